What follows belongs to an exercise in optimizing a design on an open flow for small area; a production flow would make more cautious choices. In this exercise RTL edits were held to simulation tests only and were not proved equivalent to the original. Order is by start time. A run may have started before the one above it ended, and the first run may already hold edits. The series may have gaps, and a smaller design here may also do less where the tests do not look.

--- flow/design.v ---
`timescale 1ns/1ps
module lowbit #(
   parameter int IN_WIDTH  = 8,
   parameter int OUT_WIDTH = 3
) (
   input  logic [IN_WIDTH-1:0]  in,
   output logic [OUT_WIDTH-1:0] out,
   output logic                 found
);
   always_comb begin
      out = '0;
      for (int i = IN_WIDTH - 1; i >= 0; i--) begin
         if (in[i]) begin
            out = OUT_WIDTH'(i);
         end
      end
   end
   assign found = |in;
endmodule
`timescale 1ns/1ps
module running_hint_table #(
   parameter int NUM_CORES = 4
) (
   input  logic        clk,
   input  logic        rstn,
   input  logic        grant_valid,
   input  logic [3:0]  grant_core,
   input  logic [15:0] grant_hint,
   input  logic        fin_valid,
   input  logic [3:0]  fin_core,
   input  logic [15:0] enq_hint,
   output logic        enq_conflict,
   output logic [15:0] fin_hint,
   output logic        fin_hint_valid,
   output logic        all_cores_idle
);
   localparam int HINT_RO_BIT = 15;
   logic [NUM_CORES-1:0][15:0] run_hint;
   logic [NUM_CORES-1:0]       run_valid;
   logic [NUM_CORES-1:0]       grant_sel;
   logic [NUM_CORES-1:0]       fin_sel;
   logic [NUM_CORES-1:0]       run_match;
   logic [15:0]                enq_hint_rw;
   always_comb begin
      for (int i = 0; i < NUM_CORES; i++) begin
         grant_sel[i] = grant_valid && (grant_core == 4'(i));
         fin_sel[i]   = fin_valid && (fin_core == 4'(i));
      end
   end
   always_ff @(posedge clk) begin
      if (!rstn) begin
         run_valid <= '0;
      end else begin
         for (int i = 0; i < NUM_CORES; i++) begin
            if (grant_sel[i]) begin
               run_valid[i] <= 1'b1;
            end else if (fin_sel[i]) begin
               run_valid[i] <= 1'b0;
            end
         end
      end
   end
   always_ff @(posedge clk) begin
      for (int i = 0; i < NUM_CORES; i++) begin
         if (grant_sel[i]) begin
            run_hint[i] <= grant_hint;
         end
      end
   end
   always_comb begin
      enq_hint_rw = enq_hint;
      enq_hint_rw[HINT_RO_BIT] = 1'b0;
   end
   always_comb begin
      fin_hint = '0;
      for (int i = 0; i < NUM_CORES; i++) begin
         run_match[i] = run_valid[i] && (run_hint[i] == enq_hint_rw) && !fin_sel[i];
         if (fin_sel[i]) begin
            fin_hint = run_hint[i];
         end
      end
   end
   assign enq_conflict   = |run_match;
   assign fin_hint_valid = |(fin_sel & run_valid);
   assign all_cores_idle = (run_valid == '0);
endmodule
`timescale 1ns/1ps
module ready_list #(
   parameter int LIST_DEPTH        = 8,
   parameter int ALMOST_FULL_LEVEL = 6
) (
   input  logic                           clk,
   input  logic                           rstn,
   input  logic                           m_valid,
   input  logic [33:0]                    m_task,
   input  logic [3:0]                     m_slot,
   output logic                           m_ready,
   input  logic                           enq_conflict,
   input  logic [15:0]                    fin_hint,
   input  logic                           fin_hint_valid,
   input  logic                           grant_valid,
   input  logic [3:0]                     grant_index,
   output logic [LIST_DEPTH-1:0]          ent_valid,
   output logic [LIST_DEPTH-1:0]          ent_conflict,
   output logic [LIST_DEPTH-1:0][1:0]     ent_type,
   output logic [33:0]                    granted_task,
   output logic [3:0]                     granted_slot,
   output logic                           almost_full
);
   localparam int IDX_W       = $clog2(LIST_DEPTH);
   localparam int HINT_RO_BIT = 15;
   localparam logic [IDX_W:0] AF_LEVEL = ALMOST_FULL_LEVEL[IDX_W:0];
   logic [LIST_DEPTH-1:0]        valid_q;
   logic [LIST_DEPTH-1:0]        valid_d;
   logic [LIST_DEPTH-1:0]        confl_q;
   logic [LIST_DEPTH-1:0]        confl_d;
   logic [LIST_DEPTH-1:0][33:0]  task_q;
   logic [LIST_DEPTH-1:0][33:0]  task_d;
   logic [LIST_DEPTH-1:0][3:0]   slot_q;
   logic [LIST_DEPTH-1:0][3:0]   slot_d;
   logic [33:0]                  enq_task;
   logic                         new_confl;
   logic [LIST_DEPTH-1:0]        free_vec;
   logic [LIST_DEPTH-1:0]        list_match;
   logic [LIST_DEPTH-1:0]        clr_vec;
   logic [IDX_W-1:0]             ins_idx;
   logic [IDX_W-1:0]             clr_idx;
   logic [IDX_W-1:0]             rem_idx;
   logic [IDX_W-1:0]             push_idx;
   logic                         ins_found;
   logic                         clr_found;
   logic                         push;
   logic                         rem;
   logic [IDX_W:0]               count_q;
   always_comb begin
      enq_task = m_task;
      enq_task[16 + HINT_RO_BIT] = 1'b0;
   end
   always_comb begin
      for (int i = 0; i < LIST_DEPTH; i++) begin
         free_vec[i]   = !valid_q[i];
         list_match[i] = valid_q[i] && (task_q[i][31:16] == enq_task[31:16]);
         clr_vec[i]    = fin_hint_valid && valid_q[i] && (task_q[i][31:16] == fin_hint);
      end
   end
   assign new_confl = enq_conflict || (list_match != '0);
   lowbit #(
      .IN_WIDTH  (LIST_DEPTH),
      .OUT_WIDTH (IDX_W)
   ) ins_sel_i (
      .in    (free_vec),
      .out   (ins_idx),
      .found (ins_found)
   );
   lowbit #(
      .IN_WIDTH  (LIST_DEPTH),
      .OUT_WIDTH (IDX_W)
   ) clr_sel_i (
      .in    (clr_vec),
      .out   (clr_idx),
      .found (clr_found)
   );
   assign m_ready  = m_valid && ins_found;
   assign push     = m_valid && m_ready;
   assign rem      = grant_valid;
   assign rem_idx  = grant_index[IDX_W-1:0];
   assign push_idx = rem ? ins_idx - 1'b1 : ins_idx;
   always_comb begin
      valid_d = valid_q;
      confl_d = confl_q;
      task_d  = task_q;
      slot_d  = slot_q;
      for (int i = 0; i < LIST_DEPTH; i++) begin
         if (clr_found && (clr_idx == IDX_W'(i))) begin
            confl_d[i] = 1'b0;
         end
      end
      if (rem) begin
         for (int i = 0; i < LIST_DEPTH - 1; i++) begin
            if (i >= int'(rem_idx)) begin
               valid_d[i] = valid_d[i+1];
               confl_d[i] = confl_d[i+1];
               task_d[i]  = task_d[i+1];
               slot_d[i]  = slot_d[i+1];
            end
         end
         valid_d[LIST_DEPTH-1] = 1'b0;
         confl_d[LIST_DEPTH-1] = 1'b0;
      end
      if (push) begin
         for (int i = 0; i < LIST_DEPTH; i++) begin
            if (push_idx == IDX_W'(i)) begin
               valid_d[i] = 1'b1;
               confl_d[i] = new_confl;
               task_d[i]  = enq_task;
               slot_d[i]  = m_slot;
            end
         end
      end
   end
   always_ff @(posedge clk) begin
      if (!rstn) begin
         valid_q <= '0;
         confl_q <= '0;
      end else begin
         valid_q <= valid_d;
         confl_q <= confl_d;
      end
   end
   always_ff @(posedge clk) begin
      if (rstn) begin
         task_q <= task_d;
         slot_q <= slot_d;
      end
   end
   always_ff @(posedge clk) begin
      if (!rstn) begin
         count_q <= '0;
      end else begin
         case ({push, rem})
            2'b10:   count_q <= count_q + 1'b1;
            2'b01:   count_q <= count_q - 1'b1;
            default: count_q <= count_q;
         endcase
      end
   end
   always_comb begin
      for (int i = 0; i < LIST_DEPTH; i++) begin
         ent_type[i] = task_q[i][33:32];
      end
   end
   assign ent_valid    = valid_q;
   assign ent_conflict = confl_q;
   assign almost_full  = (count_q >= AF_LEVEL);
   assign granted_task = task_q[rem_idx];
   assign granted_slot = slot_q[rem_idx];
endmodule
`timescale 1ns/1ps
module dispatch_arbiter #(
   parameter int NUM_CORES  = 4,
   parameter int LIST_DEPTH = 8
) (
   input  logic                           clk,
   input  logic                           rstn,
   input  logic [NUM_CORES-1:0]           s_req,
   input  logic [NUM_CORES-1:0][1:0]      s_req_type,
   input  logic [LIST_DEPTH-1:0]          ent_valid,
   input  logic [LIST_DEPTH-1:0]          ent_conflict,
   input  logic [LIST_DEPTH-1:0][1:0]     ent_type,
   output logic                           grant_valid,
   output logic [3:0]                     grant_core,
   output logic [3:0]                     grant_index,
   output logic [NUM_CORES-1:0]           s_grant
);
   localparam int CORE_W  = $clog2(NUM_CORES);
   localparam int IDX_W   = $clog2(LIST_DEPTH);
   localparam int N_TYPES = 4;
   localparam logic [1:0] TASK_TYPE_ALL = 2'd3;
   logic [N_TYPES-1:0][LIST_DEPTH-1:0] type_ready;
   logic [LIST_DEPTH-1:0]              pend_ok;
   logic [NUM_CORES-1:0]               can_take;
   logic [LIST_DEPTH-1:0]              core_ready;
   logic [CORE_W-1:0]                  core_sel;
   logic [IDX_W-1:0]                   entry_sel;
   logic [IDX_W-1:0]                   last_idx;
   logic                               core_found;
   logic                               entry_found;
   assign last_idx = grant_index[IDX_W-1:0];
   always_comb begin
      for (int j = 0; j < LIST_DEPTH; j++) begin
         pend_ok[j] = ent_valid[j] && !ent_conflict[j] &&
                      !(grant_valid && (last_idx == IDX_W'(j)));
      end
      for (int t = 0; t < N_TYPES; t++) begin
         for (int j = 0; j < LIST_DEPTH; j++) begin
            if (t == int'(TASK_TYPE_ALL)) begin
               type_ready[t][j] = pend_ok[j] && (ent_type[j] < TASK_TYPE_ALL);
            end else begin
               type_ready[t][j] = pend_ok[j] && (ent_type[j] == 2'(t));
            end
         end
      end
   end
   always_comb begin
      for (int i = 0; i < NUM_CORES; i++) begin
         can_take[i] = s_req[i] && (type_ready[s_req_type[i]] != '0) &&
                       !(grant_valid && (grant_core == 4'(i)));
      end
   end
   lowbit #(
      .IN_WIDTH  (NUM_CORES),
      .OUT_WIDTH (CORE_W)
   ) core_sel_i (
      .in    (can_take),
      .out   (core_sel),
      .found (core_found)
   );
   assign core_ready = type_ready[s_req_type[core_sel]];
   lowbit #(
      .IN_WIDTH  (LIST_DEPTH),
      .OUT_WIDTH (IDX_W)
   ) entry_sel_i (
      .in    (core_ready),
      .out   (entry_sel),
      .found (entry_found)
   );
   always_ff @(posedge clk) begin
      if (!rstn) begin
         grant_valid <= 1'b0;
      end else begin
         grant_valid <= core_found && entry_found;
         grant_core  <= 4'(core_sel);
         if (grant_valid && (entry_sel > last_idx)) begin
            grant_index <= 4'(entry_sel - 1'b1);
         end else begin
            grant_index <= 4'(entry_sel);
         end
      end
   end
   always_comb begin
      for (int i = 0; i < NUM_CORES; i++) begin
         s_grant[i] = grant_valid && (grant_core == 4'(i));
      end
   end
endmodule
`timescale 1ns/1ps
module conflict_serializer #(
   parameter int NUM_CORES         = 8,
   parameter int LIST_DEPTH        = 16,
   parameter int ALMOST_FULL_LEVEL = 12
) (
   input  logic                      clk,
   input  logic                      rstn,
   input  logic                      m_valid,
   input  logic [33:0]               m_task,
   input  logic [3:0]                m_slot,
   output logic                      m_ready,
   input  logic [NUM_CORES-1:0]      s_req,
   input  logic [2*NUM_CORES-1:0]    s_req_type,
   output logic [NUM_CORES-1:0]      s_grant,
   output logic [33:0]               s_task,
   output logic [3:0]                s_slot,
   input  logic                      fin_valid,
   input  logic [3:0]                fin_core,
   output logic                      almost_full,
   output logic                      all_cores_idle
);
   logic [LIST_DEPTH-1:0]      ent_valid;
   logic [LIST_DEPTH-1:0]      ent_conflict;
   logic [LIST_DEPTH-1:0][1:0] ent_type;
   logic                       grant_valid;
   logic [3:0]                 grant_core;
   logic [3:0]                 grant_index;
   logic [15:0]                fin_hint;
   logic                       fin_hint_valid;
   logic                       enq_conflict;
   running_hint_table #(
      .NUM_CORES (NUM_CORES)
   ) hint_table_i (
      .clk            (clk),
      .rstn           (rstn),
      .grant_valid    (grant_valid),
      .grant_core     (grant_core),
      .grant_hint     (s_task[31:16]),
      .fin_valid      (fin_valid),
      .fin_core       (fin_core),
      .enq_hint       (m_task[31:16]),
      .enq_conflict   (enq_conflict),
      .fin_hint       (fin_hint),
      .fin_hint_valid (fin_hint_valid),
      .all_cores_idle (all_cores_idle)
   );
   ready_list #(
      .LIST_DEPTH        (LIST_DEPTH),
      .ALMOST_FULL_LEVEL (ALMOST_FULL_LEVEL)
   ) ready_list_i (
      .clk            (clk),
      .rstn           (rstn),
      .m_valid        (m_valid),
      .m_task         (m_task),
      .m_slot         (m_slot),
      .m_ready        (m_ready),
      .enq_conflict   (enq_conflict),
      .fin_hint       (fin_hint),
      .fin_hint_valid (fin_hint_valid),
      .grant_valid    (grant_valid),
      .grant_index    (grant_index),
      .ent_valid      (ent_valid),
      .ent_conflict   (ent_conflict),
      .ent_type       (ent_type),
      .granted_task   (s_task),
      .granted_slot   (s_slot),
      .almost_full    (almost_full)
   );
   dispatch_arbiter #(
      .NUM_CORES  (NUM_CORES),
      .LIST_DEPTH (LIST_DEPTH)
   ) arbiter_i (
      .clk          (clk),
      .rstn         (rstn),
      .s_req        (s_req),
      .s_req_type   (s_req_type),
      .ent_valid    (ent_valid),
      .ent_conflict (ent_conflict),
      .ent_type     (ent_type),
      .grant_valid  (grant_valid),
      .grant_core   (grant_core),
      .grant_index  (grant_index),
      .s_grant      (s_grant)
   );
endmodule
--- flow/run.sh ---
#!/bin/bash
# synth_recipe.tcl (not shown) runs the flow's synth.tcl, then flattens the netlist and writes it again
# the make line also repeats each setting of config.mk as NAME=value (left out here)
make -C /OpenROAD-flow-scripts/flow DESIGN_CONFIG=/design/flow/config.mk WORK_HOME=/design/flow/orfs CLKGATE_MAP_FILE= SYNTH_SCRIPT=/design/flow/synth_recipe.tcl finish
--- flow/config.mk ---
export PLATFORM = sky130hd
export DESIGN_NAME = conflict_serializer
export DESIGN_NICKNAME = conflict_serializer
export VERILOG_FILES = /design/flow/design.v
export SDC_FILE = /design/flow/constraint.sdc
export NUM_CORES = 4
export LEC_CHECK = 0
export CAP_MARGIN = 20
export CORE_MARGIN = 2
export CORE_UTILIZATION = 40
export PLACE_DENSITY = 0.6
export SLEW_MARGIN = 20
--- flow/constraint.sdc ---
create_clock -name core_clock -period 7.0 [get_ports {clk}]
set_input_delay 1.4000 -clock core_clock [delete_from_list [all_inputs] [get_ports {clk}]]
set_output_delay 1.4000 -clock core_clock [all_outputs]
set_load 0.01 [all_outputs]
==> results of run 1 <==
[worst min-delay path by stage]
| stage | slack [ns] | to | cells past startpoint | startpoint |
|---|---|---|---|---|
| finish | 0.49 | ready_list_i.count_q[4]$_SDFFE_PN0P_ | 2 | ready_list_i.count_q[4]$_SDFFE_PN0P_ |
| global route | 0.57 | hint_table_i.run_valid[0]$_SDFFE_PN0P_ | 2 | hint_table_i.run_valid[0]$_SDFFE_PN0P_ |
| CTS | 0.50 | ready_list_i.count_q[4]$_SDFFE_PN0P_ | 2 | ready_list_i.count_q[4]$_SDFFE_PN0P_ |
| detailed placement | 0.49 | ready_list_i.count_q[4]$_SDFFE_PN0P_ | 2 | ready_list_i.count_q[4]$_SDFFE_PN0P_ |
| global placement | 0.47 | ready_list_i.count_q[4]$_SDFFE_PN0P_ | 2 | ready_list_i.count_q[4]$_SDFFE_PN0P_ |
| floorplan | 0.46 | ready_list_i.count_q[4]$_SDFFE_PN0P_ | 2 | ready_list_i.count_q[4]$_SDFFE_PN0P_ |
[registers in the layout, summed over array words and instances, names as in the netlist, 3 cells and up]
name and flops:
ready_list_i.task_q 543, hint_table_i.run_hint 128, ready_list_i.slot_q 64, ready_list_i.confl_q 16, ready_list_i.valid_q 16, hint_table_i.run_valid 8
ready_list_i.count_q 5, arbiter_i.grant_index 4, arbiter_i.grant_core 3
[final cells by class]
class / instances / share of cell area [%]
Sequential cell: 788 / 39.75
Tap cell: 1662 / 3.562
Multi-Input combinational cell: 3570 / 46.40
Antenna cell: 2 / 0.008574
Timing Repair Buffer: 307 / 4.535
Clock inverter: 48 / 0.9495
Clock buffer: 124 / 4.452
Inverter: 54 / 0.3494
[metal layers]
| layer | part of all wire, % | wire [um] |
|---|---|---|
| met1 | 42 | 74010 |
| met2 | 46 | 82460 |
| met3 | 7.4 | 13150 |
| met4 | 4.4 | 7864 |
| met5 | 0.034 | 61 |
[logic make-up after synthesis]
group           count (synthesis)
buf+inv                       435
mux                           737
xor+xnor                      626
fa+ha+maj                      11
flops                         788
simple gates                 1336
compound gates                860
[through the flow]
step	cell area [sq um]	std cells	hold WS (ns)	setup slack [ns]
floorplan	51600	4793	0.4583	1.177
global placement	55150	6379	0.4681	0.1333
detailed placement	55170	6380	0.4895	0.1812
CTS	58330	6552	0.4973	0.2137
global route	58370	6553	0.5655	0.01023
finish	58370	6555	0.4923	0.3558
[worst register-to-register path, delay by kind of cell (launching register included)]
| family | cells | cell delay [ns] |
|---|---|---|
| AO/OA/AOI/OAI | 11 | 2.36 |
| AND/OR/NAND/NOR | 10 | 1.42 |
| multiplexers | 3 | 0.98 |
| buffers and inverters | 5 | 0.83 |
| flip-flops | 1 | 0.50 |
| adder cells (fa/ha/maj) | 1 | 0.23 |
| XOR/XNOR | 1 | 0.07 |
[cells in the final DEF (no fill, tap or decap), drive strengths merged, types with 12 or more instances in the layout]
cell type / Yosys / layout
nor3: 65 / 65
mux4: 199 / 199
or4: 16 / 16
a211oi: 34 / 34
o22ai: 19 / 19
clkdlybuf4s50: 0 / 100
buf: 82 / 207
o31ai: 13 / 13
clkinv: 1 / 39
nand2: 571 / 571
mux2: 12 / 12
xor2: 250 / 250
dfxtp: 46 / 46
inv: 53 / 52
mux2i: 526 / 526
nor4: 74 / 74
o21ai: 382 / 382
a21oi: 228 / 228
nand3: 37 / 37
clkbuf: 299 / 124
edfxtp: 742 / 742
nand3b: 16 / 16
nor3b: 16 / 16
nor2: 328 / 328
and2: 25 / 25
a31oi: 88 / 88
xnor2: 376 / 376
nand4: 117 / 117
nor2b: 27 / 27
a2111oi: 15 / 15
nand2b: 14 / 14
[repair_timing]
action                                  4_1_cts  5_1_grt
setup buffers                                 0        1
hold buffers                                  0        0
resized for setup                             0        6
endpoints found under the setup margin        0        4
endpoints found under the hold margin         0        0
==> reports/metrics.yaml, run 1 <==
timing:
  rsz0062_at_grt: "false"
  finalHoldViolCount: 0
  timing.final.crit_share_pct: 94.92
  clock_skew_ns: 0.05106
  max_freq_mhz: 150.5
  setup_tns_ns: 0
  slew-limit-headroom_pct: 23.60
  worstMarginPinSlew_ns: 1.146
  period_needed_ns: 6.644
  setup_viol: 0
  drv_slew: 0
clock_tree:
  cts_tree: "done"
  cts_htree_levels: 3
  clk_latency_ns: 0.74
  clock-sinks: 788
  path_clk_slew_ns: 0.06
  numCtsBuffers: 93
  clk_path_buf_depth: 3
  cts_root_buf: "clkbuf_16"
yosys:
  synthMuxAreaShare_pct: 19.18
  ys.flop_type: "edfxtp_1"
  synth_top_cell_by_area: "edfxtp_1"
  syn-num-nets: 4874
  ys_seq_area_share_pct: 44.97
  yosys_warnings: 5
  synthXorXnorAreaFrac_pct: 10.63
  synth_adder_area_share_pct: 0.2813
  synth_comb_area_leader: "multiplexers"
  synth-simple-area-share_pct: 11.94
  yosysTopAreaCellShare_pct: 43.18
  synth-edff-count: 742
  synth_compound_area_share_pct: 9.690
  ys_types: 92
  synth_common_cells: "742 x edfxtp_1, 570 x nand2_1, 524 x mux2i_1"
  async_flop_share_pct: 0
  ys_top_cells_by_area: "edfxtp_1 43%, mux2i_1 10%, mux4_2 8.7%, xnor2_1 6.4%, xor2_1 4.2%"
  yosysMostFrequentCell: "edfxtp_1"
  avgSynthCellArea_sq_um: 10.77
  synth_cells: 4793
  synth_seq_cells: 788
  mappedNetlistArea_sq_mm: 0.05160
worst_setup_path:
  critPathSlowestCell: "mux4_2"
  start_kind: "flop"
  rr_worst_depth: 31
  crit_top_cell: "buf_4"
  crit_fanout: 17
  worstPathRequired_ns: 7.45
  crit_buf_inv: 5
  cp_top_family: "compound AO/OA/AOI/OAI gates"
  path_class: "flop to flop"
  end_kind: "flop"
  cp_num_cells: 31
  endpoint: "arbiter_i.grant_index[3]$_DFFE_PP_"
  worstSetupStartpoint: "arbiter_i.grant_index[0]$_DFFE_PP_"
  reg2reg_from: "arbiter_i.grant_index[0]$_DFFE_PP_"
  reg2reg_to: "arbiter_i.grant_index[3]$_DFFE_PP_"
  arrival_ns: 7.09
  max_stage_delay_ns: 0.59
  regToRegSetupSlack_ns: 0.36
routing:
  wire_per_inst_um: 27.08
  drt_iter0_drc: 4405
  finalWirelength_mm: 177.5
  firstDrtPassIters: 6
  via_per_inst: 6.063
  vias: 39750
  route.detailed.drc: 0
  drtAntennaViolNets: 0
die:
  rows: 131
  core_sq_mm: 0.1278
  die_y_um: 363.2
  start_util_pct: 40.36
  io_pins: 119
  chipWidth_um: 363.2
  dieArea_sq_mm: 0.1319
final_layout:
  multiInputGateArea_sq_mm: 0.02708
  nets: 4895
  fin_util_pct: 45.66
  area_growth_pct: 13.13
  seq_area_sq_mm: 0.02320
  fillers: 11800
  drive_gt1_share_pct: 13.41
global_routing:
  grt_use_met3_pct: 4.345
  antenna_found_initial: 11
  grt_overflow_total: 0
  met2_usage_pct: 42.05
  grt_pass1_wl_mm: 259.1
  track_usage_pct: 26.34
  top_usage_layer: "met2"
  grt_max_degree: 168
  grt_pass1_vias: 38230
  grt_use_met1_pct: 35.48
placed_design:
  portBuffers: 117
  place_congestion: 0.9766
  dp_hpwl_mm: 118.7
flow_run:
  maxCapViolCount: 0
worst_hold_path:
  hp-class: "flop to flop"
outcome:
  status: "no timing/DRC/antenna violations"
Power of run 1 is not shown: the default activity estimate is doubtful for this run.
==> run 2: changes to the inputs <==
==> flow/design.v (replaced) <==
`timescale 1ns/1ps
module conflict_serializer #(
   parameter int NUM_CORES         = 8,
   parameter int LIST_DEPTH        = 16,
   parameter int ALMOST_FULL_LEVEL = 12
) (
   input  logic                      clk,
   input  logic                      rstn,
   input  logic                      m_valid,
   input  logic [33:0]               m_task,
   input  logic [3:0]                m_slot,
   output logic                      m_ready,
   input  logic [NUM_CORES-1:0]      s_req,
   input  logic [2*NUM_CORES-1:0]    s_req_type,
   output logic [NUM_CORES-1:0]      s_grant,
   output logic [33:0]               s_task,
   output logic [3:0]                s_slot,
   input  logic                      fin_valid,
   input  logic [3:0]                fin_core,
   output logic                      almost_full,
   output logic                      all_cores_idle
);
   localparam int LD = LIST_DEPTH;
   localparam int NC = NUM_CORES;
   localparam int EW = 37;
   logic [LD-1:0]         valid_q;
   logic [LD-1:0]         confl_q;
   logic [LD-1:0][EW-1:0] ent_q;
   logic [4:0]            count_q;
   logic [NC-1:0]         gcore_q;
   logic [LD-1:0]         gpos_q;
   logic [NC-1:0]         run_valid_q;
   logic [NC-1:0][14:0]   run_key_q;
   logic [EW-1:0]         enq_ent;
   logic [14:0]           enq_key;
   logic [EW-1:0]         gnt_ent;
   logic                  grant_valid;
   logic                  push;
   logic [LD-1:0]         valid_r;
   logic [LD-1:0]         shift;
   logic [NC-1:0]         fin_sel;
   logic [14:0]           fin_key;
   logic                  fin_key_valid;
   logic [LD-1:0]         list_match;
   logic [NC-1:0]         run_match;
   logic                  new_confl;
   logic [LD-1:0]         clr_vec;
   logic [LD-1:0]         clr_one;
   logic [LD-1:0]         confl_c;
   logic [LD-1:0]         pend;
   logic [3:0][LD-1:0]    type_ready;
   logic [3:0]            type_any;
   logic [NC-1:0]         can_take;
   logic [NC-1:0]         core_one;
   logic                  core_found;
   logic [1:0]            sel_type;
   logic [LD-1:0]         core_ready;
   logic [LD-1:0]         ent_one;
   logic [LD-1:0]         gpos_d;
   assign enq_key = m_task[30:16];
   assign enq_ent = {m_slot, m_task[33:32], m_task[30:0]};
   always_comb begin
      gnt_ent = '0;
      for (int p = 0; p < LD; p++) begin
         gnt_ent = gnt_ent | ({EW{gpos_q[p]}} & ent_q[p]);
      end
   end
   assign grant_valid = |gcore_q;
   assign s_grant     = gcore_q;
   assign s_task      = {gnt_ent[32:31], 1'b0, gnt_ent[30:0]};
   assign s_slot      = gnt_ent[36:33];
   assign m_ready        = m_valid && !count_q[4];
   assign push           = m_valid && !count_q[4];
   assign almost_full    = count_q[4] || (count_q[3] && count_q[2]);
   assign all_cores_idle = (run_valid_q == '0);
   assign valid_r = valid_q & ~gpos_q;
   always_comb begin
      logic all_below;
      all_below = 1'b1;
      for (int p = 0; p < LD; p++) begin
         all_below = all_below && valid_r[p];
         shift[p]  = !all_below;
      end
   end
   always_comb begin
      fin_key = '0;
      for (int i = 0; i < NC; i++) begin
         fin_sel[i] = fin_valid && (fin_core == 4'(i));
         fin_key    = fin_key | ({15{fin_sel[i]}} & run_key_q[i]);
      end
   end
   assign fin_key_valid = |(fin_sel & run_valid_q);
   always_comb begin
      for (int p = 0; p < LD; p++) begin
         list_match[p] = valid_q[p] && (ent_q[p][30:16] == enq_key);
         clr_vec[p]    = fin_key_valid && valid_q[p] && (ent_q[p][30:16] == fin_key);
      end
      for (int i = 0; i < NC; i++) begin
         run_match[i] = run_valid_q[i] && !fin_sel[i] && (run_key_q[i] == enq_key);
      end
   end
   assign new_confl = (list_match != '0) || (run_match != '0);
   assign clr_one = clr_vec & ~(clr_vec - 1'b1);
   assign confl_c = confl_q & ~clr_one;
   always_comb begin
      for (int p = 0; p < LD; p++) begin
         pend[p]          = valid_r[p] && !confl_q[p];
         type_ready[0][p] = pend[p] && (ent_q[p][32:31] == 2'd0);
         type_ready[1][p] = pend[p] && (ent_q[p][32:31] == 2'd1);
         type_ready[2][p] = pend[p] && (ent_q[p][32:31] == 2'd2);
         type_ready[3][p] = pend[p];
      end
      for (int t = 0; t < 4; t++) type_any[t] = |type_ready[t];
      for (int i = 0; i < NC; i++) begin
         can_take[i] = s_req[i] && type_any[s_req_type[2*i +: 2]] && !gcore_q[i];
      end
   end
   assign core_one   = can_take & ~(can_take - 1'b1);
   assign core_found = |can_take;
   always_comb begin
      sel_type = '0;
      for (int i = 0; i < NC; i++) begin
         sel_type = sel_type | ({2{core_one[i]}} & s_req_type[2*i +: 2]);
      end
   end
   assign core_ready = type_ready[sel_type];
   assign ent_one    = core_ready & ~(core_ready - 1'b1);
   always_comb begin
      for (int p = 0; p < LD; p++) begin
         if (p == LD - 1) gpos_d[p] = ent_one[p] && !shift[p];
         else             gpos_d[p] = shift[p] ? ent_one[p+1] : ent_one[p];
      end
   end
   always_ff @(posedge clk) begin
      if (!rstn) begin
         gcore_q <= '0;
         gpos_q  <= '0;
      end else begin
         gcore_q <= core_one;
         gpos_q  <= core_found ? gpos_d : '0;
      end
   end
   always_ff @(posedge clk) begin
      for (int p = 0; p < LD - 1; p++) begin
         if (shift[p]) begin
            ent_q[p]   <= ent_q[p+1];
            confl_q[p] <= confl_c[p+1];
         end else begin
            confl_q[p] <= confl_c[p];
         end
      end
      if (shift[LD-1]) begin
         ent_q[LD-1]   <= enq_ent;
         confl_q[LD-1] <= new_confl;
      end else begin
         confl_q[LD-1] <= confl_c[LD-1];
      end
   end
   always_ff @(posedge clk) begin
      if (!rstn) begin
         valid_q <= '0;
         count_q <= '0;
      end else begin
         for (int p = 0; p < LD - 1; p++) begin
            valid_q[p] <= shift[p] ? valid_r[p+1] : valid_r[p];
         end
         valid_q[LD-1] <= shift[LD-1] ? push : valid_r[LD-1];
         case ({push, grant_valid})
            2'b10:   count_q <= count_q + 1'b1;
            2'b01:   count_q <= count_q - 1'b1;
            default: count_q <= count_q;
         endcase
      end
   end
   always_ff @(posedge clk) begin
      if (!rstn) begin
         run_valid_q <= '0;
      end else begin
         for (int i = 0; i < NC; i++) begin
            if (gcore_q[i])      run_valid_q[i] <= 1'b1;
            else if (fin_sel[i]) run_valid_q[i] <= 1'b0;
         end
      end
   end
   always_ff @(posedge clk) begin
      for (int i = 0; i < NC; i++) begin
         if (gcore_q[i]) run_key_q[i] <= gnt_ent[30:16];
      end
   end
endmodule
==> run 2 against run 1 <==
Effect of this change: critical endpoint is now ent_q[564]$_DFFE_PN_; critical path type unchanged; first-iteration DRC count grew 4.9%; hold slack lost 0.047 ns; synthesized cell count shrank 40%; still clean on timing, DRC and antenna; utilization grew 0.97 points; register-to-register slack gained 0.36 ns; largest cell class is now registers.
==> reports/metrics.yaml, run 2 <==
outcome:
  status: "no timing/DRC/antenna violations"
final_layout:
  fillers: 8268
  area_growth_pct: 16.01
  top_register: "ent_q"
  largest_register_ffs: 592
  stdcell_count: 4322
  top_regs: "ent_q (592), run_key_q (120)"
  drive_gt1_share_pct: 11.22
  final_common_cell: "edfxtp_1"
  layout_common_cells: "712 x edfxtp_1, 430 x xnor2_1, 207 x nand4_1, 174 x xor2_1, 152 x nand3_1"
  nets: 3069
routing:
  wl_met3_mm: 19.74
  route.detailed.drc: 0
  drtAntennaViolNets: 0
  wire_per_inst_um: 35.55
  vias: 28270
  via_per_inst: 6.541
  finalWirelength_mm: 153.6
  drt_iter0_drc: 4620
  highest_layer: "met5"
  firstDrtPassIters: 6
  wl_met1_mm: 60.70
  wl_met2_mm: 65.73
timing:
  clock_skew_ns: 0.07185
  holdWs_ns: 0.4455
  slew-limit-headroom_pct: 22.79
  setup_tns_ns: 0
  timing.final.crit_share_pct: 89.79
  max_freq_mhz: 159.1
  drv_slew: 0
  setup_viol: 0
  rsz0062_at_grt: "false"
  period_needed_ns: 6.285
  worstMarginPinSlew_ns: 1.158
  finalHoldViolCount: 0
placed_design:
  place_congestion: 1.034
  post-place-cells: 4161
  portBuffers: 116
  dp_hpwl_mm: 99.87
yosys:
  syn-num-nets: 2929
  avgSynthCellArea_sq_um: 13.11
  synth_seq_cells: 781
  synth_common_cells: "712 x edfxtp_1, 430 x xnor2_1, 207 x nand4_1"
  ys_types: 93
  yosysTopAreaCellShare_pct: 57.16
  ys_seq_area_share_pct: 60.85
  async_flop_share_pct: 0
  mappedNetlistArea_sq_mm: 0.03740
  yosys_warnings: 1
  synth-edff-count: 712
  yosysMostFrequentCell: "edfxtp_1"
  synth_top_cell_by_area: "edfxtp_1"
  ys.flop_type: "edfxtp_1"
  ys_top_cells_by_area: "edfxtp_1 57%, xnor2_1 10%, xor2_1 4.1%, dfxtp_1 3.7%, a221oi_1 3.5%"
  synth_cells: 2854
worst_setup_path:
  arrival_ns: 6.64
  cp_num_cells: 14
  path_cells: "and2b_2 > clkinvlp_4 > nor2_2 > nand2_4 > or2_2 > or3_4 > nand2b_4 > or2_4 > nand2b_4 > or3_4 > nand2b_4 > nor2_1 > clkinvlp_4 > buf_4"
  worstSetupStartpoint: "valid_q[0]$_SDFF_PN0_"
  worstPathRequired_ns: 7.35
  critPathSlowestCell: "or3_4"
  crit_top_cell: "nand2b_4"
  crit_fanout: 40
  path_class: "flop to flop"
  regToRegSetupSlack_ns: 0.71
  cp_top_family: "simple AND/OR/NAND/NOR gates"
  max_stage_delay_ns: 0.71
  start_kind: "flop"
  reg2reg_from: "valid_q[0]$_SDFF_PN0_"
  reg2reg_to: "ent_q[564]$_DFFE_PN_"
  rr_worst_depth: 14
  endpoint: "ent_q[564]$_DFFE_PN_"
  end_kind: "flop"
  crit_buf_inv: 3
die:
  chipWidth_um: 309.8
  io_pins: 119
  dieArea_sq_mm: 0.09597
  start_util_pct: 40.20
  rows: 112
  core_sq_mm: 0.09305
  die_y_um: 309.8
clock_tree:
  clock-sinks: 781
  clk_path_buf_depth: 3
  cts_htree_levels: 3
  cts_tree: "done"
  clk_latency_ns: 0.69
  path_clk_slew_ns: 0.06
  ctsHoldBuffers: 0
  cts_resized: 0
  cts_root_buf: "clkbuf_16"
  numCtsBuffers: 85
  cts_setup_buffers: 0
worst_hold_path:
  whs_path_depth: 0
  hp-class: "flop to flop"
global_routing:
  grt_pass1_vias: 27670
  grt_max_degree: 69
  grt_overflow_total: 0
  grt_pass1_wl_mm: 212.6
  track_usage_pct: 31.57
  antenna_found_initial: 6
flow_run:
  maxCapViolCount: 0
[run 2: worst min path at each step]
| stage | start | to | slack, ns |
|---|---|---|---|
| 2_1_floorplan | ent_q[220]$_DFFE_PN_ | ent_q[183]$_DFFE_PN_ | 0.43 |
| 3_3_place_gp | ent_q[371]$_DFFE_PN_ | ent_q[334]$_DFFE_PN_ | 0.43 |
| 3_5_place_dp | ent_q[366]$_DFFE_PN_ | ent_q[329]$_DFFE_PN_ | 0.44 |
| 4_1_cts | ent_q[456]$_DFFE_PN_ | ent_q[419]$_DFFE_PN_ | 0.44 |
| 5_1_grt | ent_q[450]$_DFFE_PN_ | ent_q[413]$_DFFE_PN_ | 0.45 |
| 6_report | ent_q[450]$_DFFE_PN_ | ent_q[413]$_DFFE_PN_ | 0.45 |
[run 2: area by class of cell]
type	count	area, sq um	area share (%)
Sequential cell	781	22780	52.50
Multi-Input combinational cell	1863	13980	32.21
Clock buffer	98	2186	5.037
Timing Repair Buffer	229	1979	4.562
Tap cell	1254	1569	3.616
Clock inverter	61	758.2	1.747
Inverter	34	135.1	0.3114
Antenna cell	2	5.005	0.01153
[run 2: cell families after synthesis]
family / synth area share (%)
compound gates: 10.74
other cells: 0.01003
flops: 60.85
mux: 0.3813
simple gates: 11.46
buf+inv: 2.224
fa+ha+maj: 0.1873
xor+xnor: 14.14
[run 2: through the flow]
| step | utilization (%) | cell area, sq um | setup WS, ns |
|---|---|---|---|
| after floorplan | - | 37460 | 0.004165 |
| final | 46.63 | 43390 | 0.7148 |
| after global routing | 46.63 | 43390 | 0.5489 |
| after detailed placement | 43.46 | 40440 | 0.7412 |
| after global placement | 43.44 | 40420 | 0.8268 |
| after CTS | 46.63 | 43390 | 0.7451 |
[run 2: per-layer routing]
layer | up-vias | track usage (%)
met5 | - | 0
met4 | 4 | 13.70
met3 | 413 | 8.341
met2 | 2171 | 46.13
met1 | 14240 | 44.19
li1 | 11440 | -
[run 2: worst reg2reg max path: stages, from the launching register on]
cell and delay, ns:
dfxtp_1 0.48, and2b_2 0.26, clkinvlp_4 0.11, nor2_2 0.33, nand2_4 0.08, or2_2 0.35, or3_4 0.40, nand2b_4 0.15
or2_4 0.54, nand2b_4 0.27, or3_4 0.71, nand2b_4 0.69, nor2_1 0.58, clkinvlp_4 0.55, buf_4 0.44
Power of run 2 is not shown: the default activity estimate is doubtful for this run.
==> run 3: changes to the inputs <==
--- a/flow/config.mk
+++ b/flow/config.mk
@@ -8,5 +8,6 @@
 export CAP_MARGIN = 20
 export CORE_MARGIN = 2
 export CORE_UTILIZATION = 40
+export CTS_BUF_LIST = sky130_fd_sc_hd__clkbuf_4
 export PLACE_DENSITY = 0.6
 export SLEW_MARGIN = 20
==> run 3 against run 2 <==
Effect of this change: design area shrank 0.30%; sequential share of layout area increased by 0.16 points; maximum frequency shrank 2.0%; largest cell class unchanged; global-route usage rose by 0.37 points; highest routed layer unchanged; clock-buffer cell count increased by 209; via count up 3.5%.
==> reports/metrics.yaml, run 3 <==
timing:
  timing.final.crit_share_pct: 91.59
  setup_tns_ns: 0
  clock_skew_ns: 0.08053
  drv_slew: 0
  period_needed_ns: 6.411
  rsz0062_at_grt: "false"
  worstMarginPinSlew_ns: 1.187
  slew-limit-headroom_pct: 20.15
  setup_viol: 0
  finalHoldViolCount: 0
  max_freq_mhz: 156.0
final_layout:
  final_common_cell: "edfxtp_1"
  fin_util_pct: 46.49
  drive_gt1_share_pct: 16.79
  area_growth_pct: 15.66
  top_register: "ent_q"
  fillers: 8434
  top_regs: "ent_q (592), run_key_q (120)"
  multiInputGateArea_sq_mm: 0.01398
  nets: 3188
  seq_area_sq_mm: 0.02278
  largest_register_ffs: 592
  layout_common_cells: "712 x edfxtp_1, 430 x xnor2_1, 307 x clkbuf_4, 207 x nand4_1, 174 x xor2_1"
routing:
  drtAntennaViolNets: 0
  firstDrtPassIters: 6
  vias: 29270
  wire_per_inst_um: 34.22
  route.detailed.drc: 0
  drt_iter0_drc: 4694
  finalWirelength_mm: 155.2
  via_per_inst: 6.452
worst_hold_path:
  hp-start: "ent_q[273]$_DFFE_PN_"
  whs_path_depth: 0
  hp-class: "flop to flop"
  min_to: "ent_q[236]$_DFFE_PN_"
worst_setup_path:
  crit_fanout: 40
  cp_top_family: "simple AND/OR/NAND/NOR gates"
  rr_worst_depth: 14
  end_kind: "flop"
  max_stage_delay_ns: 0.74
  critPathSlowestCell: "or3_4"
  crit_buf_inv: 3
  arrival_ns: 7.18
  reg2reg_to: "ent_q[567]$_DFFE_PN_"
  path_cells: "and2b_2 > clkinvlp_4 > nor2_2 > nand2_4 > or2_2 > or3_4 > nand2b_4 > or2_4 > nand2b_4 > or3_4 > nand2b_4 > nor2_1 > clkinvlp_4 > buf_4"
  crit_top_cell: "nand2b_4"
  regToRegSetupSlack_ns: 0.59
  start_kind: "flop"
  path_class: "flop to flop"
  reg2reg_from: "valid_q[0]$_SDFF_PN0_"
  worstPathRequired_ns: 7.77
yosys:
  ys_top_cells_by_area: "edfxtp_1 57%, xnor2_1 10%, xor2_1 4.1%, dfxtp_1 3.7%, a221oi_1 3.5%"
  avgSynthCellArea_sq_um: 13.11
  yosysTopAreaCellShare_pct: 57.16
  synth_common_cells: "712 x edfxtp_1, 430 x xnor2_1, 207 x nand4_1"
  yosysMostFrequentCell: "edfxtp_1"
  syn-num-nets: 2929
  yosys_warnings: 1
  async_flop_share_pct: 0
  mappedNetlistArea_sq_mm: 0.03740
  ys_seq_area_share_pct: 60.85
  synth_top_cell_by_area: "edfxtp_1"
  ys.flop_type: "edfxtp_1"
  ys_types: 93
  synth_cells: 2854
  synth_seq_cells: 781
  synth-edff-count: 712
clock_tree:
  ctsHoldBuffers: 0
  cts_root_buf: "clkbuf_4"
  path_clk_slew_ns: 0.07
  clk_latency_ns: 1.14
  cts_htree_levels: 4
  cts_tree: "done"
  clk_path_buf_depth: 3
  clock-sinks: 781
  numCtsBuffers: 204
  cts_resized: 0
  cts_setup_buffers: 0
global_routing:
  grt_max_degree: 69
  track_usage_pct: 31.94
  antenna_found_initial: 8
  grt_overflow_total: 0
  grt_pass1_wl_mm: 215.0
  grt_pass1_vias: 28700
die:
  chipWidth_um: 309.8
  io_pins: 119
  rows: 112
  dieArea_sq_mm: 0.09597
  start_util_pct: 40.20
  core_sq_mm: 0.09305
  die_y_um: 309.8
placed_design:
  portBuffers: 116
  dp_hpwl_mm: 99.87
  place_congestion: 1.034
outcome:
  status: "no timing/DRC/antenna violations"
flow_run:
  maxCapViolCount: 0
## run 3: cell types whose count changed in the layout (fill, tap and decap cells not counted), moves of 5 or more
cell / delta
clkbuf_4: +307
clkbuf_16: -85
clkinv_1: +16
clkbuf_1: -12
clkinv_2: -11
clkinv_16: -6
bufinv_16: -5
## run 3: worst max path at each step
stage,slack (ns),from,cells after the start,to
after floorplan,0.004,gpos_q[0]$_SDFF_PN0_,14,ent_q[555]$_DFFE_PN_
after global placement,0.83,valid_q[0]$_SDFF_PN0_,14,ent_q[567]$_DFFE_PN_
after detailed placement,0.74,valid_q[0]$_SDFF_PN0_,14,ent_q[567]$_DFFE_PN_
after CTS,0.65,valid_q[0]$_SDFF_PN0_,14,ent_q[588]$_DFFE_PN_
after global routing,0.44,valid_q[0]$_SDFF_PN0_,14,ent_q[563]$_DFFE_PN_
final,0.59,valid_q[0]$_SDFF_PN0_,14,ent_q[567]$_DFFE_PN_
## run 3: final cells by class
cell class	instances	area share, %
Sequential cell	781	52.66
Clock inverter	62	1.154
Antenna cell	6	0.03471
Multi-Input combinational cell	1863	32.31
Clock buffer	307	5.327
Inverter	34	0.3123
Tap cell	1254	3.627
Timing Repair Buffer	229	4.575
## run 3: kinds of logic (layout without fill, tap and decap cells)
kind of cell             Yosys count  in the layout  share of synthesized area, %
AO/OA/AOI/OAI                    495            495                         10.74
XOR/XNOR                         604            604                         14.14
adder cells (fa/ha/maj)            5              5                        0.1873
buffers and inverters            210            632                         2.224
flip-flops                       781            781                         60.85
multiplexers                      14             14                        0.3813
other                              1              7                       0.01003
AND/OR/NAND/NOR                  744            744                         11.46
## run 3: per-layer routing
metal | global-route usage, % | vias up | wire length, um
met5 | 0 | - | 30
met3 | 9.714 | 410 | 21340
met4 | 14.10 | 6 | 6857
met1 | 44.02 | 14580 | 60390
li1 | - | 11800 | -
met2 | 46.36 | 2473 | 66630
## run 3: through the flow
step | hold WS (ns) | setup WS [ns] | cells | cell area [sq um]
after floorplan | 0.4264 | 0.004165 | 2854 | 37460
after global placement | 0.4293 | 0.8268 | 4160 | 40420
after detailed placement | 0.4372 | 0.7412 | 4161 | 40440
after CTS | 0.4366 | 0.6517 | 4530 | 43250
after global routing | 0.4409 | 0.4382 | 4534 | 43260
final | 0.4382 | 0.5890 | 4536 | 43260
## run 3: worst register-to-register path, delay by kind of cell, from the launching register on
kind | cells | cell delay (ns)
flip-flops | 1 | 0.48
AND/OR/NAND/NOR | 11 | 4.38
buffers and inverters | 3 | 1.12
Power of run 3 is not shown: the default activity estimate is doubtful for this run.
==> run 4: changes to the inputs <==
==> flow/flow/run.sh (new file) <==
#!/bin/bash
# standard layout, with clock tree synthesis told not to add dummy loads
bash standard.sh "CTS_ARGS=-sink_clustering_enable -repair_clock_nets -dont_use_dummy_load -buf_list sky130_fd_sc_hd__clkbuf_4" finish > standard.log 2>&1
==> flow/standard.sh (new file) <==
#!/bin/bash
# synth_recipe.tcl (not shown) runs the flow's synth.tcl, then flattens the netlist and writes it again
# the make line also repeats each setting of config.mk as NAME=value (left out here)
make -C /OpenROAD-flow-scripts/flow DESIGN_CONFIG=/design/flow/config.mk WORK_HOME=/design/flow/orfs CLKGATE_MAP_FILE= SYNTH_SCRIPT=/design/flow/synth_recipe.tcl "${@:-finish}"
--- a/flow/config.mk
+++ b/flow/config.mk
@@ -7,7 +7,6 @@
 export LEC_CHECK = 0
 export CAP_MARGIN = 20
 export CORE_MARGIN = 2
-export CORE_UTILIZATION = 40
-export CTS_BUF_LIST = sky130_fd_sc_hd__clkbuf_4
-export PLACE_DENSITY = 0.6
+export CORE_UTILIZATION = 60
+export PLACE_DENSITY = 0.75
 export SLEW_MARGIN = 20
removed: flow/run.sh
==> run 4 against run 3 <==
Effect of this change: register-to-register slack lost 0.02 ns; critical path depth shrank 1; sequential share of layout area grew 2.4 points; design area shrank 4.3%; setup slack lost 0.017 ns; maximum frequency shrank 0.27%; clock skew grew 0.043 ns; clock-buffer cell count shrank 108; flip-flop and latch count is the same; global-route usage grew 12 points; die area shrank 33%; synthesized cell count is the same.
==> reports/metrics.yaml, run 4 <==
outcome:
  status: "no timing/DRC/antenna violations"
final_layout:
  top_register: "ent_q"
  fillers: 4660
  area_growth_pct: 10.66
  final_common_cell: "edfxtp_1"
  seq_area_sq_mm: 0.02278
  largest_register_ffs: 592
  multiInputGateArea_sq_mm: 0.01397
  nets: 3178
  layout_common_cells: "712 x edfxtp_1, 430 x xnor2_1, 207 x nand4_1, 199 x clkbuf_4, 174 x xor2_1"
  top_regs: "ent_q (592), run_key_q (120)"
  drive_gt1_share_pct: 13.12
yosys:
  yosysMostFrequentCell: "edfxtp_1"
  syn-num-nets: 2929
  mappedNetlistArea_sq_mm: 0.03740
  ys_seq_area_share_pct: 60.85
  yosys_warnings: 1
  synth_cells: 2854
  synth_common_cells: "712 x edfxtp_1, 430 x xnor2_1, 207 x nand4_1"
  ys_types: 93
  async_flop_share_pct: 0
  yosysTopAreaCellShare_pct: 57.16
  ys_top_cells_by_area: "edfxtp_1 57%, xnor2_1 10%, xor2_1 4.1%, dfxtp_1 3.7%, a221oi_1 3.5%"
  avgSynthCellArea_sq_um: 13.11
  synth_top_cell_by_area: "edfxtp_1"
  synth_seq_cells: 781
  synth-edff-count: 712
  ys.flop_type: "edfxtp_1"
worst_setup_path:
  end_kind: "flop"
  worstPathRequired_ns: 7.68
  max_stage_delay_ns: 0.72
  path_class: "flop to flop"
  start_kind: "flop"
  critPathSlowestCell: "or3_4"
  arrival_ns: 7.10
  crit_top_cell: "nand2b_4"
  crit_buf_inv: 2
  regToRegSetupSlack_ns: 0.57
  path_cells: "nand2b_1 > nor2_2 > nand2_4 > or2_2 > or3_4 > nand2b_4 > or2_4 > nand2b_4 > or3_4 > nand2b_4 > nor2_1 > clkinvlp_4 > buf_4"
  cp_top_family: "simple AND/OR/NAND/NOR gates"
  crit_fanout: 40
clock_tree:
  cts_htree_levels: 4
  clock-sinks: 781
  path_clk_slew_ns: 0.06
  cts_tree: "done"
  cts_resized: 0
  clk_path_buf_depth: 3
  ctsHoldBuffers: 0
  numCtsBuffers: 199
  clk_latency_ns: 1.10
  cts_setup_buffers: 0
  cts_root_buf: "clkbuf_4"
timing:
  max_freq_mhz: 155.6
  drv_slew: 0
  clock_skew_ns: 0.1234
  rsz0062_at_grt: "false"
  timing.final.crit_share_pct: 91.83
  period_needed_ns: 6.428
  slew-limit-headroom_pct: 19.21
  setup_viol: 0
  worstMarginPinSlew_ns: 1.195
  setup_tns_ns: 0
  finalHoldViolCount: 0
  fin_ws_ns: 0.5718
placed_design:
  portBuffers: 116
  place_congestion: 1.110
  post-place-ws_ns: 0.7013
  dp_hpwl_mm: 92.47
routing:
  drt_iter0_drc: 4668
  vias: 29090
  via_per_inst: 7.373
  firstDrtPassIters: 6
  route.detailed.drc: 0
  wire_per_inst_um: 35.96
  finalWirelength_mm: 141.9
  drtAntennaViolNets: 0
flow_run:
  maxCapViolCount: 0
die:
  dieArea_sq_mm: 0.06435
  io_pins: 119
  start_util_pct: 60.61
  core_sq_mm: 0.06171
  die_y_um: 253.7
  chipWidth_um: 253.7
  rows: 91
worst_hold_path:
  hp-class: "flop to flop"
global_routing:
  grt_pass1_vias: 28120
  grt_max_degree: 69
  grt_pass1_wl_mm: 198.6
  grt_overflow_total: 0
  antenna_found_initial: 5
  track_usage_pct: 43.92
[run 4: changes by cell type in the layout (fill, tap and decap cells not counted), sizes merged, moves of 2 or more]
| cell | before | now |
|---|---|---|
| clkinv | 46 | 1 |
| buf | 128 | 119 |
| bufinv | 7 | 0 |
| clkinvlp | 4 | 2 |
| clkbuf | 307 | 199 |
| inv | 39 | 31 |
| clkdlybuf4s50 | 101 | 105 |
[run 4: layer usage]
metal,wire (um),track usage (%),up-vias
met2,58520,60.91,2788
li1,-,-,11640
met4,6880,19.88,8
met5,59,0,-
met3,24560,18.86,522
met1,51840,59.83,14130
[run 4: cell type report]
type,count,area share (%)
inverter,34,0.3265
sequential,781,55.04
tap,837,2.530
timing repair buffer,224,4.691
antenna,7,0.04232
clock buffer,199,3.609
multi-input combinational,1863,33.76
[run 4: worst reg2reg max path, delay by kind of cell, from the launching register on]
| kind | cells | cell delay (ns) |
|---|---|---|
| flip-flops | 1 | 0.68 |
| AND/OR/NAND/NOR | 11 | 4.44 |
| buffers and inverters | 2 | 0.91 |
[run 4: kinds of logic after synthesis]
kind of cell | synth area share, %
simple gates | 11.46
other cells | 0.01003
flops | 60.85
buf+inv | 2.224
compound gates | 10.74
xor+xnor | 14.14
fa+ha+maj | 0.1873
mux | 0.3813
[run 4: path summary, 6_finish.rpt]
path                        start              endpoint  depth (start not counted)
min reg2reg  ent_q[186]$_DFFE_PN_  ent_q[149]$_DFFE_PN_                          0
min          ent_q[186]$_DFFE_PN_  ent_q[149]$_DFFE_PN_                          0
max          gpos_q[1]$_SDFF_PN0_  ent_q[563]$_DFFE_PN_                         13
max reg2reg  gpos_q[1]$_SDFF_PN0_  ent_q[563]$_DFFE_PN_                         13
[run 4: metrics by stage]
stage	utilization [%]	hold WS (ns)	instances	cell area [sq um]
final	67.07	0.3501	3945	41390
after global routing	67.05	0.3839	3940	41380
after CTS	67.04	0.3690	3938	41370
after detailed placement	64.62	0.4365	3739	39880
after global placement	64.61	0.4291	3739	39870
after floorplan	-	0.4264	2854	37460
Power of run 4 is not shown: the default activity estimate is doubtful for this run.
==> run 5: changes to the inputs <==
==> flow/flow/run.sh (replaced) <==
#!/bin/bash
# standard layout; clock tree without dummy loads and with larger sink clusters; small port buffers
bash standard.sh "BUFFER_PORTS_ARGS=-buffer_cell sky130_fd_sc_hd__buf_1" "CTS_ARGS=-sink_clustering_enable -repair_clock_nets -dont_use_dummy_load -sink_clustering_size 30 -sink_clustering_max_diameter 60 -buf_list sky130_fd_sc_hd__clkbuf_16" finish > standard.log 2>&1
==> run 5 against run 4 <==
Effect of this change: still clean on timing, DRC and antenna; cell count shrank 4.1%; global-route usage shrank 1.3 points; area after synthesis is the same; synthesized cell count is the same; critical path depth is the same; flip-flop and latch count is the same; utilization shrank 1.6 points; critical path type unchanged; largest cell class unchanged.
==> reports/metrics.yaml, run 5 <==
outcome:
  status: "no timing/DRC/antenna violations"
timing:
  max_freq_mhz: 156.8
  timing.final.crit_share_pct: 91.08
  drv_slew: 0
  worstMarginPinSlew_ns: 1.191
  slew-limit-headroom_pct: 19.49
  rsz0062_at_grt: "false"
  setup_viol: 0
  clock_skew_ns: 0.05226
  setup_tns_ns: 0
  period_needed_ns: 6.376
  finalHoldViolCount: 0
clock_tree:
  ctsHoldBuffers: 0
  clock-sinks: 781
  path_clk_slew_ns: 0.10
  numCtsBuffers: 51
  clk_latency_ns: 0.64
  clk_path_buf_depth: 3
  cts_htree_levels: 2
  cts_resized: 0
  cts_root_buf: "clkbuf_16"
  cts_tree: "done"
  cts_setup_buffers: 0
die:
  io_pins: 119
  chipWidth_um: 253.7
  rows: 91
  dieArea_sq_mm: 0.06435
  core_sq_mm: 0.06171
  start_util_pct: 60.61
  die_y_um: 253.7
global_routing:
  antenna_found_initial: 1
  grt_overflow_total: 0
  grt_pass1_vias: 26620
  grt_max_degree: 69
  grt_pass1_wl_mm: 193.5
  track_usage_pct: 42.62
routing:
  finalWirelength_mm: 138.7
  drt_iter0_drc: 5254
  route.detailed.drc: 0
  via_per_inst: 7.483
  wire_per_inst_um: 36.68
  vias: 28310
  firstDrtPassIters: 8
  drtAntennaViolNets: 0
final_layout:
  fin_util_pct: 65.50
  final_area_sq_mm: 0.04042
  final_common_cell: "edfxtp_1"
  multiInputGateArea_sq_mm: 0.01395
  top_regs: "ent_q (592), run_key_q (120)"
  area_growth_pct: 8.062
  layout_common_cells: "712 x edfxtp_1, 430 x xnor2_1, 207 x nand4_1, 174 x xor2_1, 152 x nand3_1"
  nets: 3022
  top_register: "ent_q"
  seq_area_sq_mm: 0.02278
  largest_register_ffs: 592
  drive_gt1_share_pct: 8.693
  fillers: 4646
yosys:
  synth_seq_cells: 781
  synth_cells: 2854
  avgSynthCellArea_sq_um: 13.11
  mappedNetlistArea_sq_mm: 0.03740
  syn-num-nets: 2929
  synth_top_cell_by_area: "edfxtp_1"
  synth_common_cells: "712 x edfxtp_1, 430 x xnor2_1, 207 x nand4_1"
  ys_seq_area_share_pct: 60.85
  yosysMostFrequentCell: "edfxtp_1"
  ys.flop_type: "edfxtp_1"
  async_flop_share_pct: 0
  yosysTopAreaCellShare_pct: 57.16
  synth-edff-count: 712
  yosys_warnings: 1
  ys_top_cells_by_area: "edfxtp_1 57%, xnor2_1 10%, xor2_1 4.1%, dfxtp_1 3.7%, a221oi_1 3.5%"
  ys_types: 93
placed_design:
  dp_hpwl_mm: 91.83
  portBuffers: 116
  place_congestion: 1.094
  place_area_sq_mm: 0.03913
worst_setup_path:
  reg2reg_from: "gpos_q[1]$_SDFF_PN0_"
  arrival_ns: 6.67
  rr_worst_depth: 13
  regToRegSetupSlack_ns: 0.62
  crit_fanout: 40
  path_class: "flop to flop"
  reg2reg_to: "ent_q[562]$_DFFE_PN_"
  worstSetupStartpoint: "gpos_q[1]$_SDFF_PN0_"
  endpoint: "ent_q[562]$_DFFE_PN_"
  start_kind: "flop"
  end_kind: "flop"
  worstPathRequired_ns: 7.29
worst_hold_path:
  hp-class: "flop to flop"
flow_run:
  maxCapViolCount: 0
-- run 5: cell counts after synthesis --
Identical to the previous run, type by type.
-- run 5: worst min-delay path by stage --
stage                               startpoint  depth (start not counted)                   end
final                     ent_q[229]$_DFFE_PN_                          0  ent_q[192]$_DFFE_PN_
after global routing      ent_q[229]$_DFFE_PN_                          0  ent_q[192]$_DFFE_PN_
after CTS                 ent_q[229]$_DFFE_PN_                          0  ent_q[192]$_DFFE_PN_
after detailed placement  ent_q[194]$_DFFE_PN_                          0  ent_q[157]$_DFFE_PN_
after global placement    ent_q[444]$_DFFE_PN_                          0  ent_q[407]$_DFFE_PN_
after floorplan           ent_q[220]$_DFFE_PN_                          0  ent_q[183]$_DFFE_PN_
-- run 5: stage by stage --
step / instances / hold WS, ns / worst slack, ns
after detailed placement: 3731 / 0.4353 / 0.7821
after global placement: 3731 / 0.4296 / 0.8687
after global routing: 3782 / 0.3960 / 0.4531
after CTS: 3782 / 0.3945 / 0.7204
after floorplan: 2854 / 0.4264 / 0.004165
final: 3783 / 0.3961 / 0.6241
-- run 5: area by class of cell --
type	instances	share of cell area (%)
Inverter	34	0.3374
Tap cell	837	2.591
Timing Repair Buffer	216	3.043
Sequential cell	781	56.36
Antenna cell	1	0.006191
Multi-Input combinational cell	1863	34.50
Clock buffer	51	3.157
-- run 5: worst max-delay path: stages (launching register included) --
cell        delay (ns)
dfxtp_2           0.65
nand2b_1          0.33
nor2_2            0.33
nand2_4           0.08
or2_2             0.34
or3_4             0.39
nand2b_4          0.15
or2_4             0.54
nand2b_4          0.26
or3_4             0.72
nand2b_4          0.65
nor2_1            0.56
clkinvlp_4        0.53
buf_4             0.45
-- run 5: kinds of logic after synthesis --
logic type | share of synthesized area (%)
buffers and inverters | 2.224
and+or+nand+nor | 11.46
DFF | 60.85
adders and majority gates | 0.1873
xor gates and xnor gates | 14.14
other | 0.01003
AOI/OAI and AO/OA | 10.74
muxes | 0.3813
-- run 5: layer usage --
metal / share of wire [%] / vias to the layer above / GRT usage (%)
met5: 0.0072 / - / 0
met4: 5.0 / 2 / 18.24
met3: 17 / 450 / 14.91
met2: 41 / 2679 / 58.79
met1: 37 / 13920 / 61.12
li1: - / 11260 / -
Power of run 5 is not shown: the default activity estimate is doubtful for this run.
==> run 6: changes to the inputs <==
==> flow/flow/run.sh (replaced) <==
#!/bin/bash
# standard layout; clock tree without dummy loads and with larger sink clusters; small port buffers
bash standard.sh "BUFFER_PORTS_ARGS=-buffer_cell sky130_fd_sc_hd__buf_1" "CTS_ARGS=-sink_clustering_enable -repair_clock_nets -dont_use_dummy_load -sink_clustering_size 16 -sink_clustering_max_diameter 50 -buf_list sky130_fd_sc_hd__clkbuf_8" finish > standard.log 2>&1
==> run 6 against run 5 <==
Effect of this change: critical path depth did not move; design area fell by 0.33%; synthesized cell count did not move; non-clock buffer count did not move; setup slack got worse by 0.0069 ns; via count rose by 0.67%; sequential share of layout area rose by 0.19 points; clock-buffer cell count rose by 32; flip-flop and latch count did not move; utilization fell by 0.22 points; cell count rose by 0.85%; maximum frequency fell by 0.11%; critical endpoint is now ent_q[590]$_DFFE_PN_; highest routed layer unchanged.
==> reports/metrics.yaml, run 6 <==
global_routing:
  grt_pass1_wl_mm: 194.5
  grt_max_degree: 69
  track_usage_pct: 42.91
  antenna_found_initial: 6
  grt_pass1_vias: 26890
  grt_overflow_total: 0
yosys:
  syn-num-nets: 2929
  synthMuxAreaShare_pct: 0.3813
  synth_top_cell_by_area: "edfxtp_1"
  synth_seq_cells: 781
  synth_common_cells: "712 x edfxtp_1, 430 x xnor2_1, 207 x nand4_1"
  synth_compound_area_share_pct: 10.74
  mappedNetlistArea_sq_mm: 0.03740
  avgSynthCellArea_sq_um: 13.11
  ys_types: 93
  synth-edff-count: 712
  yosysTopAreaCellShare_pct: 57.16
  yosys_warnings: 1
  synth_cells: 2854
  ys_seq_area_share_pct: 60.85
  synth_comb_area_leader: "XOR/XNOR gates"
  async_flop_share_pct: 0
  ys_top_cells_by_area: "edfxtp_1 57%, xnor2_1 10%, xor2_1 4.1%, dfxtp_1 3.7%, a221oi_1 3.5%"
  yosysMostFrequentCell: "edfxtp_1"
  synth_adder_area_share_pct: 0.1873
  synthXorXnorAreaFrac_pct: 14.14
  ys.flop_type: "edfxtp_1"
  synth-simple-area-share_pct: 11.46
worst_setup_path:
  start_kind: "flop"
  crit_fanout: 40
  path_cells: "nand2b_1 > nor2_2 > nand2_4 > or2_2 > or3_4 > nand2b_4 > or2_4 > nand2b_4 > or3_4 > nand2b_4 > nor2_1 > clkinvlp_4 > buf_4"
  end_kind: "flop"
  crit_buf_inv: 2
  critPathSlowestCell: "or3_4"
  max_stage_delay_ns: 0.72
  cp_top_family: "simple AND/OR/NAND/NOR gates"
  crit_top_cell: "nand2b_4"
  worstPathRequired_ns: 7.36
  arrival_ns: 6.74
  path_class: "flop to flop"
die:
  start_util_pct: 60.61
  dieArea_sq_mm: 0.06435
  io_pins: 119
  die_y_um: 253.7
  core_sq_mm: 0.06171
  rows: 91
  chipWidth_um: 253.7
final_layout:
  area_growth_pct: 7.704
  drive_gt1_share_pct: 9.674
  layout_common_cells: "712 x edfxtp_1, 430 x xnor2_1, 207 x nand4_1, 174 x xor2_1, 152 x nand3_1"
  largest_register_ffs: 592
  top_regs: "ent_q (592), run_key_q (120)"
  top_register: "ent_q"
  final_common_cell: "edfxtp_1"
  nets: 3054
  fillers: 4672
routing:
  via_per_inst: 7.470
  firstDrtPassIters: 8
  vias: 28500
  finalWirelength_mm: 139.3
  drt_iter0_drc: 4922
  wire_per_inst_um: 36.51
  route.detailed.drc: 0
  drtAntennaViolNets: 0
timing:
  finalHoldViolCount: 0
  timing.final.crit_share_pct: 91.18
  fin_ws_ns: 0.6172
  rsz0062_at_grt: "false"
  period_needed_ns: 6.383
  drv_slew: 0
  clock_skew_ns: 0.08940
  setup_viol: 0
  worstMarginPinSlew_ns: 1.182
  slew-limit-headroom_pct: 20.11
  setup_tns_ns: 0
  max_freq_mhz: 156.7
clock_tree:
  path_clk_slew_ns: 0.10
  clock-sinks: 781
  cts_htree_levels: 3
  clk_latency_ns: 0.72
  cts_resized: 0
  ctsHoldBuffers: 0
  clk_path_buf_depth: 3
  cts_tree: "done"
  cts_setup_buffers: 0
  numCtsBuffers: 83
  cts_root_buf: "clkbuf_8"
placed_design:
  portBuffers: 116
  dp_hpwl_mm: 91.83
  place_congestion: 1.094
  post-place-ws_ns: 0.7821
outcome:
  status: "no timing/DRC/antenna violations"
worst_hold_path:
  hp-class: "flop to flop"
flow_run:
  maxCapViolCount: 0
-- run 6: cell counts after synthesis --
Identical to the previous run, type by type.
-- run 6: cell type report --
type                    count  area [sq um]  share of cell area, %
repair buffers            216          1230                  3.053
multi-input cells        1863         13950                  34.62
well taps                 837          1047                  2.600
flip-flops and latches    781         22780                  56.55
clock buffers              83          1142                  2.836
diodes                      1         2.502               0.006212
inverters                  34         136.4                 0.3385
-- run 6: cells by family after synthesis --
kind of cell / Yosys count
flops: 781
simple gates: 744
xor+xnor: 604
compound gates: 495
buf+inv: 210
mux: 14
fa+ha+maj: 5
other cells: 1
-- run 6: path summary, 6_finish.rpt --
check	from	to	slack [ns]	cells after the start
setup reg to reg	gpos_q[1]$_SDFF_PN0_	ent_q[590]$_DFFE_PN_	0.62	13
setup / recovery	gpos_q[1]$_SDFF_PN0_	ent_q[590]$_DFFE_PN_	0.62	13
hold / removal	ent_q[262]$_DFFE_PN_	ent_q[225]$_DFFE_PN_	0.44	0
hold reg to reg	ent_q[262]$_DFFE_PN_	ent_q[225]$_DFFE_PN_	0.44	0
-- run 6: per-stage QoR --
stage	hold WS (ns)	util, %	cells	area (sq um)
final	0.4366	65.28	3815	40290
after floorplan	0.4264	-	2854	37460
after detailed placement	0.4353	63.41	3731	39130
after CTS	0.4368	65.27	3814	40280
after global routing	0.4384	65.28	3815	40290
after global placement	0.4296	63.41	3731	39130
-- run 6: metal layers --
metal / GRT usage [%] / up-vias / part of all wire [%]
li1: - / 11320 / -
met1: 61.80 / 13960 / 37
met2: 58.75 / 2726 / 41
met3: 15.35 / 487 / 17
met4: 18.08 / 8 / 5.2
met5: 0 / - / 0.037
Power of run 6 is not shown: the default activity estimate is doubtful for this run.
==> run 7: changes to the inputs <==
==> flow/flow/run.sh (replaced) <==
#!/bin/bash
# standard layout; clock tree without dummy loads and with larger sink clusters; small port buffers
bash standard.sh "BUFFER_PORTS_ARGS=-buffer_cell sky130_fd_sc_hd__buf_1" "CTS_ARGS=-sink_clustering_enable -repair_clock_nets -dont_use_dummy_load -sink_clustering_size 20 -sink_clustering_max_diameter 40 -buf_list sky130_fd_sc_hd__clkbuf_8" finish > standard.log 2>&1
==> run 7 against run 6 <==
Effect of this change: still clean on timing, DRC and antenna; design area is 0.86% higher; via count is 0.51% higher; synthesized cell count stayed put; routed wire length is 0.11% higher; clock-buffer cell count is 25 higher; cell count is 0.68% higher; die area stayed put.
==> reports/metrics.yaml, run 7 <==
outcome:
  status: "no timing/DRC/antenna violations"
yosys:
  avgSynthCellArea_sq_um: 13.11
  ys_top_cells_by_area: "edfxtp_1 57%, xnor2_1 10%, xor2_1 4.1%, dfxtp_1 3.7%, a221oi_1 3.5%"
  mappedNetlistArea_sq_mm: 0.03740
  ys_seq_area_share_pct: 60.85
  synth_common_cells: "712 x edfxtp_1, 430 x xnor2_1, 207 x nand4_1"
  ys_types: 93
  syn-num-nets: 2929
  synth_cells: 2854
  ys.flop_type: "edfxtp_1"
  async_flop_share_pct: 0
  synth_top_cell_by_area: "edfxtp_1"
  synth-edff-count: 712
  yosys_warnings: 1
  yosysTopAreaCellShare_pct: 57.16
  synth_seq_cells: 781
  yosysMostFrequentCell: "edfxtp_1"
worst_hold_path:
  hp-class: "flop to flop"
  whs_path_depth: 0
  hp-start: "ent_q[228]$_DFFE_PN_"
  min_to: "ent_q[191]$_DFFE_PN_"
global_routing:
  grt_overflow_total: 0
  antenna_found_initial: 4
  grt_pass1_wl_mm: 194.8
  grt_max_degree: 69
  grt_pass1_vias: 27140
  track_usage_pct: 42.93
placed_design:
  place_congestion: 1.094
  portBuffers: 116
  dp_hpwl_mm: 91.83
clock_tree:
  clock-sinks: 781
  clk_latency_ns: 0.76
  cts_tree: "done"
  clk_path_buf_depth: 3
  cts_setup_buffers: 0
  cts_root_buf: "clkbuf_8"
  cts_resized: 0
  path_clk_slew_ns: 0.09
  ctsHoldBuffers: 0
  numCtsBuffers: 108
  cts_htree_levels: 3
routing:
  firstDrtPassIters: 7
  vias: 28650
  wire_per_inst_um: 36.31
  drtAntennaViolNets: 0
  route.detailed.drc: 0
  drt_iter0_drc: 4904
  via_per_inst: 7.458
  finalWirelength_mm: 139.5
die:
  die_y_um: 253.7
  rows: 91
  chipWidth_um: 253.7
  core_sq_mm: 0.06171
  io_pins: 119
  dieArea_sq_mm: 0.06435
  start_util_pct: 60.61
worst_setup_path:
  start_kind: "flop"
  crit_fanout: 40
  arrival_ns: 6.71
  regToRegSetupSlack_ns: 0.68
  worstPathRequired_ns: 7.38
  end_kind: "flop"
  path_class: "flop to flop"
  reg2reg_to: "ent_q[590]$_DFFE_PN_"
  rr_worst_depth: 13
  reg2reg_from: "gpos_q[1]$_SDFF_PN0_"
final_layout:
  nets: 3079
  drive_gt1_share_pct: 10.43
  area_growth_pct: 8.630
  final_common_cell: "edfxtp_1"
  largest_register_ffs: 592
  top_register: "ent_q"
  top_regs: "ent_q (592), run_key_q (120)"
  layout_common_cells: "712 x edfxtp_1, 430 x xnor2_1, 207 x nand4_1, 174 x xor2_1, 152 x nand3_1"
timing:
  max_freq_mhz: 158.1
  holdWs_ns: 0.4195
  setup_tns_ns: 0
  finalHoldViolCount: 0
  drv_slew: 0
  timing.final.crit_share_pct: 90.35
  clock_skew_ns: 0.08822
  period_needed_ns: 6.324
  rsz0062_at_grt: "false"
  worstMarginPinSlew_ns: 1.158
  slew-limit-headroom_pct: 22.78
  setup_viol: 0
flow_run:
  maxCapViolCount: 0
## run 7: per-stage QoR
stage | setup slack [ns] | cell area (sq um) | std cells | utilization, %
5_1_grt | 0.4977 | 40630 | 3840 | 65.84
4_1_cts | 0.7517 | 40620 | 3839 | 65.82
3_3_place_gp | 0.8687 | 39130 | 3731 | 63.41
2_1_floorplan | 0.004165 | 37460 | 2854 | -
3_5_place_dp | 0.7821 | 39130 | 3731 | 63.41
6_report | 0.6755 | 40630 | 3841 | 65.84
## run 7: worst max-delay path by stage
stage | cells past startpoint | endpoint | startpoint
2_1_floorplan | 14 | ent_q[555]$_DFFE_PN_ | gpos_q[0]$_SDFF_PN0_
3_3_place_gp | 17 | confl_q[14]$_DFF_P_ | fin_core[3]
3_5_place_dp | 13 | ent_q[555]$_DFFE_PN_ | gpos_q[1]$_SDFF_PN0_
4_1_cts | 13 | ent_q[590]$_DFFE_PN_ | gpos_q[1]$_SDFF_PN0_
5_1_grt | 13 | ent_q[590]$_DFFE_PN_ | gpos_q[1]$_SDFF_PN0_
6_report | 13 | ent_q[590]$_DFFE_PN_ | gpos_q[1]$_SDFF_PN0_
## run 7: layout make-up
cell class,instances,area [sq um]
Inverter,34,136.4
Multi-Input combinational cell,1863,13950
Clock buffer,108,1486
Tap cell,837,1047
Fill cell,4633,21080
Antenna cell,2,5.005
Sequential cell,781,22780
Timing Repair Buffer,216,1230
## run 7: kinds of logic after synthesis
kind of cell             share of synthesized area [%]
AO/OA/AOI/OAI                                    10.74
flip-flops                                       60.85
XOR/XNOR                                         14.14
adder cells (fa/ha/maj)                         0.1873
AND/OR/NAND/NOR                                  11.46
multiplexers                                    0.3813
other                                          0.01003
buffers and inverters                            2.224
## run 7: critical path, stage by stage (launching register included)
cell	delay (ns)
dfxtp_2	0.63
nand2b_1	0.32
nor2_2	0.34
nand2_4	0.08
or2_2	0.34
or3_4	0.39
nand2b_4	0.15
or2_4	0.55
nand2b_4	0.27
or3_4	0.72
nand2b_4	0.66
nor2_1	0.56
clkinvlp_4	0.52
buf_4	0.44
## run 7: layer usage
layer / global-route usage, % / vias up / routed length, um
li1: - / 11360 / -
met1: 60.97 / 14060 / 51850
met2: 58.95 / 2753 / 57030
met3: 15.73 / 464 / 23400
met4: 19.14 / 4 / 7144
met5: 0 / - / 26
Power of run 7 is not shown: the default activity estimate is doubtful for this run.
==> run 8: changes to the inputs <==
==> flow/flow/run.sh (replaced) <==
#!/bin/bash
# standard layout; clock tree without dummy loads and with larger sink clusters; small port buffers
bash standard.sh "BUFFER_PORTS_ARGS=-buffer_cell sky130_fd_sc_hd__buf_1" "CTS_ARGS=-sink_clustering_enable -repair_clock_nets -dont_use_dummy_load -sink_clustering_size 16 -sink_clustering_max_diameter 50 -buf_list sky130_fd_sc_hd__clkbuf_8 -tree_buf sky130_fd_sc_hd__clkbuf_4 -root_buf sky130_fd_sc_hd__clkbuf_8" finish > standard.log 2>&1
==> run 8 against run 7 <==
Effect of this change: die area stayed put; area after synthesis stayed put; clock-buffer cell count is 25 lower; critical endpoint unchanged; hold slack better by 0.017 ns; cell count is 0.68% lower; sequential share of layout area is 0.48 points higher; synthesized cell count stayed put; design area is 0.85% lower; maximum frequency is 0.91% lower; utilization is 0.56 points lower.
==> reports/metrics.yaml, run 8 <==
routing:
  vias: 28500
  route.detailed.drc: 0
  drtAntennaViolNets: 0
  finalWirelength_mm: 139.3
  firstDrtPassIters: 8
  wire_per_inst_um: 36.51
  drt_iter0_drc: 4922
  via_per_inst: 7.470
yosys:
  synth_top_cell_by_area: "edfxtp_1"
  synth_common_cells: "712 x edfxtp_1, 430 x xnor2_1, 207 x nand4_1"
  synth-edff-count: 712
  async_flop_share_pct: 0
  ys_seq_area_share_pct: 60.85
  mappedNetlistArea_sq_mm: 0.03740
  yosysMostFrequentCell: "edfxtp_1"
  ys.flop_type: "edfxtp_1"
  synth_seq_cells: 781
  yosysTopAreaCellShare_pct: 57.16
  avgSynthCellArea_sq_um: 13.11
  ys_top_cells_by_area: "edfxtp_1 57%, xnor2_1 10%, xor2_1 4.1%, dfxtp_1 3.7%, a221oi_1 3.5%"
  syn-num-nets: 2929
  yosys_warnings: 1
  ys_types: 93
  synth_cells: 2854
timing:
  holdWs_ns: 0.4366
  rsz0062_at_grt: "false"
  setup_viol: 0
  clock_skew_ns: 0.08940
  setup_tns_ns: 0
  finalHoldViolCount: 0
  timing.final.crit_share_pct: 91.18
  max_freq_mhz: 156.7
  drv_slew: 0
  slew-limit-headroom_pct: 20.11
  period_needed_ns: 6.383
  worstMarginPinSlew_ns: 1.182
final_layout:
  area_growth_pct: 7.704
  largest_register_ffs: 592
  drive_gt1_share_pct: 9.674
  fillers: 4672
  multiInputGateArea_sq_mm: 0.01395
  top_regs: "ent_q (592), run_key_q (120)"
  top_register: "ent_q"
  layout_common_cells: "712 x edfxtp_1, 430 x xnor2_1, 207 x nand4_1, 174 x xor2_1, 152 x nand3_1"
  nets: 3054
  final_area_sq_mm: 0.04029
  seq_area_sq_mm: 0.02278
  final_common_cell: "edfxtp_1"
clock_tree:
  clk_latency_ns: 0.72
  cts_resized: 0
  cts_htree_levels: 3
  numCtsBuffers: 83
  cts_setup_buffers: 0
  clk_path_buf_depth: 3
  cts_root_buf: "clkbuf_8"
  clock-sinks: 781
  ctsHoldBuffers: 0
  path_clk_slew_ns: 0.10
  cts_tree: "done"
worst_setup_path:
  crit_fanout: 40
  crit_top_cell: "nand2b_4"
  path_cells: "nand2b_1 > nor2_2 > nand2_4 > or2_2 > or3_4 > nand2b_4 > or2_4 > nand2b_4 > or3_4 > nand2b_4 > nor2_1 > clkinvlp_4 > buf_4"
  reg2reg_to: "ent_q[590]$_DFFE_PN_"
  rr_worst_depth: 13
  start_kind: "flop"
  arrival_ns: 6.74
  end_kind: "flop"
  worstPathRequired_ns: 7.36
  critPathSlowestCell: "or3_4"
  path_class: "flop to flop"
  reg2reg_from: "gpos_q[1]$_SDFF_PN0_"
  max_stage_delay_ns: 0.72
  regToRegSetupSlack_ns: 0.62
placed_design:
  dp_hpwl_mm: 91.83
  portBuffers: 116
  place_area_sq_mm: 0.03913
  place_congestion: 1.094
global_routing:
  met2_usage_pct: 58.75
  grt_max_degree: 69
  track_usage_pct: 42.91
  antenna_found_initial: 6
  grt_overflow_total: 0
  grt_pass1_wl_mm: 194.5
  top_usage_layer: "met1"
  grt_use_met3_pct: 15.35
  grt_use_met1_pct: 61.80
  grt_pass1_vias: 26890
die:
  start_util_pct: 60.61
  rows: 91
  dieArea_sq_mm: 0.06435
  io_pins: 119
  chipWidth_um: 253.7
  die_y_um: 253.7
  core_sq_mm: 0.06171
worst_hold_path:
  hp-start: "ent_q[262]$_DFFE_PN_"
  min_to: "ent_q[225]$_DFFE_PN_"
  whs_path_depth: 0
  hp-class: "flop to flop"
outcome:
  status: "no timing/DRC/antenna violations"
flow_run:
  maxCapViolCount: 0
run 8: layout make-up:
class,count,area share [%]
Clock buffer,83,2.836
Timing Repair Buffer,216,3.053
Inverter,34,0.3385
Tap cell,837,2.600
Antenna cell,1,0.006212
Sequential cell,781,56.55
Multi-Input combinational cell,1863,34.62
run 8: kinds of logic (layout without fill, tap and decap cells):
group | count (synthesis) | count (layout) | synth area share, %
AO/OA/AOI/OAI | 495 | 495 | 10.74
XOR/XNOR | 604 | 604 | 14.14
adder cells (fa/ha/maj) | 5 | 5 | 0.1873
buffers and inverters | 210 | 333 | 2.224
flip-flops | 781 | 781 | 60.85
multiplexers | 14 | 14 | 0.3813
other | 1 | 2 | 0.01003
AND/OR/NAND/NOR | 744 | 744 | 11.46
run 8: critical path: cells and delay by family, from the launching register on:
| family | cells | cell delay (ns) |
|---|---|---|
| buf+inv | 2 | 0.96 |
| simple gates | 11 | 4.39 |
| flops | 1 | 0.64 |
run 8: metrics by stage:
stage | worst slack [ns] | util [%] | std cells
2_1_floorplan | 0.004165 | - | 2854
3_3_place_gp | 0.8687 | 63.41 | 3731
3_5_place_dp | 0.7821 | 63.41 | 3731
4_1_cts | 0.7303 | 65.27 | 3814
5_1_grt | 0.4756 | 65.28 | 3815
6_report | 0.6172 | 65.28 | 3815
run 8: how the worst max path moves through the flow:
| stage | from | end | slack [ns] | cells after the start |
|---|---|---|---|---|
| 2_1_floorplan | gpos_q[0]$_SDFF_PN0_ | ent_q[555]$_DFFE_PN_ | 0.004 | 14 |
| 3_3_place_gp | fin_core[3] | confl_q[14]$_DFF_P_ | 0.87 | 17 |
| 3_5_place_dp | gpos_q[1]$_SDFF_PN0_ | ent_q[555]$_DFFE_PN_ | 0.78 | 13 |
| 4_1_cts | gpos_q[1]$_SDFF_PN0_ | ent_q[590]$_DFFE_PN_ | 0.73 | 13 |
| 5_1_grt | gpos_q[1]$_SDFF_PN0_ | ent_q[590]$_DFFE_PN_ | 0.48 | 13 |
| 6_report | gpos_q[1]$_SDFF_PN0_ | ent_q[590]$_DFFE_PN_ | 0.62 | 13 |
run 8: layer usage:
metal / routed length [um] / up-vias
li1: - / 11320
met1: 51930 / 13960
met2: 56770 / 2726
met3: 23240 / 487
met4: 7302 / 8
met5: 51 / -
Power of run 8 is not shown: the default activity estimate is doubtful for this run.
==> run 9: changes to the inputs <==
==> flow/flow/run.sh (replaced) <==
#!/bin/bash
# standard layout; clock tree without dummy loads and with larger sink clusters; small port buffers
bash standard.sh "BUFFER_PORTS_ARGS=-buffer_cell sky130_fd_sc_hd__buf_1" "CTS_ARGS=-sink_clustering_enable -repair_clock_nets -dont_use_dummy_load -sink_clustering_size 10 -sink_clustering_max_diameter 40 -buf_list sky130_fd_sc_hd__clkbuf_4" finish > standard.log 2>&1
==> run 9 against run 8 <==
Effect of this change: flip-flop and latch count unchanged; area after synthesis stayed put; still clean on timing, DRC and antenna; design area shrank 0.72%; highest routed layer unchanged; critical endpoint is now ent_q[587]$_DFFE_PN_; global-route usage about the same; maximum frequency grew 0.23%.
==> reports/metrics.yaml, run 9 <==
final_layout:
  fin_util_pct: 64.81
  area_growth_pct: 6.931
  largest_register_ffs: 592
  multiInputGateArea_sq_mm: 0.01395
  top_regs: "ent_q (592), run_key_q (120)"
  top_register: "ent_q"
  drive_gt1_share_pct: 10.58
  fillers: 4738
  layout_common_cells: "712 x edfxtp_1, 430 x xnor2_1, 207 x nand4_1, 174 x xor2_1, 152 x nand3_1"
  nets: 3084
  seq_area_sq_mm: 0.02278
  final_common_cell: "edfxtp_1"
placed_design:
  place_congestion: 1.094
  dp_hpwl_mm: 91.83
  portBuffers: 116
clock_tree:
  cts_setup_buffers: 0
  cts_tree: "done"
  clk_path_buf_depth: 3
  ctsHoldBuffers: 0
  path_clk_slew_ns: 0.11
  cts_resized: 0
  numCtsBuffers: 113
  clock-sinks: 781
  clk_latency_ns: 0.98
  cts_htree_levels: 3
  cts_root_buf: "clkbuf_4"
timing:
  setup_viol: 0
  slew-limit-headroom_pct: 24.13
  drv_slew: 0
  setup_tns_ns: 0
  max_freq_mhz: 157.0
  worstMarginPinSlew_ns: 1.122
  period_needed_ns: 6.368
  clock_skew_ns: 0.1248
  rsz0062_at_grt: "false"
  finalHoldViolCount: 0
  timing.final.crit_share_pct: 90.98
routing:
  route.detailed.drc: 0
  finalWirelength_mm: 139.0
  drtAntennaViolNets: 0
  vias: 28710
  via_per_inst: 7.463
  wire_per_inst_um: 36.12
  firstDrtPassIters: 7
  drt_iter0_drc: 5011
yosys:
  yosysTopAreaCellShare_pct: 57.16
  yosys_warnings: 1
  async_flop_share_pct: 0
  avgSynthCellArea_sq_um: 13.11
  syn-num-nets: 2929
  synth_top_cell_by_area: "edfxtp_1"
  ys_top_cells_by_area: "edfxtp_1 57%, xnor2_1 10%, xor2_1 4.1%, dfxtp_1 3.7%, a221oi_1 3.5%"
  ys.flop_type: "edfxtp_1"
  yosysMostFrequentCell: "edfxtp_1"
  synth_cells: 2854
  mappedNetlistArea_sq_mm: 0.03740
  ys_seq_area_share_pct: 60.85
  ys_types: 93
  synth_seq_cells: 781
  synth-edff-count: 712
  synth_common_cells: "712 x edfxtp_1, 430 x xnor2_1, 207 x nand4_1"
worst_setup_path:
  crit_buf_inv: 2
  critPathSlowestCell: "or3_4"
  max_stage_delay_ns: 0.71
  end_kind: "flop"
  path_class: "flop to flop"
  start_kind: "flop"
  arrival_ns: 6.93
  crit_top_cell: "nand2b_4"
  path_cells: "nand2b_1 > nor2_2 > nand2_4 > or2_2 > or3_4 > nand2b_4 > or2_4 > nand2b_4 > or3_4 > nand2b_4 > nor2_1 > clkinvlp_4 > buf_4"
  worstPathRequired_ns: 7.56
  cp_top_family: "simple AND/OR/NAND/NOR gates"
  crit_fanout: 40
die:
  rows: 91
  io_pins: 119
  dieArea_sq_mm: 0.06435
  chipWidth_um: 253.7
  die_y_um: 253.7
  start_util_pct: 60.61
  core_sq_mm: 0.06171
global_routing:
  grt_pass1_wl_mm: 194.8
  grt_pass1_vias: 27130
  track_usage_pct: 42.95
  grt_max_degree: 69
  grt_overflow_total: 0
  antenna_found_initial: 7
worst_hold_path:
  hp-class: "flop to flop"
outcome:
  status: "no timing/DRC/antenna violations"
flow_run:
  maxCapViolCount: 0
[run 9: cell counts after synthesis]
Identical to the previous run, type by type.
[run 9: cell type report]
| class | count | share of cell area, % |
|---|---|---|
| Antenna cell | 3 | 0.01877 |
| Clock buffer | 113 | 2.121 |
| Inverter | 34 | 0.3410 |
| Multi-Input combinational cell | 1863 | 34.87 |
| Sequential cell | 781 | 56.96 |
| Tap cell | 837 | 2.618 |
| Timing Repair Buffer | 216 | 3.075 |
[run 9: per-layer routing]
metal / global-route usage (%) / routed length, um / up-vias
met2: 58.93 / 57060 / 2843
met1: 61.28 / 51840 / 13980
met4: 18.76 / 6775 / 6
met3: 15.67 / 23240 / 473
li1: - / - / 11410
met5: 0 / 38 / -
[run 9: kinds of logic (layout without fill, tap and decap cells)]
kind of cell / count (synthesis) / after routing / synth area share, %
xor gates and xnor gates: 604 / 604 / 14.14
adders and majority gates: 5 / 5 / 0.1873
AOI/OAI and AO/OA: 495 / 495 / 10.74
buffers and inverters: 210 / 363 / 2.224
other: 1 / 4 / 0.01003
DFF: 781 / 781 / 60.85
and+or+nand+nor: 744 / 744 / 11.46
muxes: 14 / 14 / 0.3813
[run 9: worst paths after layout]
path / from / to / slack [ns] / cells past startpoint
setup / recovery: gpos_q[1]$_SDFF_PN0_ / ent_q[587]$_DFFE_PN_ / 0.63 / 13
hold / removal: ent_q[109]$_DFFE_PN_ / ent_q[72]$_DFFE_PN_ / 0.39 / 0
setup reg to reg: gpos_q[1]$_SDFF_PN0_ / ent_q[587]$_DFFE_PN_ / 0.63 / 13
hold reg to reg: ent_q[109]$_DFFE_PN_ / ent_q[72]$_DFFE_PN_ / 0.39 / 0
[run 9: stage by stage]
stage / hold WS [ns] / worst slack [ns] / area [sq um] / instances
global route: 0.3978 / 0.5038 / 39990 / 3846
CTS: 0.3698 / 0.7627 / 39980 / 3844
floorplan: 0.4264 / 0.004165 / 37460 / 2854
detailed placement: 0.4353 / 0.7821 / 39130 / 3731
finish: 0.3886 / 0.6315 / 40000 / 3847
global placement: 0.4296 / 0.8687 / 39130 / 3731
Power of run 9 is not shown: the default activity estimate is doubtful for this run.
==> run 10: changes to the inputs <==
--- a/flow/config.mk
+++ b/flow/config.mk
@@ -7,6 +7,6 @@
 export LEC_CHECK = 0
 export CAP_MARGIN = 20
 export CORE_MARGIN = 2
-export CORE_UTILIZATION = 60
-export PLACE_DENSITY = 0.75
+export CORE_UTILIZATION = 70
+export PLACE_DENSITY = 0.85
 export SLEW_MARGIN = 20
==> run 10 against run 9 <==
Effect of this change: register-to-register slack better by 0.03 ns; synthesized cell count unchanged; sequential share of layout area up 0.34 points; critical path type unchanged; still clean on timing, DRC and antenna; area after synthesis unchanged; setup slack better by 0.033 ns; largest cell class unchanged; non-clock buffer count down 1.
==> reports/metrics.yaml, run 10 <==
outcome:
  status: "no timing/DRC/antenna violations"
yosys:
  yosys_warnings: 1
  synth_comb_area_leader: "XOR/XNOR gates"
  synth_cells: 2854
  syn-num-nets: 2929
  ys_top_cells_by_area: "edfxtp_1 57%, xnor2_1 10%, xor2_1 4.1%, dfxtp_1 3.7%, a221oi_1 3.5%"
  ys_types: 93
  synth-simple-area-share_pct: 11.46
  synth_compound_area_share_pct: 10.74
  synth_common_cells: "712 x edfxtp_1, 430 x xnor2_1, 207 x nand4_1"
  synth_seq_cells: 781
  synthMuxAreaShare_pct: 0.3813
  yosysTopAreaCellShare_pct: 57.16
  synth-edff-count: 712
  async_flop_share_pct: 0
  ys.flop_type: "edfxtp_1"
  avgSynthCellArea_sq_um: 13.11
  synth_adder_area_share_pct: 0.1873
  ys_seq_area_share_pct: 60.85
  synthXorXnorAreaFrac_pct: 14.14
  yosysMostFrequentCell: "edfxtp_1"
  mappedNetlistArea_sq_mm: 0.03740
  synth_top_cell_by_area: "edfxtp_1"
final_layout:
  fin_util_pct: 75.51
  fillers: 3257
  nets: 3078
  layout_common_cells: "712 x edfxtp_1, 430 x xnor2_1, 207 x nand4_1, 174 x xor2_1, 152 x nand3_1"
  area_growth_pct: 6.299
  final_area_sq_mm: 0.03976
  stdcell_count: 3694
  largest_register_ffs: 592
  final_common_cell: "edfxtp_1"
  top_register: "ent_q"
  top_regs: "ent_q (592), run_key_q (120)"
  drive_gt1_share_pct: 10.33
worst_setup_path:
  arrival_ns: 6.92
  crit_buf_inv: 3
  worstPathRequired_ns: 7.59
  path_class: "flop to flop"
  crit_fanout: 40
  crit_top_cell: "nand2b_4"
  critPathSlowestCell: "or3_4"
  path_cells: "and2b_2 > clkinvlp_4 > nor2_2 > nand2_4 > or2_2 > or3_4 > nand2b_4 > or2_4 > nand2b_4 > or3_4 > nand2b_4 > nor2_1 > clkinvlp_4 > buf_4"
  max_stage_delay_ns: 0.72
  start_kind: "flop"
  end_kind: "flop"
  cp_top_family: "simple AND/OR/NAND/NOR gates"
placed_design:
  place_congestion: 1.109
  portBuffers: 116
  dp_hpwl_mm: 90.71
  place_area_sq_mm: 0.03892
  post-place-cells: 3580
clock_tree:
  ctsHoldBuffers: 0
  path_clk_slew_ns: 0.11
  cts_tree: "done"
  cts_resized: 0
  cts_htree_levels: 3
  clock-sinks: 781
  clk_latency_ns: 0.94
  clk_path_buf_depth: 3
  numCtsBuffers: 108
  cts_root_buf: "clkbuf_4"
  cts_setup_buffers: 0
routing:
  drtAntennaViolNets: 0
  route.detailed.drc: 0
  wire_per_inst_um: 37.72
  drt_iter0_drc: 6023
  finalWirelength_mm: 139.3
  vias: 29760
  firstDrtPassIters: 7
  via_per_inst: 8.055
timing:
  clock_skew_ns: 0.09036
  worstMarginPinSlew_ns: 1.206
  setup_viol: 0
  period_needed_ns: 6.335
  finalHoldViolCount: 0
  timing.final.crit_share_pct: 90.50
  rsz0062_at_grt: "false"
  drv_slew: 0
  slew-limit-headroom_pct: 19.60
  setup_tns_ns: 0
  max_freq_mhz: 157.9
die:
  rows: 84
  die_y_um: 235.2
  io_pins: 119
  dieArea_sq_mm: 0.05530
  core_sq_mm: 0.05266
  start_util_pct: 71.04
  chipWidth_um: 235.2
global_routing:
  grt_max_degree: 46
  antenna_found_initial: 9
  grt_overflow_total: 0
  grt_pass1_vias: 28850
  grt_pass1_wl_mm: 197.2
  track_usage_pct: 49.57
worst_hold_path:
  hp-class: "flop to flop"
flow_run:
  maxCapViolCount: 0
run 10: final timing paths:
kind / startpoint / endpoint / slack, ns / cells after the start
max: valid_q[0]$_SDFF_PN0_ / ent_q[588]$_DFFE_PN_ / 0.66 / 14
min reg2reg: ent_q[304]$_DFFE_PN_ / ent_q[267]$_DFFE_PN_ / 0.40 / 0
max reg2reg: valid_q[0]$_SDFF_PN0_ / ent_q[588]$_DFFE_PN_ / 0.66 / 14
min: ent_q[304]$_DFFE_PN_ / ent_q[267]$_DFFE_PN_ / 0.40 / 0
run 10: through the flow:
step / hold WS (ns) / worst slack, ns
3_5_place_dp: 0.4362 / 0.8018
6_report: 0.4030 / 0.6649
3_3_place_gp: 0.4297 / 0.9313
4_1_cts: 0.3931 / 0.7789
2_1_floorplan: 0.4264 / 0.004165
5_1_grt: 0.4393 / 0.5312
run 10: cell families after synthesis:
| group | count (synthesis) |
|---|---|
| muxes | 14 |
| and+or+nand+nor | 744 |
| adders and majority gates | 5 |
| buffers and inverters | 210 |
| other | 1 |
| xor gates and xnor gates | 604 |
| AOI/OAI and AO/OA | 495 |
| DFF | 781 |
run 10: metal layers:
layer,vias up,GRT usage [%],wire (um)
met4,14,26.70,9752
li1,11400,-,-
met3,818,22.62,27920
met5,-,1.299,143
met1,13990,65.55,45180
met2,3532,68.36,56320
run 10: final cells by class:
type	instances	area, sq um	area share, %
Sequential cell	781	22780	57.30
Multi-Input combinational cell	1863	13950	35.10
Timing Repair Buffer	215	1205	3.030
Tap cell	688	860.8	2.165
Clock buffer	108	810.8	2.039
Inverter	34	135.1	0.3399
Antenna cell	5	12.51	0.03147
run 10: worst reg2reg max path: cells and delay by family, from the launching register on:
family | cells | cell delay, ns
buffers and inverters | 3 | 1.17
flip-flops | 1 | 0.46
AND/OR/NAND/NOR | 11 | 4.36
Power of run 10 is not shown: the default activity estimate is doubtful for this run.
==> run 11: changes to the inputs <==
--- a/flow/design.v
+++ b/flow/design.v
@@ -57,6 +57,14 @@
    logic [LD-1:0]         core_ready;
    logic [LD-1:0]         ent_one;
    logic [LD-1:0]         gpos_d;
+   function automatic logic [15:0] lowest16(input logic [15:0] x);
+      lowest16[0] = x[0];
+      for (int i = 1; i < 16; i++) lowest16[i] = x[i] && !(|(x & ((16'd1 << i) - 16'd1)));
+   endfunction
+   function automatic logic [7:0] lowest8(input logic [7:0] x);
+      lowest8[0] = x[0];
+      for (int i = 1; i < 8; i++) lowest8[i] = x[i] && !(|(x & ((8'd1 << i) - 8'd1)));
+   endfunction
    assign enq_key = m_task[30:16];
    assign enq_ent = {m_slot, m_task[33:32], m_task[30:0]};
    always_comb begin
@@ -75,12 +83,7 @@
    assign all_cores_idle = (run_valid_q == '0);
    assign valid_r = valid_q & ~gpos_q;
    always_comb begin
-      logic all_below;
-      all_below = 1'b1;
-      for (int p = 0; p < LD; p++) begin
-         all_below = all_below && valid_r[p];
-         shift[p]  = !all_below;
-      end
+      for (int p = 0; p < LD; p++) shift[p] = |(~valid_r & ((LD'(2) << p) - LD'(1)));
    end
    always_comb begin
       fin_key = '0;
@@ -100,7 +103,7 @@
       end
    end
    assign new_confl = (list_match != '0) || (run_match != '0);
-   assign clr_one = clr_vec & ~(clr_vec - 1'b1);
+   assign clr_one = lowest16(clr_vec);
    assign confl_c = confl_q & ~clr_one;
    always_comb begin
       for (int p = 0; p < LD; p++) begin
@@ -115,7 +118,7 @@
          can_take[i] = s_req[i] && type_any[s_req_type[2*i +: 2]] && !gcore_q[i];
       end
    end
-   assign core_one   = can_take & ~(can_take - 1'b1);
+   assign core_one   = lowest8(can_take);
    assign core_found = |can_take;
    always_comb begin
       sel_type = '0;
@@ -124,7 +127,7 @@
       end
    end
    assign core_ready = type_ready[sel_type];
-   assign ent_one    = core_ready & ~(core_ready - 1'b1);
+   assign ent_one    = lowest16(core_ready);
    always_comb begin
       for (int p = 0; p < LD; p++) begin
          if (p == LD - 1) gpos_d[p] = ent_one[p] && !shift[p];
==> flow/flow/run.sh (replaced) <==
#!/bin/bash
# standard layout; clock tree without dummy loads and with larger sink clusters; small port buffers
bash standard.sh RECOVER_POWER=100 "BUFFER_PORTS_ARGS=-buffer_cell sky130_fd_sc_hd__buf_1" "CTS_ARGS=-sink_clustering_enable -repair_clock_nets -dont_use_dummy_load -sink_clustering_size 10 -sink_clustering_max_diameter 40 -buf_list sky130_fd_sc_hd__clkbuf_4" finish > standard.log 2>&1
==> run 11 against run 10 <==
Effect of this change: the layout now fails its checks (capacitance limit, slew limit); highest routed layer unchanged; flip-flop and latch count stayed put; critical endpoint is now s_task[23]; clock skew is 0.067 ns higher; maximum frequency is 4.8% lower; first-iteration DRC count is 7.7% lower; design area is 1.1% lower.
==> reports/metrics.yaml, run 11 <==
yosys:
  yosysTopAreaCellShare_pct: 57.26
  yosys_warnings: 1
  synth_common_cells: "712 x edfxtp_1, 522 x xnor2_1, 184 x nand4_1"
  mappedNetlistArea_sq_mm: 0.03734
  synth_top_cell_by_area: "edfxtp_1"
  async_flop_share_pct: 0
  synth-edff-count: 712
  avgSynthCellArea_sq_um: 13.28
  synth_seq_cells: 781
  syn-num-nets: 2886
  synth_cells: 2811
  ys_seq_area_share_pct: 60.96
  ys_top_cells_by_area: "edfxtp_1 57%, xnor2_1 12%, dfxtp_1 3.7%, a221oi_1 3.5%, a22o_1 3.5%"
  ys_types: 102
  ys.flop_type: "edfxtp_1"
  yosysMostFrequentCell: "edfxtp_1"
die:
  rows: 84
  start_util_pct: 70.91
  io_pins: 119
  core_sq_mm: 0.05266
  die_y_um: 235.0
  dieArea_sq_mm: 0.05520
  chipWidth_um: 235.0
placed_design:
  dp_hpwl_mm: 92.65
  post-place-cells: 3540
  place_congestion: 1.107
  portBuffers: 116
timing:
  setup_tns_ns: 0
  slew-limit-headroom_pct: -165.2
  timing.final.crit_share_pct: 95.05
  max_freq_mhz: 150.3
  period_needed_ns: 6.653
  rsz0062_at_grt: "false"
  clock_skew_ns: 0.1576
  setup_viol: 0
  finalHoldViolCount: 0
  worstMarginPinSlew_ns: 3.978
  drv_slew: 898
global_routing:
  grt_overflow_total: 0
  top_usage_layer: "met2"
  grt_use_met3_pct: 22.38
  antenna_found_initial: 6
  grt_max_degree: 43
  met2_usage_pct: 70.65
  grt_use_met1_pct: 67.55
  track_usage_pct: 50.94
  grt_pass1_wl_mm: 201.6
  grt_pass1_vias: 28560
final_layout:
  layout_common_cells: "712 x edfxtp_1, 522 x xnor2_1, 184 x nand4_1, 173 x nand3_1"
  stdcell_count: 3654
  largest_register_ffs: 592
  drive_gt1_share_pct: 8.319
  top_register: "ent_q"
  fillers: 3318
  nets: 3034
  top_regs: "ent_q (592), run_key_q (120)"
  final_common_cell: "edfxtp_1"
  area_growth_pct: 5.308
routing:
  drtAntennaViolNets: 0
  finalWirelength_mm: 142.6
  wire_per_inst_um: 39.04
  vias: 29370
  firstDrtPassIters: 7
  via_per_inst: 8.037
  route.detailed.drc: 0
  drt_iter0_drc: 5559
worst_setup_path:
  worstPathRequired_ns: 5.60
  max_stage_delay_ns: 2.00
  critPathSlowestCell: "clkbuf_1"
  reg2reg_to: "gpos_q[15]$_SDFF_PN0_"
  reg2reg_from: "gpos_q[0]$_SDFF_PN0_"
  path_class: "flop to output port"
  regToRegSetupSlack_ns: 0.66
  crit_fanout: 28
  arrival_ns: 5.25
  end_kind: "output port"
  path_cells: "clkbuf_1 > a221oi_1 > nand4_1 > buf_1"
  start_kind: "flop"
  rr_worst_depth: 15
clock_tree:
  numCtsBuffers: 105
  path_clk_slew_ns: 0.11
  cts_resized: 0
  clk_latency_ns: 0.99
  clk_path_buf_depth: 3
  cts_tree: "done"
  cts_setup_buffers: 0
  cts_htree_levels: 3
  clock-sinks: 781
  ctsHoldBuffers: 0
  cts_root_buf: "clkbuf_4"
worst_hold_path:
  whs_path_depth: 0
  hp-class: "flop to flop"
  min_to: "ent_q[144]$_DFFE_PN_"
  hp-start: "ent_q[181]$_DFFE_PN_"
outcome:
  failed_checks: "capacitance limit, slew limit"
  status: "complete, but fails checks"
flow_run:
  maxCapViolCount: 30
-- run 11: cell count changes in the layout (fill, tap and decap cells not counted), moves of 17 or more --
cell and change:
nand3_1 +21, buf_4 -52, xnor2_1 +92, nand2_1 -17, nand4_1 -23, clkbuf_1 +45, xor2_1 -92
-- run 11: layout make-up --
cell class                 count  area (sq um)  share of cell area [%]
sequential                   781         22780                   57.93
inverter                      40         150.1                  0.3818
tap                          688         860.8                   2.189
antenna                        9         22.52                 0.05728
clock buffer                 105         788.3                   2.005
multi-input combinational   1823         13730                   34.92
timing repair buffer         208         991.0                   2.520
-- run 11: kinds of logic after synthesis --
group	count (synthesis)	synth area share, %
compound gates	468	10.22
xor+xnor	604	14.17
fa+ha+maj	5	0.1877
buf+inv	207	2.218
flops	781	60.96
mux	21	0.5897
other cells	1	0.01004
simple gates	724	11.65
-- run 11: worst max-delay path by stage --
stage                          start                     to  slack (ns)  cells past startpoint
2_1_floorplan  valid_q[0]$_SDFF_PN0_  gpos_q[15]$_SDFF_PN0_        0.63                     16
3_3_place_gp             fin_core[2]    confl_q[13]$_DFF_P_        0.90                     16
3_5_place_dp             fin_core[2]    confl_q[13]$_DFF_P_        0.78                     16
4_1_cts         gpos_q[4]$_SDFF_PN0_  gpos_q[14]$_SDFF_PN0_        1.26                     15
5_1_grt         gpos_q[4]$_SDFF_PN0_  gpos_q[10]$_SDFF_PN0_        0.45                     15
6_report       gpos_q[12]$_SDFF_PN0_             s_task[23]        0.35                      4
-- run 11: worst max-delay path, delay by kind of cell, from the launching register on --
kind                   cells  cell delay (ns)
buffers and inverters      2             2.22
flip-flops                 1             0.96
AND/OR/NAND/NOR            1             0.77
AO/OA/AOI/OAI              1             0.37
-- run 11: per-stage QoR --
stage	hold slack (ns)	cell area [sq um]	setup slack, ns	utilization (%)
floorplan	0.4267	37340	0.6332	-
global placement	0.4286	38740	0.8996	73.57
detailed placement	0.4341	38740	0.7810	73.57
CTS	0.4183	39530	1.255	75.07
global route	0.4244	39310	0.4483	74.65
finish	0.4195	39320	0.3467	74.67
-- run 11: routing by layer --
layer	vias to the layer above	part of all wire, %
li1	11200	-
met1	13810	33
met2	3506	41
met3	845	19
met4	2	7.5
met5	-	0.011
Power of run 11 is not shown: the default activity estimate is doubtful for this run.
==> run 12: changes to the inputs <==
==> flow/flow/run.sh (replaced) <==
#!/bin/bash
# standard layout; clock tree without dummy loads and with larger sink clusters; small port buffers
bash standard.sh "BUFFER_PORTS_ARGS=-buffer_cell sky130_fd_sc_hd__buf_1" "CTS_ARGS=-sink_clustering_enable -repair_clock_nets -dont_use_dummy_load -sink_clustering_size 16 -sink_clustering_max_diameter 50 -buf_list sky130_fd_sc_hd__clkbuf_8" finish > standard.log 2>&1
--- a/flow/config.mk
+++ b/flow/config.mk
@@ -7,6 +7,6 @@
 export LEC_CHECK = 0
 export CAP_MARGIN = 20
 export CORE_MARGIN = 2
-export CORE_UTILIZATION = 70
-export PLACE_DENSITY = 0.85
+export CORE_UTILIZATION = 60
+export PLACE_DENSITY = 0.75
 export SLEW_MARGIN = 20
==> run 12 against run 11 <==
Effect of this change: the run now finishes clean; critical endpoint is now gpos_q[10]$_SDFF_PN0_; highest routed layer unchanged; sequential share of layout area fell by 1.1 points; utilization fell by 9.6 points; synthesized cell count did not move.
==> reports/metrics.yaml, run 12 <==
outcome:
  status: "no timing/DRC/antenna violations"
global_routing:
  track_usage_pct: 45.48
  grt_pass1_vias: 27010
  grt_max_degree: 69
  grt_overflow_total: 0
  antenna_found_initial: 6
  grt_pass1_wl_mm: 202.8
clock_tree:
  numCtsBuffers: 76
  cts_tree: "done"
  cts_root_buf: "clkbuf_8"
  clk_path_buf_depth: 3
  cts_resized: 0
  cts_setup_buffers: 0
  clock-sinks: 781
  ctsHoldBuffers: 0
  clk_latency_ns: 0.75
  cts_htree_levels: 3
  path_clk_slew_ns: 0.10
final_layout:
  area_growth_pct: 7.332
  fillers: 4548
  nets: 3016
  top_regs: "ent_q (592), run_key_q (120)"
  multiInputGateArea_sq_mm: 0.01381
  seq_area_sq_mm: 0.02278
  top_register: "ent_q"
  fin_util_pct: 65.06
  final_common_cell: "edfxtp_1"
  drive_gt1_share_pct: 10.07
  largest_register_ffs: 592
  layout_common_cells: "712 x edfxtp_1, 522 x xnor2_1, 184 x nand4_1, 172 x nand3_1"
die:
  core_sq_mm: 0.06160
  io_pins: 119
  chipWidth_um: 253.5
  rows: 91
  start_util_pct: 60.62
  die_y_um: 253.5
  dieArea_sq_mm: 0.06424
worst_setup_path:
  path_class: "flop to flop"
  worstSetupStartpoint: "valid_q[6]$_SDFF_PN0_"
  crit_fanout: 13
  start_kind: "flop"
  arrival_ns: 6.10
  critPathSlowestCell: "nor3b_1"
  max_stage_delay_ns: 0.82
  rr_worst_depth: 15
  reg2reg_from: "valid_q[6]$_SDFF_PN0_"
  reg2reg_to: "gpos_q[10]$_SDFF_PN0_"
  worstPathRequired_ns: 7.59
  regToRegSetupSlack_ns: 1.50
  end_kind: "flop"
  path_cells: "nor3b_1 > nor4_1 > nand2_1 > o31a_1 > nand4_1 > o211ai_2 > o21ba_1 > a211oi_1 > buf_4 > and2_1 > o21ai_0 > nand3_1 > nand4_2 > nor3b_2 > and4_1"
worst_hold_path:
  whs_path_depth: 0
  min_to: "ent_q[366]$_DFFE_PN_"
  hp-start: "ent_q[403]$_DFFE_PN_"
  hp-class: "flop to flop"
routing:
  vias: 28570
  drt_iter0_drc: 4804
  firstDrtPassIters: 6
  route.detailed.drc: 0
  drtAntennaViolNets: 0
  via_per_inst: 7.562
  wire_per_inst_um: 38.67
  finalWirelength_mm: 146.1
placed_design:
  post-place-ws_ns: 1.087
  place_congestion: 1.078
  dp_hpwl_mm: 96.99
  portBuffers: 116
yosys:
  ys_top_cells_by_area: "edfxtp_1 57%, xnor2_1 12%, dfxtp_1 3.7%, a221oi_1 3.5%, a22o_1 3.5%"
  synth_seq_cells: 781
  avgSynthCellArea_sq_um: 13.28
  mappedNetlistArea_sq_mm: 0.03734
  synth_cells: 2811
  synth_common_cells: "712 x edfxtp_1, 522 x xnor2_1, 184 x nand4_1"
  ys_types: 102
  syn-num-nets: 2886
  ys_seq_area_share_pct: 60.96
  yosysTopAreaCellShare_pct: 57.26
  ys.flop_type: "edfxtp_1"
  async_flop_share_pct: 0
  yosysMostFrequentCell: "edfxtp_1"
  synth-edff-count: 712
  synth_top_cell_by_area: "edfxtp_1"
  yosys_warnings: 1
timing:
  finalHoldViolCount: 0
  rsz0062_at_grt: "false"
  fin_ws_ns: 1.498
  setup_viol: 0
  drv_slew: 0
  period_needed_ns: 5.502
  slew-limit-headroom_pct: 24.44
  timing.final.crit_share_pct: 78.60
  clock_skew_ns: 0.1185
  worstMarginPinSlew_ns: 1.130
  max_freq_mhz: 181.8
  setup_tns_ns: 0
flow_run:
  maxCapViolCount: 0
## run 12: layout make-up
class | instances | share of cell area [%]
Antenna cell | 2 | 0.01249
Clock buffer | 76 | 2.610
Inverter | 40 | 0.3746
Multi-Input combinational cell | 1823 | 34.45
Sequential cell | 781 | 56.85
Tap cell | 837 | 2.613
Timing Repair Buffer | 219 | 3.094
## run 12: worst max-delay path, delay by kind of cell, from the launching register on
kind	cells	cell delay [ns]
compound gates	5	1.11
flops	1	0.73
simple gates	9	3.24
buf+inv	1	0.25
## run 12: stage by stage
stage | hold WS (ns) | instance area [sq um] | std cells
floorplan | 0.4267 | 37340 | 2811
global placement | 0.4281 | 39020 | 3700
detailed placement | 0.4341 | 39020 | 3700
CTS | 0.3988 | 40060 | 3776
global route | 0.4178 | 40070 | 3777
finish | 0.4021 | 40080 | 3778
## run 12: worst max-delay path by stage
stage	endpoint	slack (ns)
floorplan	gpos_q[15]$_SDFF_PN0_	0.63
global placement	confl_q[13]$_DFF_P_	1.11
detailed placement	confl_q[13]$_DFF_P_	1.09
CTS	gpos_q[10]$_SDFF_PN0_	1.76
global route	gpos_q[10]$_SDFF_PN0_	1.29
finish	gpos_q[10]$_SDFF_PN0_	1.50
## run 12: kinds of logic (layout without fill, tap and decap cells)
family / count (synthesis) / count (layout) / synth area share (%)
muxes: 21 / 21 / 0.5897
DFF: 781 / 781 / 60.96
adders and majority gates: 5 / 5 / 0.1877
xor gates and xnor gates: 604 / 604 / 14.17
other: 1 / 3 / 0.01004
AOI/OAI and AO/OA: 468 / 468 / 10.22
buffers and inverters: 207 / 335 / 2.218
and+or+nand+nor: 724 / 724 / 11.65
## run 12: layer usage
| layer | part of all wire (%) | vias up | track usage [%] | wire, um |
|---|---|---|---|---|
| met1 | 35 | 13940 | 61.58 | 51620 |
| met3 | 16 | 625 | 14.05 | 22930 |
| met4 | 7.0 | 2 | 26.41 | 10250 |
| met2 | 42 | 2875 | 64.97 | 61270 |
| met5 | 0.0089 | - | 0 | 13 |
| li1 | - | 11130 | - | - |
Power of run 12 is not shown: the default activity estimate is doubtful for this run.
==> run 13: changes to the inputs <==
==> flow/flow/run.sh (replaced) <==
#!/bin/bash
# standard layout; clock tree without dummy loads and with larger sink clusters; small port buffers
bash standard.sh "BUFFER_PORTS_ARGS=-buffer_cell sky130_fd_sc_hd__buf_1" "CTS_ARGS=-sink_clustering_enable -repair_clock_nets -dont_use_dummy_load -sink_clustering_size 8 -sink_clustering_max_diameter 40 -buf_list sky130_fd_sc_hd__clkbuf_4" finish > standard.log 2>&1
--- a/flow/config.mk
+++ b/flow/config.mk
@@ -7,6 +7,6 @@
 export LEC_CHECK = 0
 export CAP_MARGIN = 20
 export CORE_MARGIN = 2
-export CORE_UTILIZATION = 60
-export PLACE_DENSITY = 0.75
+export CORE_UTILIZATION = 70
+export PLACE_DENSITY = 0.85
 export SLEW_MARGIN = 20
==> run 13 against run 12 <==
Effect of this change: still clean on timing, DRC and antenna; critical endpoint is now gpos_q[14]$_SDFF_PN0_; non-clock buffer count decreased by 11; design area is 1.0% lower; die area fell by 14%; first-iteration DRC count increased by 23%.
==> reports/metrics.yaml, run 13 <==
worst_setup_path:
  max_stage_delay_ns: 0.98
  worstPathRequired_ns: 7.84
  crit_fanout: 13
  rr_worst_depth: 14
  path_cells: "nor4b_1 > a32oi_1 > and4_1 > nand3_2 > mux2i_1 > o22ai_1 > and4b_1 > o21ai_1 > and2_1 > o21ai_0 > o311ai_2 > nand4_2 > nor3_2 > and4_1"
  end_kind: "flop"
  start_kind: "flop"
  arrival_ns: 6.99
  path_class: "flop to flop"
  crit_top_cell: "and4_1"
  critPathSlowestCell: "nor4b_1"
clock_tree:
  cts_tree: "done"
  numCtsBuffers: 119
  cts_resized: 0
  clock-sinks: 781
  clk_latency_ns: 1.07
  cts_htree_levels: 3
  clk_path_buf_depth: 3
  cts_setup_buffers: 0
  cts_root_buf: "clkbuf_4"
  ctsHoldBuffers: 0
  path_clk_slew_ns: 0.11
timing:
  drv_slew: 0
  timing.final.crit_share_pct: 87.93
  setup_tns_ns: 0
  slew-limit-headroom_pct: 14.05
  rsz0062_at_grt: "false"
  max_freq_mhz: 162.5
  setup_viol: 0
  period_needed_ns: 6.155
  finalHoldViolCount: 0
  worstMarginPinSlew_ns: 1.277
  clock_skew_ns: 0.2028
yosys:
  yosysTopAreaCellShare_pct: 57.26
  synth-edff-count: 712
  ys.flop_type: "edfxtp_1"
  synth_cells: 2811
  synth_top_cell_by_area: "edfxtp_1"
  ys_top_cells_by_area: "edfxtp_1 57%, xnor2_1 12%, dfxtp_1 3.7%, a221oi_1 3.5%, a22o_1 3.5%"
  ys_types: 102
  yosys_warnings: 1
  avgSynthCellArea_sq_um: 13.28
  synth_common_cells: "712 x edfxtp_1, 522 x xnor2_1, 184 x nand4_1"
  synth_seq_cells: 781
  async_flop_share_pct: 0
  mappedNetlistArea_sq_mm: 0.03734
  syn-num-nets: 2886
  ys_seq_area_share_pct: 60.96
  yosysMostFrequentCell: "edfxtp_1"
outcome:
  status: "no timing/DRC/antenna violations"
global_routing:
  grt_use_met3_pct: 22.59
  grt_max_degree: 43
  track_usage_pct: 50.94
  grt_overflow_total: 0
  grt_pass1_wl_mm: 201.7
  grt_use_met1_pct: 67.27
  met2_usage_pct: 70.33
  grt_pass1_vias: 28830
  top_usage_layer: "met2"
  antenna_found_initial: 6
final_layout:
  area_growth_pct: 6.223
  nets: 3048
  fin_util_pct: 75.32
  drive_gt1_share_pct: 11.04
  top_regs: "ent_q (592), run_key_q (120)"
  final_common_cell: "edfxtp_1"
  largest_register_ffs: 592
  top_register: "ent_q"
  layout_common_cells: "712 x edfxtp_1, 522 x xnor2_1, 184 x nand4_1, 172 x nand3_1"
worst_hold_path:
  whs_path_depth: 0
  hp-class: "flop to flop"
flow_run:
  maxCapViolCount: 0
die:
  io_pins: 119
  core_sq_mm: 0.05266
  die_y_um: 235.0
  rows: 84
  dieArea_sq_mm: 0.05520
  start_util_pct: 70.91
  chipWidth_um: 235.0
routing:
  via_per_inst: 8.103
  finalWirelength_mm: 144.5
  firstDrtPassIters: 10
  vias: 29720
  drt_iter0_drc: 5913
  route.detailed.drc: 0
  drtAntennaViolNets: 0
  wire_per_inst_um: 39.39
placed_design:
  portBuffers: 116
  place_congestion: 1.107
  dp_hpwl_mm: 92.65
## run 13: cell counts after synthesis
No cell type changed its count.
## run 13: path summary, 6_finish.rpt
kind,startpoint,to,slack (ns)
setup / recovery,valid_q[9]$_SDFF_PN0_,gpos_q[14]$_SDFF_PN0_,0.85
hold / removal,ent_q[181]$_DFFE_PN_,ent_q[144]$_DFFE_PN_,0.36
setup reg to reg,valid_q[9]$_SDFF_PN0_,gpos_q[14]$_SDFF_PN0_,0.85
hold reg to reg,ent_q[181]$_DFFE_PN_,ent_q[144]$_DFFE_PN_,0.36
## run 13: layout make-up
class	instances	area, sq um
multi-input cells	1823	13800
diodes	9	22.52
inverters	40	150.1
fillers	3245	12990
clock buffers	119	893.4
well taps	688	860.8
flip-flops and latches	781	22780
repair buffers	208	1157
## run 13: kinds of logic after synthesis
kind of cell | Yosys count | synth area share (%)
AO/OA/AOI/OAI | 468 | 10.22
adder cells (fa/ha/maj) | 5 | 0.1877
XOR/XNOR | 604 | 14.17
other | 1 | 0.01004
buffers and inverters | 207 | 2.218
flip-flops | 781 | 60.96
multiplexers | 21 | 0.5897
AND/OR/NAND/NOR | 724 | 11.65
## run 13: per-stage QoR
| step | cells | cell area (sq um) | setup WS (ns) | hold WS, ns |
|---|---|---|---|---|
| 2_1_floorplan | 2811 | 37340 | 0.6332 | 0.4267 |
| 3_5_place_dp | 3540 | 38740 | 0.7810 | 0.4341 |
| 5_1_grt | 3665 | 39650 | 0.7326 | 0.3595 |
| 6_report | 3668 | 39660 | 0.8451 | 0.3636 |
| 4_1_cts | 3659 | 39630 | 1.373 | 0.3613 |
| 3_3_place_gp | 3540 | 38740 | 0.8996 | 0.4286 |
## run 13: per-layer routing
layer / vias up / share of wire, %
li1: 11230 / -
met3: 893 / 20
met4: 2 / 7.5
met1: 13970 / 32
met5: - / 0.019
met2: 3632 / 41
## run 13: worst max-delay path, delay by kind of cell (launching register included)
kind            cells  cell delay [ns]
compound gates      5             1.92
simple gates        8             3.31
flops               1             0.67
mux                 1             0.11
Power of run 13 is not shown: the default activity estimate is doubtful for this run.
==> run 14: changes to the inputs <==
--- a/flow/config.mk
+++ b/flow/config.mk
@@ -7,6 +7,6 @@
 export LEC_CHECK = 0
 export CAP_MARGIN = 20
 export CORE_MARGIN = 2
-export CORE_UTILIZATION = 70
-export PLACE_DENSITY = 0.85
+export CORE_UTILIZATION = 60
+export PLACE_DENSITY = 0.75
 export SLEW_MARGIN = 20
==> run 14 against run 13 <==
Effect of this change: design area rose by 0.98%; hold slack improved by 0.020 ns; first-iteration DRC count fell by 20%; global-route usage fell by 5.3 points; sequential share of layout area fell by 0.56 points; critical path depth fell by 9; largest cell class unchanged; still clean on timing, DRC and antenna; non-clock buffer count rose by 11; clock skew fell by 0.075 ns; utilization fell by 10 points.
==> reports/metrics.yaml, run 14 <==
outcome:
  status: "no timing/DRC/antenna violations"
final_layout:
  drive_gt1_share_pct: 11.84
  nets: 3075
  final_area_sq_mm: 0.04005
  fillers: 4581
  largest_register_ffs: 592
  final_common_cell: "edfxtp_1"
  top_register: "ent_q"
  top_regs: "ent_q (592), run_key_q (120)"
  layout_common_cells: "712 x edfxtp_1, 522 x xnor2_1, 184 x nand4_1, 172 x nand3_1"
  area_growth_pct: 7.265
clock_tree:
  cts_htree_levels: 4
  path_clk_slew_ns: 0.09
  clk_path_buf_depth: 3
  clock-sinks: 781
  clk_latency_ns: 1.08
  numCtsBuffers: 135
  cts_root_buf: "clkbuf_4"
  ctsHoldBuffers: 0
  cts_setup_buffers: 0
  cts_tree: "done"
  cts_resized: 0
worst_setup_path:
  arrival_ns: 4.09
  path_class: "flop to output port"
  regToRegSetupSlack_ns: 1.53
  end_kind: "output port"
  rr_worst_depth: 15
  critPathSlowestCell: "nand4_1"
  crit_fanout: 27
  worstPathRequired_ns: 5.60
  max_stage_delay_ns: 1.00
  start_kind: "flop"
  reg2reg_from: "valid_q[6]$_SDFF_PN0_"
  reg2reg_to: "gpos_q[9]$_SDFF_PN0_"
  path_cells: "buf_4 > a22o_1 > a221oi_1 > nand4_1 > buf_1"
flow_run:
  maxCapViolCount: 0
timing:
  setup_tns_ns: 0
  clock_skew_ns: 0.1281
  finalHoldViolCount: 0
  setup_viol: 0
  rsz0062_at_grt: "false"
  holdWs_ns: 0.3835
  worstMarginPinSlew_ns: 1.126
  timing.final.crit_share_pct: 78.45
  max_freq_mhz: 182.1
  slew-limit-headroom_pct: 24.88
  drv_slew: 0
  period_needed_ns: 5.491
yosys:
  async_flop_share_pct: 0
  synth-edff-count: 712
  ys.flop_type: "edfxtp_1"
  synth_top_cell_by_area: "edfxtp_1"
  yosys_warnings: 1
  synth_common_cells: "712 x edfxtp_1, 522 x xnor2_1, 184 x nand4_1"
  ys_top_cells_by_area: "edfxtp_1 57%, xnor2_1 12%, dfxtp_1 3.7%, a221oi_1 3.5%, a22o_1 3.5%"
  yosysTopAreaCellShare_pct: 57.26
  mappedNetlistArea_sq_mm: 0.03734
  syn-num-nets: 2886
  ys_types: 102
  synth_cells: 2811
  ys_seq_area_share_pct: 60.96
  avgSynthCellArea_sq_um: 13.28
  synth_seq_cells: 781
  yosysMostFrequentCell: "edfxtp_1"
global_routing:
  grt_use_met1_pct: 61.54
  antenna_found_initial: 4
  grt_pass1_wl_mm: 203.0
  grt_use_met3_pct: 14.64
  met2_usage_pct: 64.92
  grt_overflow_total: 0
  grt_max_degree: 69
  top_usage_layer: "met2"
  grt_pass1_vias: 27460
  track_usage_pct: 45.66
die:
  dieArea_sq_mm: 0.06424
  rows: 91
  io_pins: 119
  chipWidth_um: 253.5
  start_util_pct: 60.62
  core_sq_mm: 0.06160
  die_y_um: 253.5
placed_design:
  place_congestion: 1.078
  portBuffers: 116
  place_area_sq_mm: 0.03902
  dp_hpwl_mm: 96.99
worst_hold_path:
  hp-start: "ent_q[340]$_DFFE_PN_"
  whs_path_depth: 0
  hp-class: "flop to flop"
  min_to: "ent_q[303]$_DFFE_PN_"
routing:
  finalWirelength_mm: 146.2
  wire_per_inst_um: 38.08
  route.detailed.drc: 0
  firstDrtPassIters: 6
  vias: 28760
  drt_iter0_drc: 4733
  drtAntennaViolNets: 0
  via_per_inst: 7.489
run 14: cell counts after synthesis:
No cell type changed its count.
run 14: metrics by stage:
stage / utilization [%] / worst slack, ns / std cells
after global routing: 65.02 / 1.343 / 3840
after detailed placement: 63.34 / 1.087 / 3700
after global placement: 63.34 / 1.113 / 3700
final: 65.02 / 1.509 / 3840
after floorplan: - / 0.6332 / 2811
after CTS: 64.99 / 1.720 / 3835
run 14: worst max-delay path: cells and delay by family (launching register included):
family          cells  cell delay, ns
flops               1            0.46
simple gates        1            1.00
buf+inv             2            0.77
compound gates      2            0.84
run 14: routing by layer:
layer  up-vias  share of wire (%)
met5         -              0.012
met4         2                7.0
met3       626                 16
met2      2892                 42
met1     13940                 35
li1      11300                  -
run 14: worst max-delay path by stage:
| stage | startpoint | end | slack (ns) | depth (start not counted) |
|---|---|---|---|---|
| 5_1_grt | valid_q[6]$_SDFF_PN0_ | gpos_q[9]$_SDFF_PN0_ | 1.34 | 15 |
| 3_3_place_gp | fin_core[2] | confl_q[13]$_DFF_P_ | 1.11 | 15 |
| 3_5_place_dp | fin_core[2] | confl_q[13]$_DFF_P_ | 1.09 | 16 |
| 4_1_cts | gpos_q[7]$_SDFF_PN0_ | s_task[28] | 1.72 | 5 |
| 2_1_floorplan | valid_q[0]$_SDFF_PN0_ | gpos_q[15]$_SDFF_PN0_ | 0.63 | 16 |
| 6_report | gpos_q[1]$_SDFF_PN0_ | s_task[28] | 1.51 | 5 |
run 14: cells by family (layout without fill, tap and decap cells):
kind of cell | Yosys count | in the layout | synth area share (%)
xor+xnor | 604 | 604 | 14.17
fa+ha+maj | 5 | 5 | 0.1877
compound gates | 468 | 468 | 10.22
flops | 781 | 781 | 60.96
mux | 21 | 21 | 0.5897
buf+inv | 207 | 394 | 2.218
other cells | 1 | 6 | 0.01004
simple gates | 724 | 724 | 11.65
run 14: cell type report:
class / count / area, sq um / area share [%]
Clock buffer: 135 / 1013 / 2.530
Sequential cell: 781 / 22780 / 56.88
Inverter: 40 / 150.1 / 0.3749
Antenna cell: 5 / 12.51 / 0.03124
Timing Repair Buffer: 219 / 1240 / 3.096
Tap cell: 837 / 1047 / 2.615
Multi-Input combinational cell: 1823 / 13810 / 34.47
Power of run 14 is not shown: the default activity estimate is doubtful for this run.

## static timing again, ports no longer ideal
In the flow no input, the clock included, has a driving cell. The finished layouts below were timed again as built, in two steps.
Step 1, drivers: a clkbuf_16 drives clk and a buf_2 each remaining input, both assumed.
Step 2 moves the port delays by t, midway between the first and last clock arrival at a register: inputs arrive t later, outputs are due t later. That takes back most of the time a late clock gives input paths.
a / b / c = ideal ports / drivers / drivers and shift; a / b = the first two.
| run | shift t [ns] | slack for setup (ns) | worst hold slack (ns) | worst setup path after step 2 | slew at the worst register clock pin (ns) |
|---|---|---|---|---|---|
| run 1 | 0.799 | 0.356 / 0.356 / 0.078 | 0.492 / 0.492 / 0.492 | input to register | 0.07 / 0.07 |
| run 2 | 0.730 | 0.715 / 0.715 / 0.715 | 0.446 / 0.446 / 0.446 | register to register | 0.07 / 0.07 |
| run 3 | 1.155 | 0.589 / 0.589 / 0.589 | 0.438 / 0.438 / 0.438 | register to register | 0.09 / 0.09 |
| run 4 | 1.102 | 0.572 / 0.572 / 0.572 | 0.350 / 0.350 / 0.350 | register to register | 0.07 / 0.07 |
| run 5 | 0.693 | 0.624 / 0.624 / 0.600 | 0.396 / 0.396 / 0.396 | input to register | 0.11 / 0.11 |
| run 6 | 0.734 | 0.617 / 0.617 / 0.607 | 0.437 / 0.437 / 0.437 | input to register | 0.10 / 0.10 |
| run 7 | 0.777 | 0.676 / 0.676 / 0.519 | 0.419 / 0.419 / 0.419 | input to register | 0.09 / 0.09 |
| run 8 | 0.734 | 0.617 / 0.617 / 0.607 | 0.437 / 0.437 / 0.437 | input to register | 0.10 / 0.10 |
| run 9 | 0.988 | 0.632 / 0.632 / 0.559 | 0.389 / 0.389 / 0.389 | input to register | 0.12 / 0.12 |
| run 10 | 0.959 | 0.665 / 0.665 / 0.665 | 0.403 / 0.403 / 0.403 | register to register | 0.12 / 0.12 |
| run 11 | 0.974 | 0.347 / 0.288 / -0.277 | 0.420 / 0.420 / 0.420 | input to register | 0.12 / 0.12 |
| run 12 | 0.754 | 1.498 / 1.498 / 0.785 | 0.402 / 0.402 / 0.402 | input to register | 0.11 / 0.11 |
| run 13 | 1.028 | 0.845 / 0.845 / 0.431 | 0.364 / 0.364 / 0.364 | input to register | 0.11 / 0.11 |
| run 14 | 1.073 | 1.509 / 1.450 / 0.770 | 0.383 / 0.383 / 0.383 | input to register | 0.10 / 0.10 |
For run 14, which loses most, drivers alone change the setup slack by -0.059 ns; drivers and shift together by -0.739 ns.
